Source: an optimization exercise on an open RTL-to-GDS flow (aim: small area). Production flows keep margins and buffers that such runs may drop. At most, simulation tests tie the RTL to the original design; equivalence was not proved. The runs stand in the order in which they began. Some may have run side by side, so a run need not build on the results above it, and the first need not be the original design. Some runs may be left out. An edit can pass the tests and still lose a function that they never use. The RTL of runs 6 to 8 was laid out without a check of its function. Power figures rest on the tool's default switching activity, not on a simulated workload.

<file path="design/flow/config.mk">
export PLATFORM = sky130hd
export DESIGN_NAME = ordered_keyed_record_table_top
export DESIGN_NICKNAME = ordered_keyed_record_table_top
export VERILOG_FILES = /design/flow/design.v
export SDC_FILE = /design/flow/constraint.sdc
export NUM_CORES = 4
export LEC_CHECK = 0
export CAP_MARGIN = 20
export CORE_MARGIN = 2
export CORE_UTILIZATION = 30
export PLACE_DENSITY = 0.5
export SLEW_MARGIN = 20
</file>
<file path="design/flow/constraint.sdc">
create_clock -name core_clock -period 7.0 [get_ports {i_clk}]
set_input_delay 1.4000 -clock core_clock [delete_from_list [all_inputs] [get_ports {i_clk}]]
set_output_delay 1.4000 -clock core_clock [all_outputs]
set_load 0.01 [all_outputs]
</file>
<file path="design/flow/design.v">
package okrt_pkg;
    localparam int CAPACITY     = 16;
    localparam int PAYLOAD_BITS = 64;
    localparam int KEY_W        = 32;
    localparam int PORT_PAY_W   = 64;
    localparam int OP_W         = 2;
    localparam int CNT_W        = $clog2(CAPACITY + 1);
    localparam int IDX_W        = $clog2(CAPACITY);
    localparam logic [OP_W-1:0] OP_ADD    = 2'd0;
    localparam logic [OP_W-1:0] OP_LOOKUP = 2'd1;
    localparam logic [OP_W-1:0] OP_DELETE = 2'd2;
    localparam logic [OP_W-1:0] OP_LIST   = 2'd3;
endpackage
module okrt_cell (
    input  logic                              i_clk,
    input  logic                              i_we,
    input  logic                              i_we_n,
    input  logic [okrt_pkg::KEY_W-1:0]        i_key,
    input  logic [okrt_pkg::PAYLOAD_BITS-1:0] i_pay,
    output logic [okrt_pkg::KEY_W-1:0]        o_key,
    output logic [okrt_pkg::PAYLOAD_BITS-1:0] o_pay,
    output logic                              o_eq
);
    logic [okrt_pkg::KEY_W-1:0]        r_key;
    logic [okrt_pkg::PAYLOAD_BITS-1:0] r_pay;
    always_ff @(posedge i_clk) begin
        r_key <= ({okrt_pkg::KEY_W{i_we}} & i_key)
               | ({okrt_pkg::KEY_W{i_we_n}} & r_key);
        r_pay <= ({okrt_pkg::PAYLOAD_BITS{i_we}} & i_pay)
               | ({okrt_pkg::PAYLOAD_BITS{i_we_n}} & r_pay);
    end
    assign o_key = r_key;
    assign o_pay = r_pay;
    assign o_eq  = (r_key == i_key);
endmodule
module ordered_keyed_record_table_top (
    input  logic                            i_clk,
    input  logic                            i_rst_n,
    input  logic                            start,
    output logic                            busy,
    input  logic [okrt_pkg::OP_W-1:0]       i_op,
    input  logic [okrt_pkg::KEY_W-1:0]      i_key,
    input  logic [okrt_pkg::PORT_PAY_W-1:0] i_payload,
    output logic                            o_valid,
    output logic                            o_ok,
    output logic [okrt_pkg::KEY_W-1:0]      o_key_out,
    output logic [okrt_pkg::PORT_PAY_W-1:0] o_payload_out,
    output logic [okrt_pkg::CNT_W-1:0]      o_used_count,
    output logic                            o_full_res,
    output logic                            o_last
);
    localparam int N  = okrt_pkg::CAPACITY;
    localparam int IW = okrt_pkg::IDX_W;
    localparam int CW = okrt_pkg::CNT_W;
    localparam int KW = okrt_pkg::KEY_W;
    localparam int PW = okrt_pkg::PAYLOAD_BITS;
    logic [KW-1:0]  w_key [N];
    logic [PW-1:0]  w_pay [N];
    logic [N-1:0]   w_eq;
    logic [N-1:0]   r_vld;
    logic [N-1:0]   r_free;
    logic [N-1:0]   r_free_n;
    logic [N-1:0]   r_psel;
    logic [N-1:0]   r_ksel;
    logic [IW-1:0]  r_ord [N];
    logic [CW-1:0]  r_count;
    logic [IW-1:0]  r_pos;
    logic           r_busy;
    logic           r_valid;
    logic           r_ok;
    logic           r_last;
    genvar g;
    generate
        for (g = 0; g < N; g++) begin : g_slot
            okrt_cell u_cell (
                .i_clk  (i_clk),
                .i_we   (r_free[g]),
                .i_we_n (r_free_n[g]),
                .i_key  (i_key),
                .i_pay  (i_payload[PW-1:0]),
                .o_key  (w_key[g]),
                .o_pay  (w_pay[g]),
                .o_eq   (w_eq[g])
            );
        end
    endgenerate
    logic [N-1:0]  w_hit;
    logic          w_found;
    logic          w_acc;
    logic          w_add_ok;
    logic          w_del_ok;
    logic          w_lkp;
    logic          w_list;
    logic          w_seq;
    assign w_hit    = r_vld & w_eq;
    assign w_found  = |w_hit;
    assign w_acc    = start && !r_busy;
    assign w_add_ok = w_acc && (i_op == okrt_pkg::OP_ADD) && !r_count[CW-1] && !w_found;
    assign w_del_ok = w_acc && (i_op == okrt_pkg::OP_DELETE) && w_found;
    assign w_lkp    = w_acc && (i_op == okrt_pkg::OP_LOOKUP);
    assign w_list   = w_acc && (i_op == okrt_pkg::OP_LIST);
    assign w_seq    = r_busy || (w_list && (r_count != '0));
    logic [N-1:0]  n_vld;
    logic [N-1:0]  n_free;
    logic [IW-1:0] w_fidx;
    logic [IW-1:0] w_hidx;
    assign n_vld = i_rst_n ? ((r_vld | (r_free & {N{w_add_ok}})) & ~(w_hit & {N{w_del_ok}}))
                           : '0;
    always_comb begin
        logic seen;
        seen   = 1'b0;
        n_free = '0;
        for (int s = 0; s < N; s++) begin
            n_free[s] = !n_vld[s] && !seen;
            seen      = seen || !n_vld[s];
        end
    end
    always_comb begin
        w_fidx = '0;
        w_hidx = '0;
        for (int s = 0; s < N; s++) begin
            w_fidx = w_fidx | (r_free[s] ? IW'(s) : '0);
            w_hidx = w_hidx | (w_hit[s] ? IW'(s) : '0);
        end
    end
    logic [N-1:0]  w_shift;
    logic [IW-1:0] n_ord [N];
    always_comb begin
        logic seen;
        seen = 1'b0;
        for (int k = 0; k < N; k++) begin
            seen       = seen || (r_ord[k] == w_hidx);
            w_shift[k] = w_del_ok && seen;
        end
    end
    always_comb begin
        for (int k = 0; k < N; k++) begin
            if (w_shift[k])
                n_ord[k] = (k == N - 1) ? '0 : r_ord[(k == N - 1) ? k : k + 1];
            else if (r_count == CW'(k))
                n_ord[k] = w_fidx;
            else
                n_ord[k] = r_ord[k];
        end
    end
    logic [IW-1:0] w_pos;
    logic [IW-1:0] w_sidx;
    logic          w_end;
    logic [N-1:0]  n_ksel;
    assign w_pos  = r_busy ? r_pos : '0;
    assign w_sidx = r_ord[w_pos];
    assign w_end  = ({1'b0, w_pos} + CW'(1)) == r_count;
    always_comb begin
        for (int s = 0; s < N; s++) n_ksel[s] = w_seq && (w_sidx == IW'(s));
    end
    always_ff @(posedge i_clk) begin
        if (!i_rst_n) begin
            r_busy  <= 1'b0;
            r_valid <= 1'b0;
            r_count <= '0;
        end else begin
            r_busy  <= w_seq && !w_end;
            r_valid <= r_busy || w_acc;
            r_count <= r_count + CW'(w_add_ok) - CW'(w_del_ok);
        end
        r_vld    <= n_vld;
        r_free   <= n_free;
        r_free_n <= ~n_free;
        for (int k = 0; k < N; k++) r_ord[k] <= n_ord[k];
        r_pos    <= w_pos + IW'(1);
        r_psel   <= w_hit & {N{w_lkp && !r_busy}};
        r_ksel   <= n_ksel;
        r_ok     <= r_busy || w_add_ok || ((w_lkp || (w_acc && (i_op == okrt_pkg::OP_DELETE))) && w_found)
                    || (w_list && (r_count != '0));
        r_last   <= w_seq ? w_end : 1'b1;
    end
    always_comb begin
        o_key_out     = '0;
        o_payload_out = '0;
        for (int s = 0; s < N; s++) begin
            o_key_out     = o_key_out     | (w_key[s] & {KW{r_ksel[s]}});
            o_payload_out = o_payload_out | (w_pay[s] & {PW{r_psel[s]}});
        end
    end
    assign busy         = r_busy;
    assign o_valid      = r_valid;
    assign o_ok         = r_ok;
    assign o_used_count = r_count;
    assign o_full_res   = r_count[CW-1];
    assign o_last       = r_last;
endmodule
</file>
<file path="design/flow/run.sh">
#!/bin/bash
# synth_recipe.tcl (not shown) runs the flow's synth.tcl, then flattens the netlist and writes it again
# the make line also repeats each setting of config.mk as NAME=value (left out here)
make -C /OpenROAD-flow-scripts/flow DESIGN_CONFIG=/design/flow/config.mk WORK_HOME=/design/flow/orfs CLKGATE_MAP_FILE= SYNTH_SCRIPT=/design/flow/synth_recipe.tcl finish
</file>
==> results.py, run 1 <==
metrics = {
    "status": {
        "outcome": "complete, no violations",
    },
    "min_path": {
        "min_path_cells": 1,
        "hold_path.class": "flip-flop to flip-flop",
        "hold_path_startpoint": "g_slot[4].u_cell.r_pay[63]",
        "worstHoldEndpoint": "g_slot[4].u_cell.r_pay[63]",
    },
    "die": {
        "num_rows": 176,
        "die_h_um": 485.8,
        "initial_core_util": 0.3024,
        "core_area_um2": 230300,
        "dieArea_um2": 236000,
        "fp.dieW_um": 485.8,
        "io_pins": 207,
    },
    "critical_path": {
        "r2r.worst_path.cells": 12,
        "r2r-end": "r_ord[9][1]",
        "crit_top_cell": "buf_4",
        "max_stage_delay_ps": 730,
        "cp-start-kind": "input pin",
        "r2r_start": "g_slot[11].u_cell.r_key[4]",
        "critical_path_class": "input pin to flip-flop",
        "arrival_ps": 6630,
        "cp_cell_sequence": "buf_2 > buf_4 > xor2_1 > nor4_1 > nand3_1 > or4_1 > nand4_1 > nor2_1 > buf_4 > xnor2_1 > nor4_1 > buf_4 > a2111oi_4 > nand2_1 > o21ai_1 > mux2_2",
        "critPathMaxFanout": 12,
        "crit_slowest_cell": "nor2_1",
        "crit_path_end_kind": "flip-flop",
        "crit_required_ps": 7620,
        "r2r_slack_ps": 1530,
    },
    "logic_synthesis": {
        "syn_inst": 6426,
        "syn_area_um2": 69650,
        "synth_top_flop_cell": "dfxtp_1",
        "synth.largest_area_cell": "dfxtp_1",
        "yosysMostFrequentCell": "a22o_1",
        "yosysUniqueCellTypes": 73,
        "synth_area_leaders": "dfxtp_1 (47%), a22o_1 (24%), a221oi_1 (4.8%)",
        "ys_ff_latch": 1692,
        "avgSynthCellArea_um2": 10.84,
        "ys_seq_area_frac": 0.4950,
        "synth_top_area_frac": 0.4691,
        "async_reset_ff_frac": 0,
        "synth_edf_count": 60,
        "netlist_top_cells_count": "a22o_1 (1,926), dfxtp_1 (1,632), clkbuf_1 (591)",
        "yosys_warnings": 8,
    },
    "place": {
        "dp.cells": 9037,
        "io_buffer_count": 206,
        "gp_congestion": 1.031,
        "placed_area_um2": 73570,
        "post-dp-hpwl_um": 217100,
    },
    "global_routing": {
        "grt_pass1_wl_um": 483700,
        "grt_pass1_vias": 56700,
        "antenna_found_initial": 32,
        "grtUsageTotal": 0.2871,
        "grt_overflow": 0,
        "grt_max_degree": 57,
    },
    "final_layout": {
        "finalNonFillerCells": 9387,
        "fill_cells": 22690,
        "fin_nets": 6312,
        "final_cell_area_um2": 79850,
        "layout-drive-gt1-share": 0.1000,
        "syn_to_final_growth_pct": 14.65,
    },
    "sta": {
        "finalSetupTns_ps": 0,
        "tightest_slew_ps": 1230,
        "rsz0062_at_grt": "false",
        "slew_headroom": 0.1801,
        "setup_viol": 0,
        "fin_crit_sh": 0.8593,
        "hold_viol_final": 0,
        "slew_violations": 0,
        "max_freq_mhz": 166.3,
        "min_period_ps": 6015,
        "clock_skew_ps": 56.55,
    },
    "routing": {
        "drtPass1Iterations": 6,
        "num_vias": 60990,
        "viasPerCell": 6.497,
        "ant_nets": 0,
        "drt-total-wl_um": 354300,
        "wl_per_cell_um": 37.74,
        "drc_errors": 0,
        "first_iter_violations": 8813,
    },
    "power_and_ir_drop": {
        "ir_drop_mv": 0.2413,
        "p_per_area_nw_per_um2": 276.9,
        "totalPowerFinal_mw": 22.11,
        "leakagePower_nw": 29.36,
    },
    "clock_tree": {
        "cts_hold_buf": 0,
        "path_clk_slew_ps": 60,
        "cts_made_buffers": 186,
        "clock_sinks": 1692,
        "ctsResizeCount": 0,
        "postCtsSetupBuffers": 0,
        "cts_max_level": 4,
        "clk_latency_ps": 870,
        "root_buffer": "clkbuf_16",
        "tritoncts": "done",
        "cts_buffer_depth": 3,
    },
    "run": {
        "max_cap_viol_count": 0,
    },
}
==> where the power goes <==
| part | leakage (nW) | internal [mW] | switching [mW] |
|---|---|---|---|
| logic | 12.5 | 0.600 | 1.04 |
| clock network | 3.06 | 5.78 | 4.33 |
| registers | 13.8 | 10.0 | 0.340 |
==> critical path: cells and delay by family <==
family,cells,cell delay (ps)
compound gates,2,880
mux,1,390
xor+xnor,2,800
buf+inv,4,1160
simple gates,7,1980
==> how the worst max path moves through the flow <==
stage	endpoint	slack, ps	start
after floorplan	r_ord[11][0]	1800	i_key[31]
after global placement	r_ord[12][2]	490	i_key[7]
after detailed placement	r_ord[12][3]	390	i_key[0]
after CTS	r_ord[12][3]	1300	i_key[0]
after global routing	r_ord[12][1]	880	i_key[0]
final	r_ord[12][3]	990	i_key[0]
==> logic make-up after synthesis <==
logic type	synth area share
AOI/OAI and AO/OA	0.3053
muxes	0.01099
adders and majority gates	0.002264
and+or+nand+nor	0.06527
xor gates and xnor gates	0.07130
DFF	0.4950
buffers and inverters	0.04989
==> area by class of cell <==
class | count | area [um2] | area share
Clock inverter | 61 | 795.8 | 0.009966
Timing Repair Buffer | 386 | 3301 | 0.04134
Multi-Input combinational cell | 3902 | 31710 | 0.3971
Clock buffer | 275 | 5449 | 0.06824
Inverter | 31 | 116.4 | 0.001457
Sequential cell | 1692 | 34660 | 0.4341
Antenna cell | 14 | 35.03 | 0.0004388
Tap cell | 3026 | 3786 | 0.04742
==> cell usage in the layout, fill, tap and decap left out, drive strengths merged, types with 45 or more instances in the layout <==
cell / n
clkbuf: 275
a221oi: 384
nand2: 79
nor2: 109
nor4: 145
dfxtp: 1632
edfxtp: 60
a22o: 1926
nand4: 233
clkdlybuf4s50: 174
nand3: 49
xnor2: 294
nor3: 45
xor2: 273
mux2: 60
buf: 212
==> metrics by stage <==
step,hold slack (ps),worst slack (ps),util
after detailed placement,454.6,387.2,0.3194
after global routing,480.3,884.8,0.3466
after global placement,452.8,491.6,0.3194
final,471.4,985.0,0.3466
after CTS,473.4,1303,0.3465
after floorplan,439.8,1802,-
==> sequential cells by signal, indices dropped and copies added (netlist names), 4 cells and up <==
| signal | flops |
|---|---|
| g_slot.u_cell.r_key | 512 |
| g_slot.u_cell.r_pay | 1024 |
| r_count | 5 |
| r_free | 16 |
| r_free_n | 16 |
| r_ksel | 16 |
| r_ord | 64 |
| r_pos | 4 |
| r_psel | 16 |
| r_vld | 15 |
==> per-layer routing <==
metal	up-vias	wire [um]	GRT usage
li1	24730	-	-
met1	31180	150900	0.4027
met2	4258	148100	0.4154
met3	800	38310	0.06868
met4	20	16910	0.1257
met5	-	136	0
==> run 2, diff against run 1 <==
--- a/design/flow/design.v
+++ b/design/flow/design.v
@@ -16,6 +16,6 @@
     input  logic                              i_we,
     input  logic                              i_we_n,
-    input  logic [okrt_pkg::KEY_W-1:0]        i_key,
-    input  logic [okrt_pkg::PAYLOAD_BITS-1:0] i_pay,
+    input  logic [okrt_pkg::KEY_W-1:0]        i_bkey,
+    input  logic [okrt_pkg::PAYLOAD_BITS-1:0] i_bpay,
     output logic [okrt_pkg::KEY_W-1:0]        o_key,
     output logic [okrt_pkg::PAYLOAD_BITS-1:0] o_pay,
@@ -25,12 +25,12 @@
     logic [okrt_pkg::PAYLOAD_BITS-1:0] r_pay;
     always_ff @(posedge i_clk) begin
-        r_key <= ({okrt_pkg::KEY_W{i_we}} & i_key)
-               | ({okrt_pkg::KEY_W{i_we_n}} & r_key);
-        r_pay <= ({okrt_pkg::PAYLOAD_BITS{i_we}} & i_pay)
-               | ({okrt_pkg::PAYLOAD_BITS{i_we_n}} & r_pay);
+        r_key <= ~((r_key | {okrt_pkg::KEY_W{i_we}})
+                 & (i_bkey | {okrt_pkg::KEY_W{i_we_n}}));
+        r_pay <= ~((r_pay | {okrt_pkg::PAYLOAD_BITS{i_we}})
+                 & (i_bpay | {okrt_pkg::PAYLOAD_BITS{i_we_n}}));
     end
     assign o_key = r_key;
     assign o_pay = r_pay;
-    assign o_eq  = (r_key == i_key);
+    assign o_eq  = (r_key == i_bkey);
 endmodule
 module ordered_keyed_record_table_top (
@@ -70,4 +70,11 @@
     logic           r_ok;
     logic           r_last;
+    logic           r_phase;
+    logic           r_kinv;
+    logic           r_pinv;
+    logic [KW-1:0]  w_bkey;
+    logic [PW-1:0]  w_bpay;
+    assign w_bkey = i_key ^ {KW{r_phase}};
+    assign w_bpay = i_payload[PW-1:0] ^ {PW{r_phase}};
     genvar g;
     generate
@@ -77,6 +84,6 @@
                 .i_we   (r_free[g]),
                 .i_we_n (r_free_n[g]),
-                .i_key  (i_key),
-                .i_pay  (i_payload[PW-1:0]),
+                .i_bkey (w_bkey),
+                .i_bpay (w_bpay),
                 .o_key  (w_key[g]),
                 .o_pay  (w_pay[g]),
@@ -169,5 +176,8 @@
         for (int k = 0; k < N; k++) r_ord[k] <= n_ord[k];
         r_pos    <= w_pos + IW'(1);
-        r_psel   <= w_hit & {N{w_lkp && !r_busy}};
+        r_psel   <= w_hit & {N{w_lkp}};
+        r_phase  <= !r_phase;
+        r_kinv   <= !r_phase && w_seq;
+        r_pinv   <= !r_phase && w_lkp && w_found;
         r_ksel   <= n_ksel;
         r_ok     <= r_busy || w_add_ok || ((w_lkp || (w_acc && (i_op == okrt_pkg::OP_DELETE))) && w_found)
@@ -182,4 +192,6 @@
             o_payload_out = o_payload_out | (w_pay[s] & {PW{r_psel[s]}});
         end
+        o_key_out     = o_key_out ^ {KW{r_kinv}};
+        o_payload_out = o_payload_out ^ {PW{r_pinv}};
     end
     assign busy         = r_busy;
--- a/design/flow/config.mk
+++ b/design/flow/config.mk
@@ -8,5 +8,10 @@
 export CAP_MARGIN = 20
 export CORE_MARGIN = 2
-export CORE_UTILIZATION = 30
-export PLACE_DENSITY = 0.5
+export CORE_UTILIZATION = 50
+export CTS_BUF_LIST = sky130_fd_sc_hd__clkbuf_8 sky130_fd_sc_hd__clkbuf_16
+export CTS_CLUSTER_DIAMETER = 60
+export CTS_CLUSTER_SIZE = 20
+export PLACE_DENSITY = 0.65
 export SLEW_MARGIN = 20
+export SYNTH_HIERARCHICAL = 1
+export SYNTH_MINIMUM_KEEP_SIZE = 0
==> run 2 against run 1 <==
Against the previous run:
- still clean on timing, DRC and antenna
- worst hold slack got worse by 25 ps
- global-route usage rose by 10 points
- synthesized area fell by 6.8%
- synthesized cell count fell by 5.0%
- register-to-register slack got worse by 840 ps
- design area fell by 6.1%
- critical endpoint is now r_ord[14][2]
==> results.py, run 2 <==
metrics = {
    "logic_synthesis": {
        "syn_inst": 6102,
        "ys_seq_area_frac": 0.5319,
        "netlist_top_cells_count": "dfxtp_1 (1,635), o22ai_1 (1,541), xor2_1 (748)",
        "synth_top_area_frac": 0.5042,
        "ys_ff_latch": 1695,
        "synth_area_leaders": "dfxtp_1 (50%), o22ai_1 (15%), xor2_1 (10%)",
        "synth_edf_count": 60,
        "yosysMostFrequentCell": "dfxtp_1",
        "synth_top_flop_cell": "dfxtp_1",
        "async_reset_ff_frac": 0,
        "synth.largest_area_cell": "dfxtp_1",
        "avgSynthCellArea_um2": 10.64,
        "syn_area_um2": 64920,
        "yosysUniqueCellTypes": 66,
        "yosys_warnings": 14,
    },
    "final_layout": {
        "final_common_cell": "dfxtp_1",
        "top_regs": "g_slot.u_cell.r_pay: 1024 flops, g_slot.u_cell.r_key: 512 flops, r_ord: 64 flops",
        "largest_reg_flops": 1024,
        "largest_register": "g_slot.u_cell.r_pay",
        "fin_nets": 6264,
        "fill_cells": 11060,
        "layout-drive-gt1-share": 0.1140,
        "seq_area_um2": 34730,
        "multi_input_area_um2": 28850,
        "n_antenna_cell": 0,
        "syn_to_final_growth_pct": 15.43,
        "final_cell_mix": "dfxtp_1 (1,582), o22ai_1 (1,541), xor2_1 (662)",
    },
    "global_routing": {
        "grt_pass1_wl_um": 383100,
        "antenna_found_initial": 2,
        "grtUsageTotal": 0.3870,
        "grt_overflow": 0,
        "grt_pass1_vias": 56090,
        "grt_max_degree": 62,
    },
    "critical_path": {
        "critPathLaunch": "r_phase",
        "arrival_ps": 6830,
        "r2r.worst_path.cells": 17,
        "r2r_start": "r_phase",
        "cp-start-kind": "flip-flop",
        "crit_path_end_kind": "flip-flop",
        "r2r_slack_ps": 690,
        "critical_path_class": "flip-flop to flip-flop",
        "critPathMaxFanout": 16,
        "r2r-end": "r_ord[14][2]",
        "crit_required_ps": 7520,
        "crit_end": "r_ord[14][2]",
    },
    "place": {
        "post-dp-hpwl_um": 144900,
        "post-place-ws_ps": 62.39,
        "gp_congestion": 0.9615,
        "io_buffer_count": 206,
    },
    "power_and_ir_drop": {
        "p_per_area_nw_per_um2": 269.6,
        "leakagePower_nw": 29.18,
        "ir_drop_mv": 0.2555,
        "totalPowerFinal_mw": 20.21,
    },
    "routing": {
        "viasPerCell": 7.372,
        "drtPass1Iterations": 8,
        "drt-total-wl_um": 266000,
        "ant_nets": 0,
        "drc_errors": 0,
        "first_iter_violations": 9796,
        "wl_per_cell_um": 33.27,
        "num_vias": 58940,
    },
    "sta": {
        "tightest_slew_ps": 1244,
        "hold_viol_final": 0,
        "slew_headroom": 0.1708,
        "fin_ws_ps": 694.3,
        "finalSetupTns_ps": 0,
        "slew_violations": 0,
        "max_freq_mhz": 158.6,
        "clock_skew_ps": 47.46,
        "min_period_ps": 6306,
        "fin_crit_sh": 0.9008,
        "rsz0062_at_grt": "false",
        "setup_viol": 0,
    },
    "run": {
        "max_cap_viol_count": 0,
    },
    "clock_tree": {
        "cts_hold_buf": 0,
        "cts_made_buffers": 131,
        "clk_latency_ps": 810,
        "tritoncts": "done",
        "clock_sinks": 1695,
        "cts_max_level": 4,
        "ctsResizeCount": 0,
        "postCtsSetupBuffers": 0,
        "cts_buffer_depth": 3,
        "root_buffer": "clkbuf_16",
        "path_clk_slew_ps": 70,
    },
    "die": {
        "initial_core_util": 0.5027,
        "num_rows": 132,
        "core_area_um2": 129200,
        "dieArea_um2": 132700,
        "fp.dieW_um": 364.3,
        "io_pins": 207,
        "die_h_um": 364.3,
    },
    "status": {
        "outcome": "complete, no violations",
    },
    "min_path": {
        "hold_path.class": "flip-flop to flip-flop",
    },
}
run 2: cell types whose count changed in the layout (fill, tap and decap cells not counted), moves of 55 or more:
cell     delta
xor2_2     +55
xnor2_1   -269
buf_4      +79
nand4_1    -89
o22ai_1  +1533
a22o_1   -1539
xor2_1    +389
run 2: power by group:
group	total [mW]	internal [mW]	switching, mW
combinational	1.57	0.694	0.878
clock	8.11	4.19	3.92
sequential	10.5	10.1	0.406
total	20.2	15.0	5.20
run 2: worst min path at each step:
stage	start	slack (ps)	cells after the start	to
floorplan	g_slot[0].u_cell.r_pay[1]	420	1	g_slot[0].u_cell.r_pay[1]
global placement	g_slot[5].u_cell.r_pay[22]	430	1	g_slot[5].u_cell.r_pay[22]
detailed placement	g_slot[3].u_cell.r_pay[62]	440	1	g_slot[3].u_cell.r_pay[62]
CTS	g_slot[6].u_cell.r_pay[3]	450	1	g_slot[6].u_cell.r_pay[3]
global route	g_slot[5].u_cell.r_pay[28]	450	1	g_slot[5].u_cell.r_pay[28]
finish	g_slot[12].u_cell.r_pay[62]	450	1	g_slot[12].u_cell.r_pay[62]
run 2: layout make-up:
cell class,count,area share
multi-input cells,3805,0.3849
repair buffers,486,0.05990
well taps,1742,0.02908
flip-flops and latches,1695,0.4634
clock inverters,89,0.01399
clock buffers,146,0.04710
inverters,32,0.001603
run 2: logic make-up (layout without fill, tap and decap cells):
logic type	count (synthesis)	count (layout)	share of synthesized area
fa+ha+maj	12	12	0.002428
mux	63	63	0.01077
buf+inv	602	753	0.03906
flops	1695	1695	0.5319
compound gates	2427	2427	0.2652
xor+xnor	773	773	0.1043
simple gates	530	530	0.04629
run 2: per-module statistics from Yosys, one instance, submodules excluded:
module | cell area [um2] | flip-flops and latches | cells
okrt_cell | 2967 | 96 | 257
ordered_keyed_record_table_top | 17460 | 159 | 1990
run 2: metrics by stage:
stage                     cells  hold WS (ps)  cell area, um2    util
after floorplan            6102         422.0           64920       -
final                      7995         446.0           74940  0.5803
after global routing       7995         454.1           74940  0.5803
after detailed placement   7757         437.1           69910  0.5413
after CTS                  7992         447.4           74490  0.5767
after global placement     7757         429.3           69900  0.5412
run 2: routing by layer:
| metal | global-route usage | share of wire | wire length [um] |
|---|---|---|---|
| met5 | 0 | 0.000041 | 11 |
| met4 | 0.1935 | 0.052 | 13940 |
| met3 | 0.09937 | 0.13 | 35110 |
| met2 | 0.5773 | 0.43 | 114000 |
| met1 | 0.5193 | 0.39 | 102900 |
run 2: critical path: stages, from the launching register on:
cell     delay, ps
dfxtp_4        810
buf_12         360
xor2_4         520
buf_4          230
xor2_1          70
nor4_1         710
nand4_1        420
nor2_1         350
a22oi_1        170
nand4_1        270
buf_12         160
xor2_1         190
nor4_2         100
nor4_1         370
buf_4          190
a41oi_2        140
or4_1          580
mux2_1         360
==> run 3, diff against run 2 <==
--- a/design/flow/config.mk
+++ b/design/flow/config.mk
@@ -8,9 +8,9 @@
 export CAP_MARGIN = 20
 export CORE_MARGIN = 2
-export CORE_UTILIZATION = 50
-export CTS_BUF_LIST = sky130_fd_sc_hd__clkbuf_8 sky130_fd_sc_hd__clkbuf_16
-export CTS_CLUSTER_DIAMETER = 60
-export CTS_CLUSTER_SIZE = 20
-export PLACE_DENSITY = 0.65
+export CORE_UTILIZATION = 30
+export CTS_BUF_LIST = sky130_fd_sc_hd__clkbuf_8
+export CTS_CLUSTER_DIAMETER = 50
+export CTS_CLUSTER_SIZE = 16
+export PLACE_DENSITY = 0.5
 export SLEW_MARGIN = 20
 export SYNTH_HIERARCHICAL = 1
==> run 3 against run 2 <==
Against the previous run:
- sequential cell count unchanged
- via count is 1.3% lower
- die area grew 66%
- total power is 5.5% lower
- clock-buffer cell count is 23 higher
- highest routed layer is now met4
- largest cell class unchanged
- critical endpoint unchanged
- sequential power about the same
- wire length up 12%
- cell count up 15%
- critical path type unchanged
- critical path depth is 2 higher
==> results.py, run 3 <==
metrics = {
    "sta": {
        "hold_slack_ps": 449.2,
        "rsz0062_at_grt": "false",
        "clock_skew_ps": 63.67,
        "slew_violations": 0,
        "setup_viol": 0,
        "slew_headroom": 0.1600,
        "tightest_slew_ps": 1260,
        "max_freq_mhz": 156.5,
        "hold_viol_final": 0,
        "fin_crit_sh": 0.9129,
        "min_period_ps": 6390,
    },
    "critical_path": {
        "r2r.worst_path.cells": 19,
        "critPathMaxFanout": 32,
        "crit_top_cell": "buf_4",
        "r2r_start": "r_phase",
        "cp_cell_sequence": "buf_4 > xor2_4 > buf_12 > xor2_1 > nor4_1 > nand4_1 > buf_4 > nor2_1 > a222oi_1 > nand4_1 > buf_12 > buf_4 > buf_4 > xor2_1 > nor4_1 > a211oi_1 > a41oi_2 > or4_1 > mux2_1",
        "arrival_ps": 7080,
        "max_stage_delay_ps": 840,
        "crit_slowest_cell": "nor4_1",
        "critical_path_class": "flip-flop to flip-flop",
        "crit_path_end_kind": "flip-flop",
        "critPathLaunch": "r_phase",
        "cp-start-kind": "flip-flop",
        "crit_required_ps": 7690,
    },
    "die": {
        "fp.dieW_um": 469.2,
        "initial_core_util": 0.3022,
        "dieArea_um2": 220100,
        "core_area_um2": 214800,
        "io_pins": 207,
        "die_h_um": 469.2,
        "num_rows": 170,
    },
    "run": {
        "max_cap_viol_count": 0,
    },
    "logic_synthesis": {
        "ys_seq_area_frac": 0.5319,
        "synth_xor_area_frac": 0.1043,
        "syn_area_um2": 64920,
        "synth_compound_area_frac": 0.2652,
        "synth_top_flop_cell": "dfxtp_1",
        "synth_top_area_frac": 0.5042,
        "syn_inst": 6102,
        "synth_comb_area_leader": "compound AO/OA/AOI/OAI gates",
        "synth_edf_count": 60,
        "yosys.area_share.simple": 0.04629,
        "netlist_top_cells_count": "dfxtp_1 (1,635), o22ai_1 (1,541), xor2_1 (748)",
        "yosysMostFrequentCell": "dfxtp_1",
        "ys_ff_latch": 1695,
        "synthMuxAreaShare": 0.01077,
        "yosysUniqueCellTypes": 66,
        "yosys_warnings": 14,
        "avgSynthCellArea_um2": 10.64,
        "synth_fa_ha_area_frac": 0.002428,
        "synth.largest_area_cell": "dfxtp_1",
        "async_reset_ff_frac": 0,
        "synth_area_leaders": "dfxtp_1 (50%), o22ai_1 (15%), xor2_1 (10%)",
    },
    "place": {
        "gp_congestion": 0.9169,
        "io_buffer_count": 206,
        "post-dp-hpwl_um": 163800,
    },
    "min_path": {
        "hold_path_startpoint": "g_slot[8].u_cell.r_pay[20]",
        "min_path_cells": 1,
        "hold_path.class": "flip-flop to flip-flop",
    },
    "final_layout": {
        "final_cell_mix": "dfxtp_1 (1,569), o22ai_1 (1,541), xor2_1 (677)",
        "layout-drive-gt1-share": 0.1235,
        "syn_to_final_growth_pct": 16.40,
        "fin_nets": 6325,
        "final_common_cell": "dfxtp_1",
        "largest_register": "g_slot.u_cell.r_pay",
        "largest_reg_flops": 1024,
        "fill_cells": 21500,
        "top_regs": "g_slot.u_cell.r_pay: 1024 flops, g_slot.u_cell.r_key: 512 flops, r_ord: 64 flops",
    },
    "power_and_ir_drop": {
        "swShare": 0.2686,
        "p_per_area_nw_per_um2": 252.8,
        "clkPwrFrac": 0.364,
        "p_comb_frac": 0.087,
        "ir_drop_mv": 0.2143,
        "seqPwrFrac": 0.550,
        "p_int_mw": 13.98,
        "totalPowerFinal_mw": 19.11,
        "leakagePower_nw": 28.98,
        "switching_power_mw": 5.131,
    },
    "routing": {
        "wl_per_cell_um": 32.44,
        "drtPass1Iterations": 6,
        "first_iter_violations": 7368,
        "drt-total-wl_um": 297600,
        "viasPerCell": 6.341,
        "drc_errors": 0,
        "ant_nets": 0,
        "num_vias": 58180,
    },
    "clock_tree": {
        "postCtsSetupBuffers": 0,
        "cts_max_level": 4,
        "cts_buffer_depth": 3,
        "tritoncts": "done",
        "clk_latency_ps": 990,
        "clock_sinks": 1695,
        "path_clk_slew_ps": 110,
        "cts_hold_buf": 0,
        "cts_made_buffers": 153,
        "ctsResizeCount": 0,
        "root_buffer": "clkbuf_8",
    },
    "global_routing": {
        "grt_max_degree": 55,
        "grt_pass1_vias": 55990,
        "grt_overflow": 0,
        "antenna_found_initial": 4,
        "grtUsageTotal": 0.2591,
        "grt_pass1_wl_um": 418500,
    },
    "status": {
        "outcome": "complete, no violations",
    },
}
[run 3: cell counts after synthesis]
Identical to the previous run, type by type.
[run 3: final cells by class]
cell class	count	area (um2)	share of cell area
clock inverters	104	1255	0.01661
multi-input cells	3805	28750	0.3805
inverters	32	120.1	0.001590
diodes	6	15.01	0.0001987
clock buffers	169	2326	0.03078
flip-flops and latches	1695	34740	0.4597
well taps	2838	3551	0.04699
repair buffers	525	4807	0.06361
[run 3: power groups by stage]
stage	registers (mW)	logic, mW	clock network (mW)
after floorplan	10.6	0.952	0
after global placement	10.7	1.59	0
after detailed placement	10.7	1.60	0
after CTS	10.5	1.61	7.00
after global routing	10.5	1.76	7.39
final	10.5	1.65	6.95
[run 3: final timing paths]
| path | endpoint | slack [ps] |
|---|---|---|
| hold reg to reg | g_slot[8].u_cell.r_pay[20] | 450 |
| setup reg to reg | r_ord[14][2] | 610 |
| setup / recovery | r_ord[14][2] | 610 |
| hold / removal | g_slot[8].u_cell.r_pay[20] | 450 |
[run 3: cells by family after synthesis]
family	Yosys count
flops	1695
buf+inv	602
xor+xnor	773
simple gates	530
mux	63
fa+ha+maj	12
compound gates	2427
[run 3: layer usage]
layer / up-vias / wire (um) / GRT usage
met2: 3550 / 131200 / 0.4000
met5: - / 0 / 0
met1: 29650 / 125600 / 0.3522
met3: 687 / 28320 / 0.05314
li1: 24290 / - / -
met4: 0 / 12420 / 0.1041
[run 3: worst max-delay path, delay by kind of cell, from the launching register on]
family                 cells  cell delay (ps)
AND/OR/NAND/NOR            6             2370
AO/OA/AOI/OAI              3              790
multiplexers               1              350
XOR/XNOR                   3              480
buffers and inverters      6             1310
flip-flops                 1              700
[run 3: stage by stage]
stage               utilization  setup TNS, ps  worst slack [ps]  std cells  cell area, um2
floorplan                     -              0             290.8       6102           64920
global placement         0.3336         -629.5            -81.34       8894           71670
detailed placement       0.3339          -1136            -137.9       8894           71740
CTS                      0.3506              0             668.3       9167           75320
global route             0.3517              0             527.4       9173           75570
finish                   0.3518              0             610.0       9174           75570
[run 3: modules after synthesis, one instance, submodules excluded]
module	flops+latches	copies in the design	cells inside
ordered_keyed_record_table_top	159	1	1990
okrt_cell	96	16	257
==> run 4, diff against run 3 <==
--- a/design/flow/design.v
+++ b/design/flow/design.v
@@ -33,4 +33,30 @@
     assign o_pay = r_pay;
     assign o_eq  = (r_key == i_bkey);
+endmodule
+module okrt_aoi3 (
+    input  logic [2:0] i_a,
+    input  logic [2:0] i_b,
+    output logic       o_y
+);
+    assign o_y = ~|(i_a & i_b);
+endmodule
+module okrt_rd16 (
+    input  logic [15:0] i_d,
+    input  logic [15:0] i_sel,
+    output logic        o_y
+);
+    logic [5:0] w_n;
+    genvar g;
+    generate
+        for (g = 0; g < 5; g++) begin : g_aoi
+            okrt_aoi3 u_aoi (
+                .i_a (i_d[3*g +: 3]),
+                .i_b (i_sel[3*g +: 3]),
+                .o_y (w_n[g])
+            );
+        end
+    endgenerate
+    assign w_n[5] = ~(i_d[15] & i_sel[15]);
+    assign o_y    = ~&w_n;
 endmodule
 module ordered_keyed_record_table_top (
@@ -185,14 +211,25 @@
         r_last   <= w_seq ? w_end : 1'b1;
     end
-    always_comb begin
-        o_key_out     = '0;
-        o_payload_out = '0;
-        for (int s = 0; s < N; s++) begin
-            o_key_out     = o_key_out     | (w_key[s] & {KW{r_ksel[s]}});
-            o_payload_out = o_payload_out | (w_pay[s] & {PW{r_psel[s]}});
-        end
-        o_key_out     = o_key_out ^ {KW{r_kinv}};
-        o_payload_out = o_payload_out ^ {PW{r_pinv}};
-    end
+    genvar b;
+    generate
+        for (b = 0; b < KW; b++) begin : g_rdk
+            logic [N-1:0] w_col;
+            logic         w_y;
+            for (g = 0; g < N; g++) begin : g_c
+                assign w_col[g] = w_key[g][b];
+            end
+            okrt_rd16 u_rd (.i_d(w_col), .i_sel(r_ksel), .o_y(w_y));
+            assign o_key_out[b] = w_y ^ r_kinv;
+        end
+        for (b = 0; b < PW; b++) begin : g_rdp
+            logic [N-1:0] w_col;
+            logic         w_y;
+            for (g = 0; g < N; g++) begin : g_c
+                assign w_col[g] = w_pay[g][b];
+            end
+            okrt_rd16 u_rd (.i_d(w_col), .i_sel(r_psel), .o_y(w_y));
+            assign o_payload_out[b] = w_y ^ r_pinv;
+        end
+    endgenerate
     assign busy         = r_busy;
     assign o_valid      = r_valid;
==> run 4 against run 3 <==
Against the previous run:
- synthesized area fell by 2.5%
- largest power group unchanged
- highest routed layer is now met5
- die area fell by 2.5%
- non-clock buffer count fell by 73
- critical path type unchanged
- sequential share of layout area is 0.93 points higher
==> results.py, run 4 <==
metrics = {
    "logic_synthesis": {
        "ys_seq_area_frac": 0.5454,
        "synth_area_leaders": "dfxtp_1 (52%), o22ai_1 (15%), xor2_1 (10%)",
        "avgSynthCellArea_um2": 10.90,
        "synth.largest_area_cell": "dfxtp_1",
        "netlist_top_cells_count": "dfxtp_1 (1,635), o22ai_1 (1,539), xor2_1 (756)",
        "yosys_warnings": 14,
        "synth_top_flop_cell": "dfxtp_1",
        "synth_edf_count": 60,
        "ys_ff_latch": 1695,
        "yosysMostFrequentCell": "dfxtp_1",
        "async_reset_ff_frac": 0,
        "syn_area_um2": 63310,
        "syn_inst": 5807,
        "synth_top_area_frac": 0.5170,
        "yosysUniqueCellTypes": 75,
    },
    "global_routing": {
        "grt_pass1_wl_um": 380600,
        "grtUsageTotal": 0.2337,
        "grt_overflow": 0,
        "grt_pass1_vias": 53960,
        "antenna_found_initial": 10,
        "grt_max_degree": 65,
    },
    "critical_path": {
        "max_stage_delay_ps": 650,
        "critical_path_class": "flip-flop to flip-flop",
        "cp_cell_sequence": "buf_4 > xor2_4 > buf_4 > xor2_1 > nor4_1 > buf_4 > nand4_1 > nor2_1 > buf_4 > a222oi_1 > nand4_2 > buf_12 > buf_4 > o21ai_2 > buf_4 > o221ai_1 > inv_2 > nand4_4 > nor2_4 > nand3_2 > or4_1",
        "r2r_slack_ps": 1060,
        "crit_end": "r_free_n[11]",
        "critPathLaunch": "r_phase",
        "crit_slowest_cell": "a222oi_1",
        "cp-start-kind": "flip-flop",
        "critPathMaxFanout": 29,
        "crit_required_ps": 7830,
        "r2r_start": "r_phase",
        "arrival_ps": 6770,
        "r2r-end": "r_free_n[11]",
        "r2r.worst_path.cells": 21,
        "crit_path_end_kind": "flip-flop",
        "crit_top_cell": "buf_4",
    },
    "power_and_ir_drop": {
        "seqPwrFrac": 0.556,
        "p_int_mw": 13.78,
        "p_per_area_nw_per_um2": 253.2,
        "switching_power_mw": 4.964,
        "swShare": 0.2648,
        "p_comb_frac": 0.076,
        "clkPwrFrac": 0.368,
        "leakagePower_nw": 27.86,
        "ir_drop_mv": 0.1973,
    },
    "place": {
        "gp_congestion": 0.8525,
        "dp.cells": 8661,
        "io_buffer_count": 206,
        "post-dp-hpwl_um": 152700,
    },
    "routing": {
        "drc_errors": 0,
        "drt-total-wl_um": 264500,
        "drtPass1Iterations": 12,
        "viasPerCell": 6.227,
        "wl_per_cell_um": 29.56,
        "first_iter_violations": 8656,
        "ant_nets": 0,
        "num_vias": 55730,
    },
    "clock_tree": {
        "postCtsSetupBuffers": 0,
        "cts_buffer_depth": 3,
        "tritoncts": "done",
        "clock_sinks": 1695,
        "root_buffer": "clkbuf_8",
        "path_clk_slew_ps": 100,
        "cts_max_level": 4,
        "ctsResizeCount": 0,
        "clk_latency_ps": 970,
        "cts_made_buffers": 159,
        "cts_hold_buf": 0,
    },
    "die": {
        "die_h_um": 463.4,
        "initial_core_util": 0.3018,
        "fp.dieW_um": 463.4,
        "core_area_um2": 209800,
        "io_pins": 207,
        "dieArea_um2": 214700,
        "num_rows": 168,
    },
    "final_layout": {
        "largest_reg_flops": 1024,
        "fin_nets": 6130,
        "final_cell_mix": "dfxtp_1 (1,581), o22ai_1 (1,539), xor2_1 (680)",
        "layout-drive-gt1-share": 0.1189,
        "finalNonFillerCells": 8950,
        "final_common_cell": "dfxtp_1",
        "top_regs": "g_slot.u_cell.r_pay: 1024 flops, g_slot.u_cell.r_key: 512 flops, r_ord: 64 flops",
        "largest_register": "g_slot.u_cell.r_pay",
        "syn_to_final_growth_pct": 16.94,
    },
    "sta": {
        "hold_slack_ps": 444.9,
        "rsz0062_at_grt": "false",
        "clock_skew_ps": 64.40,
        "slew_headroom": 0.1482,
        "slew_violations": 0,
        "min_period_ps": 5939,
        "fin_crit_sh": 0.8484,
        "tightest_slew_ps": 1268,
        "finalSetupTns_ps": 0,
        "hold_viol_final": 0,
        "max_freq_mhz": 168.4,
        "setup_viol": 0,
    },
    "status": {
        "outcome": "complete, no violations",
    },
    "run": {
        "max_cap_viol_count": 0,
    },
    "min_path": {
        "hold_path.class": "flip-flop to flip-flop",
    },
}
==> run 4: cell types whose count changed in the layout (fill, tap and decap cells not counted), moves of 8 or more <==
cell | previous run | this run
a21o_1 | 1 | 11
a221oi_1 | 386 | 3
a222oi_1 | 8 | 484
a22o_1 | 387 | 18
and3_1 | 2 | 103
buf_4 | 291 | 218
dfxtp_1 | 1569 | 1581
dfxtp_2 | 16 | 4
nand2_1 | 41 | 143
nand2b_1 | 15 | 4
nor2_1 | 96 | 85
nor3_1 | 20 | 8
or3_1 | 11 | 3
==> run 4: metrics by stage <==
stage / total power [mW] / cell area (um2) / setup slack (ps) / utilization
global route: 19.39 / 74030 / 798.9 / 0.3529
detailed placement: 12.02 / 70140 / 211.3 / 0.3343
global placement: 11.99 / 70070 / 189.8 / 0.3340
finish: 18.75 / 74040 / 1061 / 0.3529
CTS: 18.83 / 73750 / 1091 / 0.3516
floorplan: 11.35 / 63310 / 530.6 / -
==> run 4: power by group through the flow <==
stage          Clock [mW]  Sequential [mW]  Combinational [mW]
2_1_floorplan           0             10.5               0.824
4_1_cts              7.02             10.4                1.41
5_1_grt              7.41             10.5                1.52
6_report             6.90             10.4                1.43
3_5_place_dp            0             10.6                1.40
3_3_place_gp            0             10.6                1.38
==> run 4: metal layers <==
| layer | global-route usage | routed length, um | vias up |
|---|---|---|---|
| met5 | 0 | 25 | - |
| met4 | 0.08869 | 9701 | 4 |
| li1 | - | - | 23890 |
| met1 | 0.3225 | 113000 | 28140 |
| met2 | 0.3589 | 117400 | 3170 |
| met3 | 0.04581 | 24390 | 529 |
==> run 4: worst min-delay path by stage <==
stage / cells past startpoint / start / slack [ps] / end
6_report: 1 / g_slot[15].u_cell.r_pay[48] / 440 / g_slot[15].u_cell.r_pay[48]
5_1_grt: 1 / g_slot[3].u_cell.r_pay[34] / 460 / g_slot[3].u_cell.r_pay[34]
4_1_cts: 1 / g_slot[6].u_cell.r_pay[51] / 450 / g_slot[6].u_cell.r_pay[51]
3_5_place_dp: 1 / g_slot[12].u_cell.r_pay[47] / 440 / g_slot[12].u_cell.r_pay[47]
3_3_place_gp: 1 / g_slot[6].u_cell.r_pay[44] / 430 / g_slot[6].u_cell.r_pay[44]
2_1_floorplan: 1 / g_slot[0].u_cell.r_pay[0] / 420 / g_slot[0].u_cell.r_pay[0]
==> run 4: modules after synthesis, one instance, submodules excluded <==
module                          cells  cell area [um2]  flops+latches
okrt_rd16                           3            16.27              0
okrt_aoi3                           1            10.01              0
ordered_keyed_record_table_top    927             9482            159
okrt_cell                         257             2967             96
==> run 4: cells by family after synthesis <==
family | synth area share
AOI/OAI and AO/OA | 0.2419
xor gates and xnor gates | 0.1073
adders and majority gates | 0.002490
buffers and inverters | 0.03035
DFF | 0.5454
muxes | 0.01111
and+or+nand+nor | 0.06136
==> run 4: layout make-up <==
type / count / area (um2)
Clock buffer: 170 / 2340
Fill cell: 21030 / 135700
Inverter: 30 / 112.6
Clock inverter: 113 / 1277
Sequential cell: 1695 / 34730
Antenna cell: 6 / 15.01
Multi-Input combinational cell: 3679 / 27800
Timing Repair Buffer: 452 / 4259
Tap cell: 2805 / 3510
==> run 4: worst max-delay path, delay by kind of cell (launching register included) <==
family / cells / cell delay, ps
and+or+nand+nor: 8 / 1570
buffers and inverters: 8 / 1980
AOI/OAI and AO/OA: 3 / 1070
DFF: 1 / 640
xor gates and xnor gates: 2 / 520
==> run 5, diff against run 4 <==
==> design/flow/flow/run.sh (new file) <==
#!/bin/bash
# Standard layout with two changes: the port buffers are the smallest buffer
# (buf_1) instead of the default delay-cell buffer, and CTS places no dummy loads.
# Every tool's full output stays in orfs/logs; make's own output goes to make.log.
set -euo pipefail
CTS="-sink_clustering_enable -repair_clock_nets -sink_clustering_size 16 -sink_clustering_max_diameter 50 -buf_list sky130_fd_sc_hd__clkbuf_8 -dont_use_dummy_load"
bash standard.sh "BUFFER_PORTS_ARGS=-buffer_cell sky130_fd_sc_hd__buf_1" "CTS_ARGS=$CTS" finish > make.log 2>&1
==> design/flow/standard.sh (new file) <==
#!/bin/bash
# synth_recipe.tcl (not shown) runs the flow's synth.tcl, then flattens the netlist and writes it again
# the make line also repeats each setting of config.mk as NAME=value (left out here)
make -C /OpenROAD-flow-scripts/flow DESIGN_CONFIG=/design/flow/config.mk WORK_HOME=/design/flow/orfs CLKGATE_MAP_FILE= SYNTH_SCRIPT=/design/flow/synth_recipe.tcl "${@:-finish}"
removed: design/flow/run.sh
==> run 5 against run 4 <==
Against the previous run:
- worst hold slack got worse by 0.60 ps
- clock power decreased by 23%
- sequential power about the same
- critical endpoint is now r_ord[14][2]
- largest power group unchanged
==> results.py, run 5 <==
metrics = {
    "sta": {
        "max_freq_mhz": 159.7,
        "setup_viol": 0,
        "slew_violations": 0,
        "fin_ws_ps": 737.5,
        "finalSetupTns_ps": 0,
        "rsz0062_at_grt": "false",
        "tightest_slew_ps": 1193,
        "min_period_ps": 6262,
        "slew_headroom": 0.2044,
        "fin_crit_sh": 0.8946,
        "clock_skew_ps": 105.0,
        "hold_viol_final": 0,
    },
    "global_routing": {
        "grt_overflow": 0,
        "grt_max_degree": 64,
        "antenna_found_initial": 8,
        "grtUsageTotal": 0.2325,
        "grt_pass1_vias": 53660,
        "grt_pass1_wl_um": 377600,
    },
    "run": {
        "max_cap_viol_count": 0,
    },
    "routing": {
        "drt-total-wl_um": 263200,
        "wl_per_cell_um": 29.97,
        "ant_nets": 0,
        "first_iter_violations": 8327,
        "drtPass1Iterations": 13,
        "num_vias": 55290,
        "viasPerCell": 6.295,
        "drc_errors": 0,
    },
    "logic_synthesis": {
        "syn_inst": 5807,
        "ys_seq_area_frac": 0.5454,
        "avgSynthCellArea_um2": 10.90,
        "netlist_top_cells_count": "dfxtp_1 (1,635), o22ai_1 (1,539), xor2_1 (756)",
        "yosysMostFrequentCell": "dfxtp_1",
        "synth_area_leaders": "dfxtp_1 (52%), o22ai_1 (15%), xor2_1 (10%)",
        "synth_top_area_frac": 0.5170,
        "ys_ff_latch": 1695,
        "synth.largest_area_cell": "dfxtp_1",
        "synth_edf_count": 60,
        "async_reset_ff_frac": 0,
        "yosysUniqueCellTypes": 75,
        "yosys_warnings": 14,
        "syn_area_um2": 63310,
        "synth_top_flop_cell": "dfxtp_1",
    },
    "final_layout": {
        "layout-drive-gt1-share": 0.09712,
        "final_common_cell": "dfxtp_1",
        "largest_reg_flops": 1024,
        "top_regs": "g_slot.u_cell.r_pay: 1024 flops, g_slot.u_cell.r_key: 512 flops, r_ord: 64 flops",
        "finalNonFillerCells": 8783,
        "fin_nets": 6087,
        "syn_to_final_growth_pct": 11.94,
        "largest_register": "g_slot.u_cell.r_pay",
        "final_cell_mix": "dfxtp_1 (1,583), o22ai_1 (1,539), xor2_1 (679)",
    },
    "clock_tree": {
        "cts_hold_buf": 0,
        "clock_sinks": 1695,
        "root_buffer": "clkbuf_8",
        "cts_made_buffers": 160,
        "postCtsSetupBuffers": 0,
        "ctsResizeCount": 0,
        "path_clk_slew_ps": 60,
        "clk_latency_ps": 950,
        "cts_max_level": 4,
        "cts_buffer_depth": 3,
        "tritoncts": "done",
    },
    "power_and_ir_drop": {
        "p_per_area_nw_per_um2": 240.1,
        "leakagePower_nw": 26.37,
        "ir_drop_mv": 0.1912,
    },
    "die": {
        "num_rows": 168,
        "initial_core_util": 0.3018,
        "die_h_um": 463.4,
        "fp.dieW_um": 463.4,
        "core_area_um2": 209800,
        "dieArea_um2": 214700,
        "io_pins": 207,
    },
    "min_path": {
        "hold_path.class": "flip-flop to flip-flop",
    },
    "critical_path": {
        "critical_path_class": "flip-flop to flip-flop",
        "cp-start-kind": "flip-flop",
        "crit_required_ps": 7600,
        "critPathMaxFanout": 15,
        "crit_path_end_kind": "flip-flop",
        "arrival_ps": 6860,
    },
    "place": {
        "post-dp-hpwl_um": 152100,
        "dp.cells": 8617,
        "post-place-ws_ps": 349.3,
        "gp_congestion": 0.8494,
        "io_buffer_count": 206,
    },
    "status": {
        "outcome": "complete, no violations",
    },
}
[run 5: cell count changes in the layout (fill, tap and decap cells not counted), moves of 11 or more]
| cell | before | now |
|---|---|---|
| buf_1 | 0 | 206 |
| clkdlybuf4s50_1 | 206 | 0 |
| inv_1 | 44 | 28 |
| clkinvlp_4 | 20 | 0 |
| buf_12 | 28 | 17 |
| clkinv_2 | 17 | 0 |
| buf_4 | 218 | 184 |
| inv_6 | 22 | 0 |
| bufinv_16 | 19 | 0 |
[run 5: routing by layer]
metal / part of all wire / global-route usage
met1: 0.43 / 0.3197
met2: 0.45 / 0.3612
met3: 0.091 / 0.04337
met4: 0.034 / 0.08533
met5: 0.000053 / 0
[run 5: final cells by class]
type	count	area (um2)
Multi-Input combinational cell	3679	27810
Tap cell	2805	3510
Sequential cell	1695	34720
Antenna cell	6	15.01
Timing Repair Buffer	408	2500
Clock buffer	160	2202
Inverter	30	112.6
Fill cell	21410	138900
[run 5: worst paths after layout]
check / startpoint / cells after the start / slack [ps] / endpoint
min reg2reg: g_slot[3].u_cell.r_pay[44] / 1 / 440 / g_slot[3].u_cell.r_pay[44]
max reg2reg: r_phase / 18 / 740 / r_ord[14][2]
min: g_slot[3].u_cell.r_pay[44] / 1 / 440 / g_slot[3].u_cell.r_pay[44]
max: r_phase / 18 / 740 / r_ord[14][2]
[run 5: worst max-delay path, stage by stage, from the launching register on]
cell and delay (ps):
dfxtp_4 730, buf_4 400, xor2_4 520, xor2_1 130
nor4_1 910, nand4_1 290, buf_4 220, nor2_1 140
buf_4 180, a22oi_1 70, nand4_1 250, buf_12 190
buf_4 170, xor2_1 180, nor4_2 70, nor3_1 300
and3_1 490, a21o_1 270, mux2_1 340
[run 5: per-module statistics from Yosys, one instance, submodules excluded]
module	flops+latches	area, um2	cells inside	times used
okrt_aoi3	0	10.01	1	480
ordered_keyed_record_table_top	159	9482	927	1
okrt_cell	96	2967	257	16
okrt_rd16	0	16.27	3	96
[run 5: kinds of logic after synthesis]
logic type	synth area share
buf+inv	0.03035
fa+ha+maj	0.002490
xor+xnor	0.1073
compound gates	0.2419
simple gates	0.06136
flops	0.5454
mux	0.01111
[run 5: where the power goes]
part           leakage (nW)  switching [mW]  internal (mW)  total, mW
registers              15.4           0.336           10.1       10.4
clock network          1.15            3.26           2.03       5.29
logic                  9.86           0.794          0.515       1.31
[run 5: per-stage QoR]
stage	utilization	hold slack (ps)	total power, mW	cell area, um2
2_1_floorplan	-	421.3	11.35	63310
4_1_cts	0.3366	445.6	17.10	70610
5_1_grt	0.3378	455.6	17.62	70870
3_5_place_dp	0.3261	436.5	11.91	68410
6_report	0.3378	444.3	17.01	70870
3_3_place_gp	0.3256	428.3	11.88	68310
==> run 6, diff against run 5 <==
--- a/design/flow/design.v
+++ b/design/flow/design.v
@@ -60,4 +60,11 @@
     assign o_y    = ~&w_n;
 endmodule
+module okrt_sel3 (
+    input  logic [2:0] i_d,
+    input  logic [2:0] i_s,
+    output logic       o_y
+);
+    assign o_y = |(i_d & i_s);
+endmodule
 module ordered_keyed_record_table_top (
     input  logic                            i_clk,
@@ -86,5 +93,4 @@
     logic [N-1:0]   r_vld;
     logic [N-1:0]   r_free;
-    logic [N-1:0]   r_free_n;
     logic [N-1:0]   r_psel;
     logic [N-1:0]   r_ksel;
@@ -109,5 +115,5 @@
                 .i_clk  (i_clk),
                 .i_we   (r_free[g]),
-                .i_we_n (r_free_n[g]),
+                .i_we_n (!r_free[g]),
                 .i_bkey (w_bkey),
                 .i_bpay (w_bpay),
@@ -167,14 +173,25 @@
         end
     end
-    always_comb begin
-        for (int k = 0; k < N; k++) begin
-            if (w_shift[k])
-                n_ord[k] = (k == N - 1) ? '0 : r_ord[(k == N - 1) ? k : k + 1];
-            else if (r_count == CW'(k))
-                n_ord[k] = w_fidx;
-            else
-                n_ord[k] = r_ord[k];
-        end
-    end
+    generate
+        for (g = 0; g < N; g++) begin : g_ord
+            logic [2:0]    w_s;
+            logic [IW-1:0] w_nxt;
+            assign w_s[0] = w_shift[g];
+            assign w_s[1] = !w_shift[g] && (r_count == CW'(g));
+            assign w_s[2] = !w_shift[g] && (r_count != CW'(g));
+            if (g == N - 1) begin : g_last
+                assign w_nxt = '0;
+            end else begin : g_mid
+                assign w_nxt = r_ord[g+1];
+            end
+            for (genvar i = 0; i < IW; i++) begin : g_bit
+                okrt_sel3 u_sel (
+                    .i_d ({r_ord[g][i], w_fidx[i], w_nxt[i]}),
+                    .i_s (w_s),
+                    .o_y (n_ord[g][i])
+                );
+            end
+        end
+    endgenerate
     logic [IW-1:0] w_pos;
     logic [IW-1:0] w_sidx;
@@ -199,5 +216,4 @@
         r_vld    <= n_vld;
         r_free   <= n_free;
-        r_free_n <= ~n_free;
         for (int k = 0; k < N; k++) r_ord[k] <= n_ord[k];
         r_pos    <= w_pos + IW'(1);
==> design/flow/flow/run.sh (replaced) <==
#!/bin/bash
# Standard layout with two changes: the port buffers are the smallest buffer
# (buf_1) instead of the default delay-cell buffer, and CTS places no dummy loads.
# Every tool's full output stays in orfs/logs; make's own output goes to make.log.
set -euo pipefail
CTS="-sink_clustering_enable -repair_clock_nets -sink_clustering_size 28 -sink_clustering_max_diameter 70 -buf_list sky130_fd_sc_hd__clkbuf_16 -dont_use_dummy_load"
bash standard.sh "BUFFER_PORTS_ARGS=-buffer_cell sky130_fd_sc_hd__buf_1" "CTS_ARGS=$CTS" finish > make.log 2>&1
--- a/design/flow/config.mk
+++ b/design/flow/config.mk
@@ -8,9 +8,9 @@
 export CAP_MARGIN = 20
 export CORE_MARGIN = 2
-export CORE_UTILIZATION = 30
+export CORE_UTILIZATION = 45
 export CTS_BUF_LIST = sky130_fd_sc_hd__clkbuf_8
 export CTS_CLUSTER_DIAMETER = 50
 export CTS_CLUSTER_SIZE = 16
-export PLACE_DENSITY = 0.5
+export PLACE_DENSITY = 0.6
 export SLEW_MARGIN = 20
 export SYNTH_HIERARCHICAL = 1
==> run 6 against run 5 <==
Against the previous run:
- cell count fell by 12%
- total power rose by 0.58%
- wire length fell by 7.8%
- first-iteration DRC count rose by 21%
- sequential share of layout area fell by 0.20 points
- clock skew fell by 5.3 ps
==> results.py, run 6 <==
metrics = {
    "routing": {
        "viasPerCell": 7.184,
        "first_iter_violations": 10120,
        "num_vias": 55840,
        "wl_per_cell_um": 31.23,
        "drc_errors": 0,
        "drtPass1Iterations": 14,
        "ant_nets": 0,
        "drt-total-wl_um": 242700,
    },
    "critical_path": {
        "r2r.worst_path.cells": 18,
        "cp-start-kind": "flip-flop",
        "arrival_ps": 6910,
        "cp_cell_sequence": "buf_12 > xor2_4 > buf_4 > xor2_1 > nor4_1 > nand4_1 > nor2_1 > a222oi_1 > and4_1 > o22a_1 > a32oi_1 > and4_1 > nand3_1 > o41a_1 > buf_4 > a211oi_1 > a222oi_1 > inv_1",
        "crit_path_end_kind": "flip-flop",
        "max_stage_delay_ps": 650,
        "r2r_start": "r_phase",
        "crit_slowest_cell": "dfxtp_4",
        "r2r_slack_ps": 710,
        "crit_end": "r_ord[14][0]",
        "critical_path_class": "flip-flop to flip-flop",
        "cp.depth": 18,
        "critPathLaunch": "r_phase",
        "crit_buf_inv": 4,
        "r2r-end": "r_ord[14][0]",
        "critPathMaxFanout": 16,
        "crit_required_ps": 7620,
        "path_delay_family": "compound AO/OA/AOI/OAI gates",
    },
    "place": {
        "post-dp-hpwl_um": 136700,
        "gp_congestion": 0.9486,
        "dp.cells": 7666,
        "post-place-ws_ps": 222.8,
        "io_buffer_count": 206,
    },
    "final_layout": {
        "largest_register": "g_slot.u_cell.r_pay",
        "final_cell_mix": "dfxtp_1 (1,630), o22ai_1 (1,538), xor2_1 (641)",
        "finalNonFillerCells": 7772,
        "largest_reg_flops": 1024,
        "syn_to_final_growth_pct": 10.56,
        "n_antenna_cell": 0,
        "final_common_cell": "dfxtp_1",
        "layout-drive-gt1-share": 0.07377,
        "fin_nets": 6093,
        "top_regs": "g_slot.u_cell.r_pay: 1024 flops, g_slot.u_cell.r_key: 512 flops, r_ord: 64 flops",
    },
    "logic_synthesis": {
        "syn_area_um2": 62610,
        "synth_top_area_frac": 0.5371,
        "synth.largest_area_cell": "dfxtp_1",
        "synth_area_leaders": "dfxtp_1 (54%), o22ai_1 (15%), xor2_1 (10%)",
        "yosysUniqueCellTypes": 59,
        "yosys_warnings": 13,
        "avgSynthCellArea_um2": 10.62,
        "async_reset_ff_frac": 0,
        "ys_ff_latch": 1680,
        "netlist_top_cells_count": "dfxtp_1 (1,680), o22ai_1 (1,538), xor2_1 (730)",
        "syn_inst": 5897,
        "ys_seq_area_frac": 0.5371,
        "yosysMostFrequentCell": "dfxtp_1",
        "synth_top_flop_cell": "dfxtp_1",
        "synth_edf_count": 0,
    },
    "die": {
        "core_area_um2": 137800,
        "fp.dieW_um": 377.0,
        "die_h_um": 377.0,
        "num_rows": 136,
        "dieArea_um2": 142100,
        "io_pins": 207,
        "initial_core_util": 0.4543,
    },
    "status": {
        "outcome": "complete, no violations",
    },
    "global_routing": {
        "grt_max_degree": 70,
        "antenna_found_initial": 6,
        "grtUsageTotal": 0.3278,
        "grt_overflow": 0,
        "grt_pass1_wl_um": 354600,
        "grt_pass1_vias": 53070,
    },
    "clock_tree": {
        "cts_made_buffers": 99,
        "cts_hold_buf": 0,
        "ctsResizeCount": 0,
        "clock_sinks": 1680,
        "tritoncts": "done",
        "cts_buffer_depth": 3,
        "path_clk_slew_ps": 80,
        "cts_max_level": 3,
        "clk_latency_ps": 800,
        "postCtsSetupBuffers": 0,
        "root_buffer": "clkbuf_16",
    },
    "run": {
        "max_cap_viol_count": 0,
    },
    "power_and_ir_drop": {
        "p_per_area_nw_per_um2": 247.2,
        "leakagePower_nw": 26.36,
        "ir_drop_mv": 0.1992,
    },
    "sta": {
        "hold_slack_ps": 445.2,
        "slew_headroom": 0.1580,
        "fin_ws_ps": 715.0,
        "fin_crit_sh": 0.8979,
        "max_freq_mhz": 159.1,
        "rsz0062_at_grt": "false",
        "hold_viol_final": 0,
        "min_period_ps": 6285,
        "tightest_slew_ps": 1263,
        "slew_violations": 0,
        "finalSetupTns_ps": 0,
        "setup_viol": 0,
        "clock_skew_ps": 99.63,
    },
    "min_path": {
        "hold_path.class": "flip-flop to flip-flop",
    },
}
run 6: cell count changes after synthesis, sizes merged, moves of 9 or more:
| cell | before | now |
|---|---|---|
| xnor2 | 20 | 41 |
| inv | 30 | 101 |
| edfxtp | 60 | 0 |
| nor3 | 11 | 20 |
| o21ai | 18 | 27 |
| a21o | 11 | 1 |
| mux2 | 58 | 2 |
| a222oi | 484 | 555 |
| nor2b | 2 | 11 |
| a22o | 18 | 5 |
| a21oi | 17 | 36 |
| dfxtp | 1635 | 1680 |
| xor2 | 756 | 730 |
run 6: metal layers:
layer	track usage	wire length (um)	vias up	part of all wire
met2	0.5079	108000	3635	0.45
met1	0.4493	98750	27750	0.41
met4	0.1228	8823	12	0.036
li1	-	-	23890	-
met5	0.002744	121	-	0.00050
met3	0.06682	26970	557	0.11
run 6: Yosys stat by module (local to each module, per instance):
module | area (um2) | times used | flip-flops and latches
okrt_rd16 | 16.27 | 96 | 0
okrt_aoi3 | 10.01 | 480 | 0
okrt_sel3 | 13.76 | 64 | 0
okrt_cell | 2967 | 16 | 96
ordered_keyed_record_table_top | 7901 | 1 | 144
run 6: worst min path at each step:
stage               slack (ps)                           to                   startpoint  cells past startpoint
global route               450   g_slot[4].u_cell.r_pay[34]   g_slot[4].u_cell.r_pay[34]                      1
CTS                        450  g_slot[15].u_cell.r_pay[55]  g_slot[15].u_cell.r_pay[55]                      1
floorplan                  420    g_slot[0].u_cell.r_pay[0]    g_slot[0].u_cell.r_pay[0]                      1
global placement           430  g_slot[12].u_cell.r_pay[27]  g_slot[12].u_cell.r_pay[27]                      1
finish                     450   g_slot[5].u_cell.r_pay[58]   g_slot[5].u_cell.r_pay[58]                      1
detailed placement         440   g_slot[0].u_cell.r_pay[55]   g_slot[0].u_cell.r_pay[55]                      1
run 6: worst reg2reg max path, cell delays in order, from the launching register on:
cell      delay (ps)
dfxtp_4          650
buf_12           410
xor2_4           650
buf_4            310
xor2_1            90
nor4_1           620
nand4_1          260
nor2_1           300
a222oi_1         280
and4_1           250
o22a_1           180
a32oi_1          360
and4_1           300
nand3_1          170
o41a_1           510
buf_4            170
a211oi_1         420
a222oi_1         170
inv_1             90
run 6: metrics by stage:
step	power (mW)	utilization	instance area [um2]
finish	17.11	0.5023	69230
global route	17.64	0.5023	69230
CTS	17.12	0.4987	68740
detailed placement	11.64	0.4807	66260
global placement	11.61	0.4800	66160
floorplan	11.17	-	62630
run 6: where the power goes:
part	internal (mW)	switching (mW)
combinational	0.481	0.733
sequential	9.94	0.317
clock	2.50	3.14
run 6: cell families after synthesis:
logic type,count (synthesis),share of synthesized area
compound gates,2225,0.2562
flops,1680,0.5371
xor+xnor,771,0.1078
simple gates,700,0.06117
buf+inv,504,0.03435
fa+ha+maj,12,0.002518
mux,4,0.0006794
other cells,1,0.00005989
run 6: cell type report:
cell class	count	area, um2
repair buffers	381	2426
well taps	1794	2245
inverters	102	422.9
flip-flops and latches	1680	33780
fillers	12660	68600
multi-input cells	3716	27880
clock buffers	99	2477
==> run 7, diff against run 6 <==
--- a/design/flow/design.v
+++ b/design/flow/design.v
@@ -17,4 +17,5 @@
     input  logic                              i_we_n,
     input  logic [okrt_pkg::KEY_W-1:0]        i_bkey,
+    input  logic [okrt_pkg::KEY_W-1:0]        i_bkey_n,
     input  logic [okrt_pkg::PAYLOAD_BITS-1:0] i_bpay,
     output logic [okrt_pkg::KEY_W-1:0]        o_key,
@@ -22,15 +23,43 @@
     output logic                              o_eq
 );
-    logic [okrt_pkg::KEY_W-1:0]        r_key;
-    logic [okrt_pkg::PAYLOAD_BITS-1:0] r_pay;
+    localparam int KW = okrt_pkg::KEY_W;
+    localparam int PW = okrt_pkg::PAYLOAD_BITS;
+    localparam int NT = 2 * KW;           
+    localparam int NG = NT / 3;           
+    logic [KW-1:0] r_key;
+    logic [PW-1:0] r_pay;
+    logic [KW-1:0] n_key;
+    logic [PW-1:0] n_pay;
+    assign n_key = ~((r_key | {KW{i_we}}) & (i_bkey | {KW{i_we_n}}));
+    assign n_pay = ~((r_pay | {PW{i_we}}) & (i_bpay | {PW{i_we_n}}));
     always_ff @(posedge i_clk) begin
-        r_key <= ~((r_key | {okrt_pkg::KEY_W{i_we}})
-                 & (i_bkey | {okrt_pkg::KEY_W{i_we_n}}));
-        r_pay <= ~((r_pay | {okrt_pkg::PAYLOAD_BITS{i_we}})
-                 & (i_bpay | {okrt_pkg::PAYLOAD_BITS{i_we_n}}));
+        r_key <= n_key;
+        r_pay <= n_pay;
     end
     assign o_key = r_key;
     assign o_pay = r_pay;
-    assign o_eq  = (r_key == i_bkey);
+    logic [NT-1:0] w_ta;
+    logic [NT-1:0] w_tb;
+    logic [NG:0]   w_ok;
+    always_comb begin
+        for (int i = 0; i < KW; i++) begin
+            w_ta[2*i]   = r_key[i];
+            w_tb[2*i]   = i_bkey_n[i];
+            w_ta[2*i+1] = n_key[i];
+            w_tb[2*i+1] = i_bkey[i];
+        end
+    end
+    genvar g;
+    generate
+        for (g = 0; g < NG; g++) begin : g_cmp
+            okrt_aoi3 u_aoi (
+                .i_a (w_ta[3*g +: 3]),
+                .i_b (w_tb[3*g +: 3]),
+                .o_y (w_ok[g])
+            );
+        end
+    endgenerate
+    assign w_ok[NG] = ~|(w_ta[NT-1:3*NG] & w_tb[NT-1:3*NG]);
+    assign o_eq = &w_ok;
 endmodule
 module okrt_aoi3 (
@@ -117,4 +146,5 @@
                 .i_we_n (!r_free[g]),
                 .i_bkey (w_bkey),
+                .i_bkey_n (~w_bkey),
                 .i_bpay (w_bpay),
                 .o_key  (w_key[g]),
==> design/flow/flow/run.sh (replaced) <==
#!/bin/bash
# Standard layout with two changes: the port buffers are the smallest buffer
# (buf_1) instead of the default delay-cell buffer, and CTS places no dummy loads.
# Every tool's full output stays in orfs/logs; make's own output goes to make.log.
set -euo pipefail
CTS="-sink_clustering_enable -repair_clock_nets -sink_clustering_size 10 -sink_clustering_max_diameter 40 -buf_list sky130_fd_sc_hd__clkbuf_4 -dont_use_dummy_load"
bash standard.sh "BUFFER_PORTS_ARGS=-buffer_cell sky130_fd_sc_hd__buf_1" "CTS_ARGS=$CTS" finish > make.log 2>&1
==> run 7 against run 6 <==
Against the previous run:
- synthesized area is 1.5% lower
- wire length grew 3.5%
- sequential power barely moved
- still clean
- utilization down 0.79 points
- synthesized cell count shrank 2.2%
==> results.py, run 7 <==
metrics = {
    "final_layout": {
        "layout-drive-gt1-share": 0.1009,
        "final_cell_mix": "dfxtp_1 (1,645), o22ai_1 (1,540), a222oi_1 (889)",
        "largest_register": "g_slot.u_cell.r_pay",
        "largest_reg_flops": 1024,
        "final_common_cell": "dfxtp_1",
        "fin_nets": 6109,
        "top_regs": "g_slot.u_cell.r_pay: 1024 flops, g_slot.u_cell.r_key: 512 flops, r_ord: 64 flops",
        "final_cell_area_um2": 67130,
        "syn_to_final_growth_pct": 8.827,
        "fill_cells": 12640,
    },
    "logic_synthesis": {
        "syn_inst": 5765,
        "ys_seq_area_frac": 0.5452,
        "avgSynthCellArea_um2": 10.70,
        "synth_area_leaders": "dfxtp_1 (55%), o22ai_1 (16%), a222oi_1 (14%)",
        "synth_top_area_frac": 0.5452,
        "netlist_top_cells_count": "dfxtp_1 (1,680), o22ai_1 (1,540), a222oi_1 (889)",
        "synth_edf_count": 0,
        "ys_ff_latch": 1680,
        "syn_area_um2": 61690,
        "yosys_warnings": 13,
        "async_reset_ff_frac": 0,
        "yosysUniqueCellTypes": 66,
        "synth.largest_area_cell": "dfxtp_1",
        "yosysMostFrequentCell": "dfxtp_1",
        "synth_top_flop_cell": "dfxtp_1",
    },
    "die": {
        "initial_core_util": 0.4542,
        "die_h_um": 374.2,
        "dieArea_um2": 140100,
        "io_pins": 207,
        "num_rows": 135,
        "core_area_um2": 135800,
        "fp.dieW_um": 374.2,
    },
    "clock_tree": {
        "cts_made_buffers": 221,
        "path_clk_slew_ps": 100,
        "cts_hold_buf": 0,
        "clock_sinks": 1680,
        "clk_latency_ps": 1340,
        "tritoncts": "done",
        "cts_max_level": 4,
        "root_buffer": "clkbuf_4",
        "cts_buffer_depth": 3,
    },
    "critical_path": {
        "max_stage_delay_ps": 850,
        "cp-start-kind": "flip-flop",
        "cp_cell_sequence": "xor2_2 > buf_4 > o22ai_1 > a222oi_1 > nand4_1 > or4_4 > a2111oi_2 > a22oi_1 > and2_1 > buf_12 > a21oi_1 > nand4b_1 > o311ai_1 > nor4_4 > a41oi_4 > buf_4 > nor3b_1 > a222oi_1 > inv_1",
        "crit_path_end_kind": "flip-flop",
        "crit_slowest_cell": "dfxtp_4",
        "arrival_ps": 7810,
        "crit_required_ps": 8160,
        "critPathMaxFanout": 20,
        "critical_path_class": "flip-flop to flip-flop",
    },
    "power_and_ir_drop": {
        "p_per_area_nw_per_um2": 239.7,
        "p_comb_frac": 0.077,
        "seqPwrFrac": 0.636,
        "ir_drop_mv": 0.1390,
        "swShare": 0.2646,
        "leakagePower_nw": 24.37,
        "clkPwrFrac": 0.287,
        "p_int_mw": 11.83,
        "totalPowerFinal_mw": 16.09,
        "switching_power_mw": 4.257,
    },
    "sta": {
        "setup_viol": 0,
        "rsz0062_at_grt": "false",
        "slew_violations": 0,
        "clock_skew_ps": 197.1,
        "fin_crit_sh": 0.9501,
        "min_period_ps": 6650,
        "max_freq_mhz": 150.4,
        "slew_headroom": 0.1555,
        "tightest_slew_ps": 1267,
        "finalSetupTns_ps": 0,
        "hold_viol_final": 0,
    },
    "global_routing": {
        "met3_usage": 0.08128,
        "grt_pass1_vias": 56130,
        "grtUsageMet2": 0.5108,
        "antenna_found_initial": 7,
        "grt_pass1_wl_um": 367700,
        "top_usage_layer": "met2",
        "met1_usage": 0.4654,
        "grt_overflow": 0,
        "grtUsageTotal": 0.3406,
        "grt_max_degree": 68,
    },
    "routing": {
        "drt-total-wl_um": 251300,
        "drtPass1Iterations": 15,
        "num_vias": 59490,
        "viasPerCell": 7.643,
        "ant_nets": 0,
        "drc_errors": 0,
        "first_iter_violations": 13350,
        "wl_per_cell_um": 32.28,
    },
    "min_path": {
        "hold_path.class": "flip-flop to flip-flop",
    },
    "place": {
        "io_buffer_count": 206,
        "post-dp-hpwl_um": 145800,
        "placed_area_um2": 65170,
        "gp_congestion": 0.9295,
    },
    "status": {
        "outcome": "complete, no violations",
    },
    "run": {
        "max_cap_viol_count": 0,
    },
}
[run 7: cell types whose count changed in the layout (fill, tap and decap cells not counted), moves of 35 or more]
cell and delta:
xor2_1 -510, a222oi_1 +334, clkbuf_4 +221, nor4_1 -123, clkbuf_16 -99, buf_4 +50, nand4_1 +35
[run 7: final timing paths]
path                   to  startpoint  cells past startpoint  slack [ps]
max          r_ord[15][2]     r_phase                     19         350
min             r_psel[4]    r_vld[4]                      2         440
max reg2reg  r_ord[15][2]     r_phase                     19         350
min reg2reg     r_psel[4]    r_vld[4]                      2         440
[run 7: per-module statistics from Yosys (local to each module, per instance)]
module                          copies in the design  area [um2]  cells inside
okrt_sel3                                         64       13.76             2
okrt_aoi3                                        816       10.01             1
okrt_cell                                         16        2681           223
okrt_rd16                                         96       16.27             3
ordered_keyed_record_table_top                     1        8175           965
[run 7: cell families (layout without fill, tap and decap cells)]
| logic type | count (synthesis) | count (layout) | share of synthesized area |
|---|---|---|---|
| AOI/OAI and AO/OA | 2571 | 2571 | 0.3176 |
| DFF | 1680 | 1680 | 0.5452 |
| and+or+nand+nor | 704 | 704 | 0.06203 |
| buffers and inverters | 544 | 770 | 0.03649 |
| xor gates and xnor gates | 249 | 249 | 0.03535 |
| adders and majority gates | 12 | 12 | 0.002556 |
| muxes | 4 | 4 | 0.0006694 |
| other | 1 | 13 | 0.00006079 |
[run 7: power groups by stage]
stage          Sequential, mW  Clock, mW  Combinational, mW
5_1_grt                  10.3       5.05               1.33
6_report                 10.2       4.62               1.25
4_1_cts                  10.2       4.67               1.21
3_3_place_gp             10.4          0               1.18
3_5_place_dp             10.4          0               1.21
2_1_floorplan            10.4          0              0.789
[run 7: cell type report]
class / instances / area, um2 / area share
clock buffer: 221 / 1659 / 0.02471
sequential: 1680 / 33760 / 0.5029
antenna: 9 / 22.52 / 0.0003355
tap: 1781 / 2228 / 0.03319
inverter: 132 / 550.5 / 0.008201
timing repair buffer: 417 / 2484 / 0.03700
multi-input combinational: 3544 / 26430 / 0.3937
[run 7: stage by stage]
step	setup WS, ps	std cells	utilization	hold WS (ps)
3_3_place_gp	-113.2	7552	0.4793	428.7
4_1_cts	425.2	7774	0.4921	395.6
6_report	349.6	7784	0.4943	437.4
2_1_floorplan	108.8	5768	-	421.3
3_5_place_dp	-169.7	7553	0.4799	436.5
5_1_grt	19.52	7783	0.4943	434.1
[run 7: critical path, delay by kind of cell, from the launching register on]
kind | cells | cell delay [ps]
AOI/OAI and AO/OA | 8 | 1940
buffers and inverters | 4 | 820
and+or+nand+nor | 6 | 2320
DFF | 1 | 850
xor gates and xnor gates | 1 | 620
[run 7: layer usage]
layer / routed length (um) / share of wire
met4: 10450 / 0.042
met3: 31990 / 0.13
met1: 99550 / 0.40
met5: 51 / 0.00020
met2: 109200 / 0.43
[run 7: repair_timing]
action	CTS	global route
resized for setup	0	2
setup buffers	0	0
setup endpoints to repair	0	2
==> run 8, diff against run 7 <==
==> design/flow/flow/run.sh (replaced) <==
#!/bin/bash
# Standard layout with two changes: the port buffers are the smallest buffer
# (buf_1) instead of the default delay-cell buffer, and CTS places no dummy loads.
# Every tool's full output stays in orfs/logs; make's own output goes to make.log.
set -euo pipefail
CTS="-sink_clustering_enable -repair_clock_nets -sink_clustering_size 16 -sink_clustering_max_diameter 50 -buf_list sky130_fd_sc_hd__clkbuf_8 -dont_use_dummy_load"
bash standard.sh "BUFFER_PORTS_ARGS=-buffer_cell sky130_fd_sc_hd__buf_1" "CTS_ARGS=$CTS" finish > make.log 2>&1
==> run 8 against run 7 <==
Against the previous run:
- still clean on timing, DRC and antenna
- worst hold slack better by 2.0 ps
- sequential cell count did not move
- wire length is 0.49% lower
- fmax grew 0.19%
- first-iteration DRC count fell by 4.9%
- critical path depth did not move
- via count decreased by 1.0%
==> results.py, run 8 <==
metrics = {
    "status": {
        "outcome": "complete, no violations",
    },
    "routing": {
        "viasPerCell": 7.636,
        "drt-total-wl_um": 250000,
        "drtPass1Iterations": 15,
        "wl_per_cell_um": 32.43,
        "drc_errors": 0,
        "first_iter_violations": 12690,
        "ant_nets": 0,
        "num_vias": 58880,
    },
    "logic_synthesis": {
        "ys_ff_latch": 1680,
        "yosysUniqueCellTypes": 66,
        "async_reset_ff_frac": 0,
        "yosys_warnings": 13,
        "netlist_top_cells_count": "dfxtp_1 (1,680), o22ai_1 (1,540), a222oi_1 (889)",
        "synth_top_area_frac": 0.5452,
        "synth_top_flop_cell": "dfxtp_1",
        "syn_area_um2": 61690,
        "synth_edf_count": 0,
        "yosysMostFrequentCell": "dfxtp_1",
        "synth.largest_area_cell": "dfxtp_1",
        "syn_inst": 5765,
        "avgSynthCellArea_um2": 10.70,
        "ys_seq_area_frac": 0.5452,
        "synth_area_leaders": "dfxtp_1 (55%), o22ai_1 (16%), a222oi_1 (14%)",
    },
    "global_routing": {
        "antenna_found_initial": 3,
        "grt_overflow": 0,
        "grtUsageTotal": 0.3391,
        "grt_pass1_vias": 55580,
        "top_usage_layer": "met2",
        "grt_max_degree": 68,
        "met3_usage": 0.08403,
        "grtUsageMet2": 0.5104,
        "met1_usage": 0.4633,
        "grt_pass1_wl_um": 365900,
    },
    "clock_tree": {
        "postCtsSetupBuffers": 0,
        "clk_latency_ps": 970,
        "path_clk_slew_ps": 90,
        "cts_buffer_depth": 3,
        "clock_sinks": 1680,
        "cts_max_level": 4,
        "cts_made_buffers": 152,
        "cts_hold_buf": 0,
        "root_buffer": "clkbuf_8",
        "tritoncts": "done",
        "ctsResizeCount": 0,
    },
    "critical_path": {
        "r2r_start": "r_phase",
        "crit_end": "r_ord[15][0]",
        "cp-start-kind": "flip-flop",
        "crit_buf_inv": 4,
        "critPathLaunch": "r_phase",
        "arrival_ps": 7480,
        "crit_path_end_kind": "flip-flop",
        "cp.depth": 19,
        "cp_cell_sequence": "xor2_2 > buf_4 > o22ai_1 > a222oi_1 > nand4_1 > or4_4 > a2111oi_2 > a222oi_1 > buf_4 > a31oi_1 > nor4_1 > nand4b_1 > o311ai_1 > nor4_4 > a41oi_4 > buf_4 > nor3b_1 > a222oi_1 > inv_1",
        "crit_slowest_cell": "dfxtp_4",
        "max_stage_delay_ps": 850,
        "r2r_slack_ps": 360,
        "r2r-end": "r_ord[15][0]",
        "path_delay_family": "compound AO/OA/AOI/OAI gates",
        "critical_path_class": "flip-flop to flip-flop",
        "r2r.worst_path.cells": 19,
        "crit_required_ps": 7840,
        "critPathMaxFanout": 20,
    },
    "final_layout": {
        "layout-drive-gt1-share": 0.09063,
        "final_cell_mix": "dfxtp_1 (1,645), o22ai_1 (1,540), a222oi_1 (889)",
        "finalNonFillerCells": 7711,
        "largest_register": "g_slot.u_cell.r_pay",
        "top_regs": "g_slot.u_cell.r_pay: 1024 flops, g_slot.u_cell.r_key: 512 flops, r_ord: 64 flops",
        "final_common_cell": "dfxtp_1",
        "largest_reg_flops": 1024,
        "fin_util": 0.4975,
        "syn_to_final_growth_pct": 9.525,
        "fin_nets": 6040,
    },
    "place": {
        "io_buffer_count": 206,
        "post-dp-hpwl_um": 145800,
        "dp.cells": 7553,
        "gp_congestion": 0.9295,
    },
    "power_and_ir_drop": {
        "ir_drop_mv": 0.1281,
        "p_per_area_nw_per_um2": 245.3,
        "leakagePower_nw": 24.44,
    },
    "die": {
        "fp.dieW_um": 374.2,
        "initial_core_util": 0.4542,
        "dieArea_um2": 140100,
        "core_area_um2": 135800,
        "io_pins": 207,
        "num_rows": 135,
        "die_h_um": 374.2,
    },
    "sta": {
        "min_period_ps": 6638,
        "fin_crit_sh": 0.9482,
        "hold_slack_ps": 439.3,
        "hold_viol_final": 0,
        "clock_skew_ps": 114.3,
        "setup_viol": 0,
        "slew_violations": 0,
        "max_freq_mhz": 150.7,
        "tightest_slew_ps": 1218,
        "slew_headroom": 0.1880,
        "rsz0062_at_grt": "false",
    },
    "run": {
        "max_cap_viol_count": 0,
    },
    "min_path": {
        "hold_path.class": "flip-flop to flip-flop",
    },
}
[run 8: stage by stage]
stage	setup slack [ps]	TNS [ps]	cell area, um2	total power, mW
6_report	362.3	0	67560	16.57
4_1_cts	416.8	0	67260	16.57
5_1_grt	26.28	0	67550	17.08
3_3_place_gp	-113.2	-789.6	65080	11.60
3_5_place_dp	-169.7	-2613	65170	11.64
2_1_floorplan	108.8	0	61710	11.14
[run 8: per-module statistics from Yosys, one instance, submodules excluded]
module | times used | area [um2] | cells inside | flip-flops and latches
okrt_aoi3 | 816 | 10.01 | 1 | 0
ordered_keyed_record_table_top | 1 | 8175 | 965 | 144
okrt_cell | 16 | 2681 | 223 | 96
okrt_sel3 | 64 | 13.76 | 2 | 0
okrt_rd16 | 96 | 16.27 | 3 | 0
[run 8: how the worst min path moves through the flow]
stage / to / startpoint / slack, ps / cells past startpoint
2_1_floorplan: g_slot[0].u_cell.r_pay[0] / g_slot[0].u_cell.r_pay[0] / 420 / 1
3_3_place_gp: g_slot[0].u_cell.r_pay[39] / g_slot[0].u_cell.r_pay[39] / 430 / 1
3_5_place_dp: g_slot[0].u_cell.r_pay[17] / g_slot[0].u_cell.r_pay[17] / 440 / 1
4_1_cts: r_psel[4] / r_vld[4] / 420 / 2
5_1_grt: r_psel[4] / r_vld[4] / 440 / 2
6_report: r_psel[4] / r_vld[4] / 440 / 2
[run 8: power by group]
group	internal, mW	switching (mW)	leakage [nW]
Combinational	0.463	0.783	8.21
Clock	1.93	3.16	1.09
Sequential	9.94	0.291	15.1
[run 8: area by class of cell]
cell class | count | area (um2)
timing repair buffer | 417 | 2484
multi-input combinational | 3544 | 26430
tap | 1781 | 2228
fill | 12550 | 68240
clock buffer | 152 | 2092
antenna | 5 | 12.51
sequential | 1680 | 33760
inverter | 132 | 550.5
[run 8: logic make-up after synthesis]
logic type | synth area share
simple gates | 0.06203
compound gates | 0.3176
mux | 0.0006694
buf+inv | 0.03649
xor+xnor | 0.03535
fa+ha+maj | 0.002556
flops | 0.5452
other cells | 0.00006079
[run 8: tightest hold or removal path: cells and delay by family, from the launching register on]
kind / cells / cell delay (ps)
and+or+nand+nor: 2 / 160
DFF: 1 / 320
[run 8: metal layers]
metal,part of all wire,vias up
met5,0.000076,-
met4,0.039,2
met3,0.13,645
met2,0.44,4258
met1,0.40,29160
li1,-,24820
==> run 9, diff against run 8 <==
--- a/design/flow/design.v
+++ b/design/flow/design.v
@@ -121,5 +121,5 @@
     logic [N-1:0]   w_eq;
     logic [N-1:0]   r_vld;
-    logic [N-1:0]   r_free;
+    logic [N-1:0]   w_free;
     logic [N-1:0]   r_psel;
     logic [N-1:0]   r_ksel;
@@ -143,6 +143,6 @@
             okrt_cell u_cell (
                 .i_clk  (i_clk),
-                .i_we   (r_free[g]),
-                .i_we_n (!r_free[g]),
+                .i_we   (w_free[g]),
+                .i_we_n (!w_free[g]),
                 .i_bkey (w_bkey),
                 .i_bkey_n (~w_bkey),
@@ -171,16 +171,15 @@
     assign w_seq    = r_busy || (w_list && (r_count != '0));
     logic [N-1:0]  n_vld;
-    logic [N-1:0]  n_free;
     logic [IW-1:0] w_fidx;
     logic [IW-1:0] w_hidx;
-    assign n_vld = i_rst_n ? ((r_vld | (r_free & {N{w_add_ok}})) & ~(w_hit & {N{w_del_ok}}))
+    assign n_vld = i_rst_n ? ((r_vld | (w_free & {N{w_add_ok}})) & ~(w_hit & {N{w_del_ok}}))
                            : '0;
     always_comb begin
         logic seen;
         seen   = 1'b0;
-        n_free = '0;
+        w_free = '0;
         for (int s = 0; s < N; s++) begin
-            n_free[s] = !n_vld[s] && !seen;
-            seen      = seen || !n_vld[s];
+            w_free[s] = !r_vld[s] && !seen;
+            seen      = seen || !r_vld[s];
         end
     end
@@ -189,5 +188,5 @@
         w_hidx = '0;
         for (int s = 0; s < N; s++) begin
-            w_fidx = w_fidx | (r_free[s] ? IW'(s) : '0);
+            w_fidx = w_fidx | (w_free[s] ? IW'(s) : '0);
             w_hidx = w_hidx | (w_hit[s] ? IW'(s) : '0);
         end
@@ -245,5 +244,4 @@
         end
         r_vld    <= n_vld;
-        r_free   <= n_free;
         for (int k = 0; k < N; k++) r_ord[k] <= n_ord[k];
         r_pos    <= w_pos + IW'(1);
==> design/flow/flow/run.sh (replaced) <==
#!/bin/bash
# Standard layout with two changes: the port buffers are the smallest buffer
# (buf_1) instead of the default delay-cell buffer, and CTS places no dummy loads.
# Every tool's full output stays in orfs/logs; make's own output goes to make.log.
set -euo pipefail
CTS="-sink_clustering_enable -repair_clock_nets -sink_clustering_size 10 -sink_clustering_max_diameter 40 -buf_list sky130_fd_sc_hd__clkbuf_4 -dont_use_dummy_load"
bash standard.sh "BUFFER_PORTS_ARGS=-buffer_cell sky130_fd_sc_hd__buf_1" "CTS_ARGS=$CTS" finish > make.log 2>&1
==> run 9 against run 8 <==
Against the previous run:
- die area down 0.93%
- global-route usage is 1.6 points higher
- wire length is 3.3% higher
- fmax down 2.0%
- non-clock buffer count rose by 22
- synthesized area fell by 0.94%
- via count up 1.3%
- worst setup slack lost 140 ps
- critical path depth increased by 4
- sequential power about the same
- sequential share of layout area is essentially flat
- largest power group unchanged
==> results.py, run 9 <==
metrics = {
    "sta": {
        "rsz0062_at_grt": "false",
        "max_freq_mhz": 147.6,
        "slew_violations": 0,
        "fin_crit_sh": 0.9676,
        "min_period_ps": 6773,
        "clock_skew_ps": 153.1,
        "hold_viol_final": 0,
        "setup_viol": 0,
        "slew_headroom": 0.1390,
        "tightest_slew_ps": 1291,
        "hold_slack_ps": 435.4,
    },
    "logic_synthesis": {
        "synth_top_flop_cell": "dfxtp_1",
        "synth_area_leaders": "dfxtp_1 (55%), o22ai_1 (16%), a222oi_1 (15%)",
        "syn_inst": 5695,
        "netlist_top_cells_count": "dfxtp_1 (1,664), o22ai_1 (1,546), a222oi_1 (889)",
        "yosysUniqueCellTypes": 60,
        "synth_top_area_frac": 0.5451,
        "yosysMostFrequentCell": "dfxtp_1",
        "avgSynthCellArea_um2": 10.73,
        "async_reset_ff_frac": 0,
        "ys_seq_area_frac": 0.5451,
        "synth_edf_count": 0,
        "yosys_warnings": 13,
        "syn_area_um2": 61110,
        "synth.largest_area_cell": "dfxtp_1",
        "ys_ff_latch": 1664,
    },
    "power_and_ir_drop": {
        "totalPowerFinal_mw": 15.91,
        "ir_drop_mv": 0.1460,
        "p_per_area_nw_per_um2": 238.2,
        "leakagePower_nw": 24.49,
    },
    "clock_tree": {
        "root_buffer": "clkbuf_4",
        "cts_max_level": 4,
        "cts_hold_buf": 0,
        "cts_made_buffers": 215,
        "path_clk_slew_ps": 90,
        "clock_sinks": 1664,
        "clk_latency_ps": 1310,
        "tritoncts": "done",
        "cts_buffer_depth": 3,
    },
    "run": {
        "max_cap_viol_count": 0,
    },
    "routing": {
        "first_iter_violations": 13810,
        "viasPerCell": 7.714,
        "ant_nets": 0,
        "wl_per_cell_um": 33.38,
        "drtPass1Iterations": 12,
        "drt-total-wl_um": 258200,
        "num_vias": 59660,
        "drc_errors": 0,
    },
    "final_layout": {
        "fin_nets": 6061,
        "top_regs": "g_slot.u_cell.r_pay: 1024 flops, g_slot.u_cell.r_key: 512 flops, r_ord: 64 flops",
        "final_cell_area_um2": 66790,
        "largest_register": "g_slot.u_cell.r_pay",
        "largest_reg_flops": 1024,
        "syn_to_final_growth_pct": 9.294,
        "final_cell_mix": "dfxtp_1 (1,644), o22ai_1 (1,546), a222oi_1 (889)",
        "layout-drive-gt1-share": 0.1065,
        "fin_util": 0.4943,
        "finalNonFillerCells": 7735,
        "final_common_cell": "dfxtp_1",
    },
    "status": {
        "outcome": "complete, no violations",
    },
    "global_routing": {
        "antenna_found_initial": 3,
        "met1_usage": 0.4696,
        "top_usage_layer": "met2",
        "met3_usage": 0.09219,
        "grtUsageTotal": 0.3549,
        "grt_overflow": 0,
        "grtUsageMet2": 0.5308,
        "grt_pass1_vias": 56240,
        "grt_pass1_wl_um": 372800,
        "grt_max_degree": 98,
    },
    "critical_path": {
        "crit_slowest_cell": "nor2_4",
        "crit_required_ps": 8220,
        "cp_cell_sequence": "and3_1 > and4_1 > buf_4 > nand2_1 > nor2_4 > buf_4 > o22ai_1 > a222oi_1 > nand2_1 > or4_4 > a2111oi_2 > a22oi_1 > nand4_1 > buf_12 > xor2_1 > nor4_1 > nor4_1 > buf_4 > nand2_1 > o31a_1 > a21oi_1 > a222oi_1 > inv_1",
        "path_delay_family": "simple AND/OR/NAND/NOR gates",
        "arrival_ps": 7990,
        "crit_path_end_kind": "flip-flop",
        "critical_path_class": "flip-flop to flip-flop",
        "cp-start-kind": "flip-flop",
        "max_stage_delay_ps": 760,
        "critPathMaxFanout": 16,
        "crit_buf_inv": 5,
    },
    "die": {
        "core_area_um2": 135100,
        "dieArea_um2": 138800,
        "num_rows": 135,
        "initial_core_util": 0.4522,
        "die_h_um": 372.5,
        "fp.dieW_um": 372.5,
        "io_pins": 207,
    },
    "place": {
        "dp.cells": 7506,
        "io_buffer_count": 206,
        "post-dp-hpwl_um": 144600,
        "gp_congestion": 0.9352,
        "placed_area_um2": 64800,
    },
    "min_path": {
        "hold_path.class": "input pin to flip-flop",
    },
}
[run 9: path summary, 6_finish.rpt]
| path | startpoint | end | slack, ps | depth (start not counted) |
|---|---|---|---|---|
| worst max register to register | r_vld[2] | r_ord[9][3] | 230 | 23 |
| worst max-delay path | r_vld[2] | r_ord[9][3] | 230 | 23 |
| worst min register to register | g_slot[4].u_cell.r_pay[16] | g_slot[4].u_cell.r_pay[16] | 440 | 1 |
| worst min-delay path | start | r_valid | 440 | 3 |
[run 9: worst register-to-register path, cell delays in order (launching register included)]
cell and delay [ps]:
dfxtp_1 390, and3_1 240, and4_1 240, buf_4 160, nand2_1 90, nor2_4 760, buf_4 300, o22ai_1 120
a222oi_1 580, nand2_1 200, or4_4 620, a2111oi_2 470, a22oi_1 230, nand4_1 250, buf_12 210, xor2_1 190
nor4_1 100, nor4_1 400, buf_4 190, nand2_1 70, o31a_1 380, a21oi_1 290, a222oi_1 150, inv_1 90
[run 9: Yosys stat by module (local to each module, per instance)]
module	copies in the design	cells	flip-flops and latches	area, um2
ordered_keyed_record_table_top	1	895	128	7597
okrt_cell	16	223	96	2681
okrt_rd16	96	3	0	16.27
okrt_sel3	64	2	0	13.76
okrt_aoi3	816	1	0	10.01
[run 9: power breakdown]
group	internal (mW)	leakage, nW	total (mW)	switching, mW
logic	0.455	8.50	1.26	0.810
registers	9.82	15.0	10.1	0.258
clock network	1.40	0.989	4.56	3.17
[run 9: layout make-up]
class                      instances  area (um2)
multi-input combinational       3499       26320
inverter                         129       524.3
tap                             1781        2228
clock buffer                     215        1614
timing repair buffer             439        2693
sequential                      1664       33380
antenna                            8       20.02
fill                           12570       68340
[run 9: timing repair]
item	4_1_cts	5_1_grt
resized for setup	0	10
setup buffers	0	6
endpoints found under the setup margin	0	45
[run 9: cells by family (layout without fill, tap and decap cells)]
group | Yosys count | count (layout) | synth area share
adders and majority gates | 12 | 12 | 0.002580
xor gates and xnor gates | 264 | 264 | 0.03784
other | 1 | 12 | 0.00006137
AOI/OAI and AO/OA | 2564 | 2564 | 0.3198
muxes | 5 | 5 | 0.0008599
buffers and inverters | 535 | 783 | 0.03681
DFF | 1664 | 1664 | 0.5451
and+or+nand+nor | 650 | 650 | 0.05690
[run 9: stage by stage]
stage	setup TNS, ps	setup slack (ps)
CTS	0	269.2
global placement	-38.64	-15.92
floorplan	0	125.3
finish	0	227.0
detailed placement	-14.48	-14.48
global route	0	2.720
[run 9: layer usage]
| metal | share of wire | up-vias |
|---|---|---|
| met5 | 0.000050 | - |
| met4 | 0.054 | 2 |
| met3 | 0.13 | 914 |
| met2 | 0.43 | 4697 |
| met1 | 0.39 | 29210 |
| li1 | - | 24840 |
==> run 10, diff against run 9 <==
--- a/design/flow/design.v
+++ b/design/flow/design.v
@@ -121,5 +121,5 @@
     logic [N-1:0]   w_eq;
     logic [N-1:0]   r_vld;
-    logic [N-1:0]   w_free;
+    logic [N-1:0]   r_free;
     logic [N-1:0]   r_psel;
     logic [N-1:0]   r_ksel;
@@ -143,6 +143,6 @@
             okrt_cell u_cell (
                 .i_clk  (i_clk),
-                .i_we   (w_free[g]),
-                .i_we_n (!w_free[g]),
+                .i_we   (r_free[g]),
+                .i_we_n (!r_free[g]),
                 .i_bkey (w_bkey),
                 .i_bkey_n (~w_bkey),
@@ -171,15 +171,16 @@
     assign w_seq    = r_busy || (w_list && (r_count != '0));
     logic [N-1:0]  n_vld;
+    logic [N-1:0]  n_free;
     logic [IW-1:0] w_fidx;
     logic [IW-1:0] w_hidx;
-    assign n_vld = i_rst_n ? ((r_vld | (w_free & {N{w_add_ok}})) & ~(w_hit & {N{w_del_ok}}))
+    assign n_vld = i_rst_n ? ((r_vld | (r_free & {N{w_add_ok}})) & ~(w_hit & {N{w_del_ok}}))
                            : '0;
     always_comb begin
         logic seen;
         seen   = 1'b0;
-        w_free = '0;
+        n_free = '0;
         for (int s = 0; s < N; s++) begin
-            w_free[s] = !r_vld[s] && !seen;
-            seen      = seen || !r_vld[s];
+            n_free[s] = !n_vld[s] && !seen;
+            seen      = seen || !n_vld[s];
         end
     end
@@ -188,5 +189,5 @@
         w_hidx = '0;
         for (int s = 0; s < N; s++) begin
-            w_fidx = w_fidx | (w_free[s] ? IW'(s) : '0);
+            w_fidx = w_fidx | (r_free[s] ? IW'(s) : '0);
             w_hidx = w_hidx | (w_hit[s] ? IW'(s) : '0);
         end
@@ -235,8 +236,10 @@
     always_ff @(posedge i_clk) begin
         if (!i_rst_n) begin
+            r_phase <= 1'b0;
             r_busy  <= 1'b0;
             r_valid <= 1'b0;
             r_count <= '0;
         end else begin
+            r_phase <= !r_phase;
             r_busy  <= w_seq && !w_end;
             r_valid <= r_busy || w_acc;
@@ -244,8 +247,8 @@
         end
         r_vld    <= n_vld;
+        r_free   <= n_free;
         for (int k = 0; k < N; k++) r_ord[k] <= n_ord[k];
         r_pos    <= w_pos + IW'(1);
         r_psel   <= w_hit & {N{w_lkp}};
-        r_phase  <= !r_phase;
         r_kinv   <= !r_phase && w_seq;
         r_pinv   <= !r_phase && w_lkp && w_found;
==> run 10 against run 9 <==
Against the previous run:
- still clean
- utilization about the same
- sequential cell count increased by 16
- die area increased by 0.85%
- synthesized area increased by 0.86%
- synthesized cell count increased by 1.1%
- combinational power increased by 57%
- first-iteration DRC count decreased by 5.6%
- largest power group unchanged
==> results.py, run 10 <==
metrics = {
    "final_layout": {
        "final_cell_area_um2": 67010,
        "final_cell_mix": "dfxtp_1 (1,644), o22ai_1 (1,546), a222oi_1 (883)",
        "top_regs": "g_slot.u_cell.r_pay: 1024 flops, g_slot.u_cell.r_key: 512 flops, r_ord: 64 flops",
        "fill_cells": 12570,
        "layout-drive-gt1-share": 0.09867,
        "syn_to_final_growth_pct": 8.721,
        "final_common_cell": "dfxtp_1",
        "largest_register": "g_slot.u_cell.r_pay",
        "largest_reg_flops": 1024,
        "fin_util": 0.4940,
        "fin_nets": 6074,
    },
    "clock_tree": {
        "clock_sinks": 1680,
        "cts_made_buffers": 221,
        "clk_latency_ps": 1330,
        "cts_max_level": 4,
        "cts_buffer_depth": 3,
        "root_buffer": "clkbuf_4",
        "path_clk_slew_ps": 100,
        "postCtsSetupBuffers": 0,
        "tritoncts": "done",
    },
    "critical_path": {
        "crit_path_end_kind": "flip-flop",
        "path_delay_family": "simple AND/OR/NAND/NOR gates",
        "critPathMaxFanout": 33,
        "cp.depth": 18,
        "crit_required_ps": 8110,
        "crit_buf_inv": 4,
        "r2r.worst_path.cells": 18,
        "arrival_ps": 7770,
        "cp_cell_sequence": "buf_6 > xor2_2 > buf_12 > inv_1 > a222oi_1 > nand4_1 > or4_4 > a2111oi_2 > nand2_1 > and3_1 > and2_1 > xor2_1 > nand4_1 > and4_1 > and3_1 > a21oi_1 > a222oi_1 > inv_1",
        "cp-start-kind": "flip-flop",
        "crit_slowest_cell": "or4_4",
        "max_stage_delay_ps": 590,
        "critical_path_class": "flip-flop to flip-flop",
    },
    "logic_synthesis": {
        "yosysMostFrequentCell": "dfxtp_1",
        "syn_area_um2": 61630,
        "avgSynthCellArea_um2": 10.70,
        "ys_ff_latch": 1680,
        "synth_top_flop_cell": "dfxtp_1",
        "synth_edf_count": 0,
        "async_reset_ff_frac": 0,
        "netlist_top_cells_count": "dfxtp_1 (1,680), o22ai_1 (1,546), a222oi_1 (883)",
        "synth.largest_area_cell": "dfxtp_1",
        "yosysUniqueCellTypes": 61,
        "synth_top_area_frac": 0.5457,
        "ys_seq_area_frac": 0.5457,
        "yosys_warnings": 13,
        "syn_inst": 5758,
        "synth_area_leaders": "dfxtp_1 (55%), o22ai_1 (16%), a222oi_1 (14%)",
    },
    "global_routing": {
        "grt_overflow": 0,
        "antenna_found_initial": 6,
        "grt_pass1_wl_um": 376000,
        "grtUsageTotal": 0.3529,
        "grt_max_degree": 71,
        "grt_pass1_vias": 56660,
    },
    "routing": {
        "wl_per_cell_um": 33.62,
        "num_vias": 59920,
        "drt-total-wl_um": 260500,
        "first_iter_violations": 13040,
        "drc_errors": 0,
        "drtPass1Iterations": 20,
        "viasPerCell": 7.731,
        "ant_nets": 0,
    },
    "power_and_ir_drop": {
        "ir_drop_mv": 0.1564,
        "leakagePower_nw": 24.28,
        "totalPowerFinal_mw": 16.91,
        "p_per_area_nw_per_um2": 252.4,
    },
    "place": {
        "gp_congestion": 0.9491,
        "post-dp-hpwl_um": 147500,
        "io_buffer_count": 206,
        "placed_area_um2": 64860,
    },
    "sta": {
        "min_period_ps": 6660,
        "tightest_slew_ps": 1257,
        "max_freq_mhz": 150.1,
        "setup_viol": 0,
        "slew_headroom": 0.1618,
        "hold_viol_final": 0,
        "clock_skew_ps": 139.9,
        "fin_crit_sh": 0.9515,
        "slew_violations": 0,
        "hold_slack_ps": 445.6,
        "rsz0062_at_grt": "false",
    },
    "die": {
        "io_pins": 207,
        "initial_core_util": 0.4544,
        "die_h_um": 374.1,
        "fp.dieW_um": 374.1,
        "dieArea_um2": 139900,
        "num_rows": 135,
        "core_area_um2": 135600,
    },
    "min_path": {
        "min_path_cells": 1,
        "hold_path.class": "flip-flop to flip-flop",
    },
    "run": {
        "max_cap_viol_count": 0,
    },
    "status": {
        "outcome": "complete, no violations",
    },
}
-- run 10: cell types whose count changed after synthesis, moves of 12 or more --
cell      delta
nor4_1      +12
xor2_1      -20
xnor2_1     +15
nor2_1      -13
clkbuf_1    +17
dfxtp_1     +16
-- run 10: final timing paths --
check	from	to	slack (ps)
max	r_phase	r_ord[14][1]	340
min	g_slot[15].u_cell.r_pay[25]	g_slot[15].u_cell.r_pay[25]	450
max reg2reg	r_phase	r_ord[14][1]	340
min reg2reg	g_slot[15].u_cell.r_pay[25]	g_slot[15].u_cell.r_pay[25]	450
-- run 10: per-module statistics from Yosys (local to each module, per instance) --
module / cells inside / flops+latches / copies in the design / area (um2)
ordered_keyed_record_table_top: 958 / 144 / 1 / 8122
okrt_rd16: 3 / 0 / 96 / 16.27
okrt_cell: 223 / 96 / 16 / 2681
okrt_sel3: 2 / 0 / 64 / 13.76
okrt_aoi3: 1 / 0 / 816 / 10.01
-- run 10: what timing repair did --
item	in CTS	in global routing
gates resized for setup	0	4
hold buffers	0	0
setup endpoints to repair	0	35
-- run 10: metal layers --
| metal | vias to the layer above | GRT usage | routed length (um) |
|---|---|---|---|
| met2 | 4701 | 0.5376 | 114200 |
| met3 | 954 | 0.09144 | 33090 |
| li1 | 25020 | - | - |
| met5 | - | 0 | 82 |
| met1 | 29240 | 0.4502 | 97740 |
| met4 | 4 | 0.2092 | 15470 |
-- run 10: logic make-up after synthesis --
family,share of synthesized area
buffers and inverters,0.03634
xor gates and xnor gates,0.03681
other,0.00006084
and+or+nand+nor,0.05893
muxes,0.0003654
AOI/OAI and AO/OA,0.3193
adders and majority gates,0.002558
DFF,0.5457
-- run 10: through the flow --
step	instances	setup WS, ps	setup TNS, ps
finish	7750	339.5	0
global route	7746	45.13	0
CTS	7737	260.0	0
detailed placement	7516	-335.0	-9758
global placement	7514	-134.1	-3073
floorplan	5761	8.268	0
-- run 10: where the power goes --
group	internal, mW	leakage (nW)	switching [mW]
clock	1.43	1.02	3.20
combinational	0.676	8.13	1.31
sequential	9.99	15.1	0.305
total	12.1	24.3	4.81
-- run 10: layout make-up --
class / count / area [um2] / share of cell area
diodes: 10 / 25.02 / 0.0003734
clock buffers: 221 / 1659 / 0.02476
inverters: 132 / 543.0 / 0.008104
multi-input cells: 3539 / 26450 / 0.3947
flip-flops and latches: 1680 / 33760 / 0.5039
well taps: 1781 / 2228 / 0.03326
repair buffers: 387 / 2342 / 0.03495
==> run 11, diff against run 10 <==
==> design/flow/flow/run.sh (replaced) <==
#!/bin/bash
# Standard layout with two changes: the port buffers are the smallest buffer
# (buf_1) instead of the default delay-cell buffer, and CTS places no dummy loads.
# Every tool's full output stays in orfs/logs; make's own output goes to make.log.
set -euo pipefail
CTS="-sink_clustering_enable -repair_clock_nets -sink_clustering_size 16 -sink_clustering_max_diameter 50 -buf_list sky130_fd_sc_hd__clkbuf_8 -dont_use_dummy_load"
bash standard.sh "BUFFER_PORTS_ARGS=-buffer_cell sky130_fd_sc_hd__buf_1" "CTS_ARGS=$CTS" finish > make.log 2>&1
==> run 11 against run 10 <==
Against the previous run:
- sequential power is essentially flat
- first-iteration DRC count up 1.4%
- sequential cell count is the same
- register-to-register slack barely moved
- utilization rose by 0.37 points
- sequential share of layout area is 0.37 points lower
- critical path type unchanged
==> results.py, run 11 <==
metrics = {
    "die": {
        "num_rows": 135,
        "core_area_um2": 135600,
        "die_h_um": 374.1,
        "initial_core_util": 0.4544,
        "io_pins": 207,
        "fp.dieW_um": 374.1,
        "dieArea_um2": 139900,
    },
    "clock_tree": {
        "clock_sinks": 1680,
        "root_buffer": "clkbuf_8",
        "postCtsSetupBuffers": 0,
        "clk_latency_ps": 960,
        "cts_buffer_depth": 3,
        "tritoncts": "done",
        "cts_max_level": 4,
        "cts_made_buffers": 158,
        "path_clk_slew_ps": 100,
    },
    "routing": {
        "first_iter_violations": 13220,
        "drtPass1Iterations": 17,
        "wl_per_cell_um": 33.89,
        "ant_nets": 0,
        "num_vias": 59400,
        "drc_errors": 0,
        "viasPerCell": 7.736,
        "drt-total-wl_um": 260200,
    },
    "power_and_ir_drop": {
        "ir_drop_mv": 0.1648,
        "leakagePower_nw": 24.40,
        "totalPowerFinal_mw": 17.49,
        "p_per_area_nw_per_um2": 259.1,
    },
    "final_layout": {
        "fin_nets": 6011,
        "largest_register": "g_slot.u_cell.r_pay",
        "syn_to_final_growth_pct": 9.525,
        "final_common_cell": "dfxtp_1",
        "largest_reg_flops": 1024,
        "layout-drive-gt1-share": 0.08904,
        "fin_util": 0.4977,
        "top_regs": "g_slot.u_cell.r_pay: 1024 flops, g_slot.u_cell.r_key: 512 flops, r_ord: 64 flops",
        "final_cell_mix": "dfxtp_1 (1,644), o22ai_1 (1,546), a222oi_1 (883)",
    },
    "critical_path": {
        "critPathMaxFanout": 33,
        "crit_slowest_cell": "a222oi_1",
        "crit_required_ps": 7780,
        "crit_buf_inv": 5,
        "cp-start-kind": "flip-flop",
        "max_stage_delay_ps": 630,
        "crit_path_end_kind": "flip-flop",
        "cp_cell_sequence": "buf_6 > xor2_2 > buf_12 > inv_1 > a222oi_1 > nand4_1 > or4_4 > a2111oi_2 > nand2_1 > and3_1 > and2_1 > xnor2_1 > nor4_1 > nor3b_1 > buf_4 > a21oi_1 > a21oi_1 > a222oi_1 > inv_1",
        "critical_path_class": "flip-flop to flip-flop",
        "arrival_ps": 7450,
        "path_delay_family": "simple AND/OR/NAND/NOR gates",
    },
    "logic_synthesis": {
        "netlist_top_cells_count": "dfxtp_1 (1,680), o22ai_1 (1,546), a222oi_1 (883)",
        "yosysMostFrequentCell": "dfxtp_1",
        "ys_ff_latch": 1680,
        "avgSynthCellArea_um2": 10.70,
        "synth_top_flop_cell": "dfxtp_1",
        "synth_edf_count": 0,
        "yosysUniqueCellTypes": 61,
        "synth.largest_area_cell": "dfxtp_1",
        "ys_seq_area_frac": 0.5457,
        "yosys_warnings": 13,
        "syn_area_um2": 61630,
        "async_reset_ff_frac": 0,
        "synth_area_leaders": "dfxtp_1 (55%), o22ai_1 (16%), a222oi_1 (14%)",
        "syn_inst": 5758,
        "synth_top_area_frac": 0.5457,
    },
    "status": {
        "outcome": "complete, no violations",
    },
    "place": {
        "gp_congestion": 0.9491,
        "post-dp-hpwl_um": 147500,
        "io_buffer_count": 206,
    },
    "global_routing": {
        "grt_max_degree": 71,
        "grt_pass1_vias": 56190,
        "grtUsageTotal": 0.3523,
        "antenna_found_initial": 5,
        "grt_overflow": 0,
        "grt_pass1_wl_um": 375400,
    },
    "sta": {
        "fin_crit_sh": 0.9524,
        "hold_slack_ps": 441.4,
        "slew_violations": 0,
        "clock_skew_ps": 108.3,
        "setup_viol": 0,
        "rsz0062_at_grt": "false",
        "finalSetupTns_ps": 0,
        "tightest_slew_ps": 1256,
        "slew_headroom": 0.1624,
        "hold_viol_final": 0,
        "min_period_ps": 6667,
        "max_freq_mhz": 150.0,
    },
    "min_path": {
        "hold_path.class": "flip-flop to flip-flop",
    },
    "run": {
        "max_cap_viol_count": 0,
    },
}
[run 11: cell types whose count changed in the layout (fill, tap and decap cells not counted)]
| cell | before | now |
|---|---|---|
| clkbuf_4 | 221 | 0 |
| clkbuf_8 | 0 | 158 |
| diode_2 | 10 | 2 |
[run 11: Yosys stat by module (local to each module, per instance)]
module / copies in the design / cell area, um2 / flip-flops and latches
okrt_rd16: 96 / 16.27 / 0
ordered_keyed_record_table_top: 1 / 8122 / 144
okrt_aoi3: 816 / 10.01 / 0
okrt_cell: 16 / 2681 / 96
okrt_sel3: 64 / 13.76 / 0
[run 11: cell type report]
class	instances	area, um2
tap	1781	2228
antenna	2	5.005
inverter	132	543.0
timing repair buffer	387	2342
clock buffer	158	2175
fill	12430	68130
sequential	1680	33760
multi-input combinational	3539	26450
[run 11: timing repair]
item                       CTS  global route
resized for setup            0             4
hold endpoints to repair     0             0
hold buffers                 0             0
setup endpoints to repair    0            40
[run 11: worst paths after layout]
kind / from / endpoint / slack, ps / depth (start not counted)
max: r_phase / r_ord[4][1] / 330 / 19
min: g_slot[15].u_cell.r_pay[23] / g_slot[15].u_cell.r_pay[23] / 440 / 1
max reg2reg: r_phase / r_ord[4][1] / 330 / 19
min reg2reg: g_slot[15].u_cell.r_pay[23] / g_slot[15].u_cell.r_pay[23] / 440 / 1
[run 11: cells by family after synthesis]
| kind of cell | after synthesis | synth area share |
|---|---|---|
| simple gates | 678 | 0.05893 |
| compound gates | 2584 | 0.3193 |
| xor+xnor | 259 | 0.03681 |
| mux | 2 | 0.0003654 |
| buf+inv | 542 | 0.03634 |
| fa+ha+maj | 12 | 0.002558 |
| flops | 1680 | 0.5457 |
| other cells | 1 | 0.00006084 |
[run 11: per-stage QoR]
step	cells	setup slack, ps	instance area [um2]
CTS	7674	271.4	67040
floorplan	5761	8.268	61800
detailed placement	7516	-335.0	64860
global route	7679	32.43	67500
finish	7679	333.1	67500
global placement	7514	-134.1	64800
[run 11: where the power goes]
part	switching (mW)	total, mW	internal [mW]	leakage, nW
clock	3.20	5.21	2.01	1.14
combinational	1.31	1.98	0.676	8.13
sequential	0.304	10.3	9.99	15.1
[run 11: layer usage]
metal	vias up	global-route usage	part of all wire
met3	995	0.09116	0.13
li1	24770	-	-
met2	4616	0.5395	0.44
met5	-	0	0.00017
met4	6	0.2071	0.061
met1	29020	0.4477	0.37

-- re-timing with driven ports --
The flow's constraints put no driver on any port. The routed layouts listed below were extracted and timed again, unchanged, in two steps. Step 1 sets driving cells, clkbuf_16 on the clock port and buf_2 on the other inputs (assumed; they add their load-dependent delay and slew). Step 2 moves the port delays by t, midway between the first and last clock arrival at a register: inputs arrive t later, outputs are due t later. That takes back most of the time a late clock gives input paths. Three values: ideal ports, drivers, drivers and shift; two values: the first two.
run | t, ns | setup slack, ns | hold slack, ns
run 1 | 0.942 | 0.985 / 1.063 / 0.121 | 0.471 / 0.471 / 0.471
run 2 | 0.860 | 0.694 / 0.694 / -0.073 | 0.446 / 0.446 / 0.446
run 3 | 1.041 | 0.610 / 0.610 / -0.287 | 0.449 / 0.449 / 0.449
run 4 | 1.014 | 1.061 / 1.061 / 0.102 | 0.445 / 0.445 / 0.445
run 5 | 0.976 | 0.738 / 0.738 / 0.357 | 0.444 / 0.444 / 0.444
run 6 | 0.815 | 0.715 / 0.715 / 0.110 | 0.445 / 0.445 / 0.445
run 7 | 1.304 | 0.350 / 0.350 / -0.348 | 0.437 / 0.437 / 0.437
run 8 | 0.992 | 0.362 / 0.362 / -0.344 | 0.439 / 0.439 / 0.439
run 9 | 1.315 | 0.227 / 0.227 / -0.056 | 0.435 / 0.384 / 0.444
run 10 | 1.324 | 0.340 / 0.340 / -0.587 | 0.446 / 0.446 / 0.446
run 11 | 0.987 | 0.333 / 0.333 / -0.581 | 0.441 / 0.441 / 0.441
With both steps, setup timing fails in 7 of these runs, where it was met with ideal ports. The setup slack of run 4, which loses most, moves by 0.000 ns with the drivers and by -0.959 ns with both steps.
